Context: an optimization exercise on an open-source flow, tuned for small area. The choices shown serve that exercise and are no tape-out recipe.
At most, simulation tests tie the RTL to the original design; equivalence was not proved.
The runs stand in the order in which they began. Some may have run side by side, so a run need not build on the results above it, and the first need not be the original design.
The series may have gaps, and a smaller design here may also do less where the tests do not look.
For run 1, only the layout was checked, not whether the RTL still works.

`design/flow/config.mk`:
```
export PLATFORM = sky130hd
export DESIGN_NAME = prog_loader
export DESIGN_NICKNAME = prog_loader
export VERILOG_FILES = /design/flow/design.v
export SDC_FILE = /design/flow/constraint.sdc
export NUM_CORES = 4
export LEC_CHECK = 0
export CAP_MARGIN = 20
export CORE_MARGIN = 2
export CORE_UTILIZATION = 40
export SLEW_MARGIN = 20
```
`design/flow/run.sh`:
```
#!/bin/bash
# synth_recipe.tcl (not shown) runs the flow's synth.tcl, then flattens the netlist and writes it again
# the make line also repeats each setting of config.mk as NAME=value (left out here)
make -C /OpenROAD-flow-scripts/flow DESIGN_CONFIG=/design/flow/config.mk WORK_HOME=/design/flow/orfs CLKGATE_MAP_FILE= SYNTH_SCRIPT=/design/flow/synth_recipe.tcl finish
```
`design/flow/constraint.sdc`:
```
create_clock -name core_clock -period 7.5 [get_ports {clk}]
set_input_delay 1.5000 -clock core_clock [delete_from_list [all_inputs] [get_ports {clk}]]
set_output_delay 1.5000 -clock core_clock [all_outputs]
set_load 0.01 [all_outputs]
```
`design/flow/design.v`:
```
package prog_loader_pkg;
    typedef enum logic [2:0] {
        IDLE = 3'd0,
        LEN  = 3'd1,
        DATA = 3'd2,
        CSUM = 3'd3,
        DONE = 3'd4,
        ERR  = 3'd5
    } loader_state_t;
    localparam logic [7:0]  SYNC_BYTE = 8'hA5;
    localparam logic [31:0] NOP_INSTR = 32'hE1A00000;
endpackage
module instr_ram #(
    parameter int unsigned DEPTH = 64,
    parameter int unsigned AW    = $clog2(DEPTH)
) (
    input  logic          clk,
    input  logic          we,
    input  logic [AW-1:0] waddr,
    input  logic [31:0]   wdata,
    input  logic [AW-1:0] raddr,
    output logic [31:0]   rdata
);
    logic [31:0] mem [DEPTH];
    always_ff @(posedge clk) begin
        if (we) begin
            mem[waddr] <= wdata;
        end
    end
    assign rdata = mem[raddr];
endmodule
import prog_loader_pkg::*;
module prog_loader #(
    parameter int unsigned DEPTH = 64
) (
    input  logic        clk,
    input  logic        reset,
    input  logic [7:0]  rx_data,
    input  logic        rx_valid,
    input  logic [31:0] PC,
    output logic [31:0] Instruction,
    output logic        cpu_reset,
    output logic        loaded,
    output logic        load_error,
    output logic [7:0]  word_count
);
    localparam int unsigned AW = $clog2(DEPTH);
    prog_loader_pkg::loader_state_t state, next_state;
    logic [7:0]  n_words;
    logic [1:0]  byte_idx;
    logic [23:0] pack;
    logic [7:0]  csum;
    logic        word_done;
    logic        last_word;
    logic [31:0] ram_rdata;
    logic        pc_unused;
    assign word_done = (state == DATA) && rx_valid && (byte_idx == 2'd3);
    assign last_word = (({1'b0, word_count} + 9'd1) == {1'b0, n_words});
    always_ff @(posedge clk or negedge reset) begin
        if (!reset) begin
            state <= IDLE;
        end else begin
            state <= next_state;
        end
    end
    always_comb begin
        next_state = state;
        if (rx_valid) begin
            case (state)
                IDLE: begin
                    if (rx_data == SYNC_BYTE) next_state = LEN;
                end
                LEN: begin
                    next_state = ((rx_data != 8'd0) && ({1'b0, rx_data} <= 9'(DEPTH))) ? DATA : ERR;
                end
                DATA: begin
                    if (word_done && last_word) begin
                        next_state = CSUM;
                    end
                end
                CSUM: begin
                    next_state = (rx_data == csum) ? DONE : ERR;
                end
                DONE, ERR: begin
                    if (rx_data == SYNC_BYTE) next_state = LEN;
                end
                default: next_state = IDLE;
            endcase
        end
    end
    always_ff @(posedge clk or negedge reset) begin
        if (!reset) begin
            n_words    <= '0;
            byte_idx   <= '0;
            pack       <= '0;
            word_count <= '0;
            load_error <= 1'b0;
            csum       <= '0;
        end else begin
            if (rx_valid) begin
                case (state)
                    LEN: begin
                        n_words    <= rx_data;
                        word_count <= '0;
                        byte_idx   <= '0;
                        csum       <= '0;
                    end
                    DATA: begin
                        byte_idx <= byte_idx + 2'd1;
                        pack     <= {rx_data, pack[23:8]};
                        csum     <= csum + rx_data;
                        if (byte_idx == 2'd3) begin
                            word_count <= word_count + 8'd1;
                        end
                    end
                    default: ;
                endcase
            end
            if (state != LEN && next_state == LEN) begin
                load_error <= 1'b0;
            end else if (state != ERR && next_state == ERR) begin
                load_error <= 1'b1;
            end
        end
    end
    instr_ram #(
        .DEPTH (DEPTH),
        .AW    (AW)
    ) u_ram (
        .clk   (clk),
        .we    (word_done),
        .waddr (word_count[AW-1:0]),
        .wdata ({rx_data, pack}),
        .raddr (PC[AW+1:2]),
        .rdata (ram_rdata)
    );
    assign pc_unused   = ^PC[1:0];
    assign Instruction = (PC[31:AW+2] != '0) ? NOP_INSTR : ram_rdata;
    assign cpu_reset   = (state != DONE);
    assign loaded      = (state == DONE);
endmodule
```
==> results of run 1 <==
through the flow:
stage	hold WS (ns)	worst slack, ns	utilization [%]	std cells	cell area, µm²
3_3_place_gp	0.487	0.419	43.1	6239	87000
5_1_grt	0.518	0.414	46.5	6633	94000
4_1_cts	0.510	0.390	46.5	6629	93900
3_5_place_dp	0.497	0.432	43.1	6240	87000
2_1_floorplan	0.470	2.42	-	3472	81200
6_report	0.511	0.411	46.5	6634	94000
how the worst max path moves through the flow:
| stage | start | to | slack [ns] | cells after the start |
|---|---|---|---|---|
| final | PC[21] | Instruction[13] | 0.41 | 9 |
| after floorplan | PC[4] | Instruction[18] | 2.42 | 8 |
| after global routing | PC[21] | Instruction[13] | 0.41 | 9 |
| after global placement | PC[21] | Instruction[13] | 0.42 | 9 |
| after CTS | PC[21] | Instruction[13] | 0.39 | 9 |
| after detailed placement | PC[21] | Instruction[13] | 0.43 | 9 |
final cells by class:
type | instances | share of cell area [%]
Sequential cell | 2102 | 66.9
Multi-Input combinational cell | 1170 | 19.0
Clock buffer | 254 | 5.86
Tap cell | 2672 | 3.56
Timing Repair Buffer | 282 | 3.19
Clock inverter | 135 | 1.42
Inverter | 17 | 0.0679
Antenna cell | 2 | 0.00533
sequential cells by signal, indices dropped and copies added (netlist names):
| register | cells |
|---|---|
| byte_idx | 2 |
| csum | 8 |
| load_error | 1 |
| n_words | 8 |
| pack | 24 |
| state | 3 |
| u_ram.mem | 2048 |
| word_count | 8 |
cell usage in the layout, fill, tap and decap left out, types with 6 or more instances in the layout:
master	n
nor2b_1	40
xnor2_1	9
mux2i_1	81
a211oi_1	44
or4_1	8
mux4_2	590
o21ai_0	26
clkdlybuf4s50_1	69
nand3_1	24
nor4_1	8
clkinvlp_4	10
o22ai_1	12
xor2_1	8
or2_2	9
edfxtp_1	2048
clkbuf_16	213
nand3b_1	6
nor3_1	6
nor2_1	20
clkinv_2	40
inv_1	15
mux2_2	43
o211ai_1	6
clkinv_1	49
a22o_1	9
buf_12	53
clkbuf_1	39
bufinv_16	19
ha_1	9
dfrtp_4	7
buf_4	145
dfrtp_1	42
a21oi_1	22
a22oi_1	18
nor2_4	64
nand2_1	45
buf_2	9
worst register-to-register path, cell delays in order, from the launching register on:
cell and delay [ns]:
dfrtp_1 0.55, nor4bb_4 0.30, nand2_1 0.42, nor3_1 0.34, nand2b_1 0.49, nor2_4 1.03
buf_12 0.29
cell families after synthesis:
kind of cell               after synthesis  synth area share [%]
DFF                                   2102                  77.4
and+or+nand+nor                        261                  1.61
buffers and inverters                  200                  1.27
muxes                                  714                  18.0
AOI/OAI and AO/OA                      168                  1.42
xor gates and xnor gates                17                 0.183
adders and majority gates               10                 0.163
metal layers:
layer / track usage (%) / vias up / routed length, µm
met5: 0 / - / 0
met1: 28.8 / 21200 / 87900
li1: - / 15500 / -
met2: 32.5 / 1548 / 102000
met3: 3.38 / 244 / 14500
met4: 5.50 / 0 / 5160
==> results.txt, run 1 <==
status timing/DRC/antenna clean; Worst-path clk slew 0.05 ns; drt wl/cell 31.6 µm; remaining antenna violation count after routing 0; Async SR Flop Fraction 2.57%; Synth area leader edfxtp_1; I/O Pins 86; H-tree depth 4; CP endpoint kind output port; critical path type in2out; worst hold-check path type reg2reg; fmax 141 MHz; r2r endpoint u_ram.mem[1][0]; CTS tree done; Slowest cell on crit path clkdlybuf4s50_1; drt drc 0; Synthesis Warnings 2; drt pass-1 iters 7; initial antenna violation count 3; Synth cell types 56; Mapped Cells 3472; hold path cells 1; Slew headroom 20.9%; Worst-Margin Slew 1.18 ns; Overflow after GRT 0; CP peak stage delay 0.79 ns; sequential share of the synthesized area 77.4%; fin nets 3835; CP Cell Sequence clkdlybuf4s50_1 -> nor4_1 -> nand4_1 -> nor2_1 -> buf_4 -> nand2_1 -> a2111oi_0 -> or4_1 -> clkdlybuf4s50_1; syn avg cell area 23.4 µm²; fin crit period 7.09 ns; top_reg_cell synth edfxtp_1; vias in the first global route 38800; EDFF count, synth 2048; first-pass GRT wire length 295 mm; GPL Wtd Cong 0.779; FF/Latch Area 0.0629 mm²; Port Buffers 83; max-cap viol count 0; Hold Crit Endpoint byte_idx[1]; FILL cells 16400; Syn Std Cell Area 0.0812 mm²; synth cell count leaders edfxtp_1 (2048), mux4_2 (590), nor2_1 (84); GRT Overall Usage 20.3%; critical path startpoint category input pin; final setup fails 0; unrepaired setup endpoints after global routing no; largest net degree at the start of global routing 75; R2R depth 6; synthesized flop and latch total 2102; area grow syn2layout 15.7%; share of cells above drive strength 1 31.3%; hold buffers post-CTS 0; post-synthesis net count 3525; setup tns final 0 ns; worst clock skew 0.0363 ns; reg2reg start state[1]; Post-CTS Repair Setup Buffers 0; Routed WL 209 mm; iteration-0 DRC count of the detailed router 4544; top cell type's share of synthesized area 75.7%; post-CTS sizing 0; crit path max fanout 10; Worst R2R Setup Slack 3.74 ns; chip width 455 µm; FP Rows 165; DIE AREA 0.207 mm²; period utilisation layout 94.5%; CTS buffer count 209; total number of vias 38500; CTS max path bufs 3; starting density of the core 40.2%; Die Y 455 µm; synth top area cells edfxtp_1 (76%), mux4_2 (16%), dfrtp_1 (1.7%); core area 0.202 mm²; via/cell ratio 5.80; CTS Sinks 2102; most used cell along the critical path clkdlybuf4s50_1; Detailed Place HPWL 122 mm; worst hold path startpoint byte_idx[1]; Clock Tree Root clkbuf_16; Hold Fails Final Rpt 0; Worst-Skew Late Latency 0.85 ns; Worst EP arrival 5.59 ns; Top delay family on crit path buffers and inverters; most common cell in the synthesized netlist edfxtp_1; Final Slew Violations 0; WP buf/inv 3; multi-input logic area 0.0178 mm²; worst path required time 6.00 ns
Power of run 1 is not shown: the default activity estimate is doubtful for this run.
==> run 2: changes to the inputs <==
==> design/flow/design.v (replaced) <==
package prog_loader_pkg;
    typedef enum logic [2:0] {
        IDLE = 3'd0,
        LEN  = 3'd1,
        DATA = 3'd2,
        CSUM = 3'd3,
        DONE = 3'd4,
        ERR  = 3'd5
    } loader_state_t;
    localparam logic [7:0]  SYNC_BYTE = 8'hA5;
    localparam logic [31:0] NOP_INSTR = 32'hE1A00000;
endpackage
module pl_wmux #(
    parameter int unsigned W = 32
) (
    input  logic [W-1:0] q,
    input  logic [W-1:0] d,
    input  logic         we,
    input  logic         nwe,
    output logic [W-1:0] y
);
    assign y = (q & {W{nwe}}) | (d & {W{we}});
endmodule
module pl_rsel2 (
    input  logic [31:0] a,
    input  logic [31:0] b,
    input  logic        na,
    input  logic        nb,
    output logic [31:0] y
);
    assign y = ~((a | {32{na}}) & (b | {32{nb}}));
endmodule
module instr_ram #(
    parameter int unsigned DEPTH = 64,
    parameter int unsigned AW    = $clog2(DEPTH)
) (
    input  logic          clk,
    input  logic          we,
    input  logic [AW-1:0] waddr,
    input  logic [31:0]   wdata,
    input  logic          oor,      
    input  logic [AW-1:0] raddr,
    output logic [31:0]   rdata
);
    logic [DEPTH-1:0][31:0]   mem;
    logic [DEPTH-1:0][31:0]   nxt;
    logic [DEPTH-1:0]         wsel, nwsel, nrsel;
    logic [DEPTH/2-1:0][31:0] grp;
    always_comb begin
        for (int i = 0; i < DEPTH; i++) begin
            wsel[i]  = we && (waddr == AW'(i));
            nwsel[i] = ~wsel[i];
            nrsel[i] = ~(!oor && (raddr == AW'(i)));
        end
    end
    for (genvar i = 0; i < DEPTH; i++) begin : g_word
        pl_wmux #(.W(32)) u_wmux (
            .q   (mem[i]),
            .d   (wdata),
            .we  (wsel[i]),
            .nwe (nwsel[i]),
            .y   (nxt[i])
        );
    end
    always_ff @(posedge clk) begin
        for (int i = 0; i < DEPTH; i++) begin
            mem[i] <= nxt[i];
        end
    end
    for (genvar g = 0; g < DEPTH / 2; g++) begin : g_rsel
        pl_rsel2 u_rsel (
            .a  (mem[2*g]),
            .b  (mem[2*g+1]),
            .na (nrsel[2*g]),
            .nb (nrsel[2*g+1]),
            .y  (grp[g])
        );
    end
    always_comb begin
        logic [31:0] any;
        any = '0;
        for (int g = 0; g < DEPTH / 2; g++) begin
            any = any | grp[g];
        end
        rdata = ~(any | ({32{oor}} & ~prog_loader_pkg::NOP_INSTR));
    end
endmodule
import prog_loader_pkg::*;
module prog_loader #(
    parameter int unsigned DEPTH = 64
) (
    input  logic        clk,
    input  logic        reset,
    input  logic [7:0]  rx_data,
    input  logic        rx_valid,
    input  logic [31:0] PC,
    output logic [31:0] Instruction,
    output logic        cpu_reset,
    output logic        loaded,
    output logic        load_error,
    output logic [7:0]  word_count
);
    localparam int unsigned AW = $clog2(DEPTH);
    prog_loader_pkg::loader_state_t state, next_state;
    logic [AW-1:0] n_words;
    logic [1:0]    byte_idx;
    logic [23:0]   pack;
    logic [23:0]   pack_nxt;
    logic [7:0]    csum;
    logic [AW:0]   wcnt;
    logic [AW:0]   wcnt_inc;
    logic          in_len, in_data;
    logic          word_done;
    logic          last_word;
    assign in_len    = rx_valid && (state == LEN);
    assign in_data   = rx_valid && (state == DATA);
    assign wcnt_inc  = wcnt + 1'b1;
    assign word_done = in_data && (byte_idx == 2'd3);
    assign last_word = (wcnt_inc[AW-1:0] == n_words);
    always_ff @(posedge clk or negedge reset) begin
        if (!reset) begin
            state <= IDLE;
        end else begin
            state <= next_state;
        end
    end
    always_comb begin
        next_state = state;
        if (rx_valid) begin
            case (state)
                IDLE: begin
                    if (rx_data == SYNC_BYTE) next_state = LEN;
                end
                LEN: begin
                    next_state = ((rx_data != 8'd0) && ({1'b0, rx_data} <= 9'(DEPTH))) ? DATA : ERR;
                end
                DATA: begin
                    if ((byte_idx == 2'd3) && last_word) begin
                        next_state = CSUM;
                    end
                end
                CSUM: begin
                    next_state = (rx_data == csum) ? DONE : ERR;
                end
                DONE, ERR: begin
                    if (rx_data == SYNC_BYTE) next_state = LEN;
                end
                default: next_state = IDLE;
            endcase
        end
    end
    always_ff @(posedge clk or negedge reset) begin
        if (!reset) begin
            wcnt <= '0;
        end else if (in_len) begin
            wcnt <= '0;
        end else if (word_done) begin
            wcnt <= wcnt_inc;
        end
    end
    always_ff @(posedge clk) begin
        if (in_len) begin
            n_words  <= rx_data[AW-1:0];
            byte_idx <= '0;
            csum     <= '0;
        end else if (in_data) begin
            byte_idx <= byte_idx + 2'd1;
            csum     <= csum + rx_data;
        end
    end
    pl_wmux #(.W(24)) u_pack_mux (
        .q   (pack),
        .d   ({rx_data, pack[23:8]}),
        .we  (rx_valid),
        .nwe (~rx_valid),
        .y   (pack_nxt)
    );
    always_ff @(posedge clk) begin
        pack <= pack_nxt;
    end
    instr_ram #(
        .DEPTH (DEPTH),
        .AW    (AW)
    ) u_ram (
        .clk   (clk),
        .we    (word_done),
        .waddr (wcnt[AW-1:0]),
        .wdata ({rx_data, pack}),
        .oor   (PC[31:AW+2] != '0),
        .raddr (PC[AW+1:2]),
        .rdata (Instruction)
    );
    assign word_count = {{(7-AW){1'b0}}, wcnt};
    assign cpu_reset  = (state != DONE);
    assign loaded     = (state == DONE);
    assign load_error = (state == ERR);
endmodule
--- a/design/flow/config.mk
+++ b/design/flow/config.mk
@@ -7,5 +7,8 @@
 export LEC_CHECK = 0
 export CAP_MARGIN = 20
 export CORE_MARGIN = 2
-export CORE_UTILIZATION = 40
+export CORE_UTILIZATION = 60
+export CTS_BUF_LIST = sky130_fd_sc_hd__clkbuf_4 sky130_fd_sc_hd__clkbuf_8
+export PLACE_DENSITY = 0.75
 export SLEW_MARGIN = 20
+export SYNTH_HIERARCHICAL = 1
==> run 2 against run 1 <==
Net effect:
- still clean
- flip-flop and latch count decreased by 4
- setup slack got worse by 0.26 ns
- critical path depth increased by 5
- global-route usage increased by 19 points
- worst hold slack got worse by 0.054 ns
- clock skew increased by 0.0089 ns
- critical path type unchanged
- critical endpoint is now Instruction[1]
==> results.txt, run 2 <==
GRT Overall Usage 39.7%; via/cell ratio 7.29; Synth cell types 63; top_reg_cell synth dfxtp_1; worst clock skew 0.0452 ns; Final Slew Violations 0; Worst-path clk slew 0.05 ns; Async SR Flop Fraction 0.477%; Worst EP arrival 5.85 ns; vias in the first global route 62300; I/O Pins 86; starting density of the core 60.2%; Detailed Place HPWL 156 mm; final setup fails 0; period utilisation layout 98.0%; multi-input logic area 0.0295 mm²; fin nets 6876; Hold Fails Final Rpt 0; unrepaired setup endpoints after global routing no; Overflow after GRT 0; iteration-0 DRC count of the detailed router 9101; crit path max fanout 17; synth top area cells dfxtp_1 (54%), a22o_1 (22%), o22ai_1 (8.2%); critical path type in2out; setup tns final 0 ns; syn avg cell area 11.8 µm²; Die Y 364 µm; CP endpoint kind output port; Design Area, Final 0.0854 mm²; fmax 136 MHz; Synth area leader dfxtp_1; share of cells above drive strength 1 18.2%; drt drc 0; FILL cells 9830; top cell type's share of synthesized area 53.7%; Syn Std Cell Area 0.0777 mm²; initial antenna violation count 10; H-tree depth 5; FP Rows 132; drt wl/cell 31.0 µm; Slew headroom 22.0%; area grow syn2layout 9.91%; core area 0.129 mm²; status timing/DRC/antenna clean; synth cell count leaders dfxtp_1 (2082), a22o_1 (1941), o22ai_1 (1024); Top Registers u_ram.mem x2048, pack x24, csum x8; Hold Slack 0.457 ns; fin crit period 7.35 ns; CTS buffer count 333; most common cell after layout, fill and taps aside dfxtp_1; Port Buffers 82; first-pass GRT wire length 399 mm; sequential share of the synthesized area 54.2%; DP Area 0.0782 mm²; drt pass-1 iters 6; Worst-Margin Slew 1.17 ns; CTS tree done; remaining antenna violation count after routing 0; CTS max path bufs 4; CTS Sinks 2098; EDFF count, synth 6; GPL Wtd Cong 0.995; critical path startpoint category input pin; Clock Tree Root clkbuf_8; flip-flop count of the largest register after layout 2048; fin util 66.2%; post-synthesis net count 6660; FF/Latch Area 0.0422 mm²; Synthesis Warnings 8; synthesized flop and latch total 2098; Mapped Cells 6607; max-cap viol count 0; Routed WL 273 mm; most frequent cells in the layout dfxtp_1 (2058), a22o_1 (1941), o22ai_1 (1024), clkbuf_8 (431), buf_4 (386); Post-CTS Repair Setup Buffers 0; worst hold-check path type reg2reg; chip width 364 µm; DIE AREA 0.132 mm²; largest net degree at the start of global routing 75; total number of vias 64200; most common cell in the synthesized netlist dfxtp_1; worst path required time 6.00 ns; Worst-Skew Late Latency 1.06 ns; Largest Register u_ram.mem
-- run 2: cell types whose count changed after synthesis, sizes merged, moves of 80 or more --
cell | before | now
mux4 | 590 | 0
a22o | 9 | 2073
nor4 | 10 | 241
buf | 118 | 602
mux2i | 81 | 1
edfxtp | 2048 | 6
o22ai | 12 | 1024
dfxtp | 0 | 2082
nand2 | 45 | 160
-- run 2: area by class of cell --
type / count / area share [%]
timing repair buffer: 492 / 4.99
multi-input combinational: 3882 / 34.5
inverter: 16 / 0.0762
clock inverter: 58 / 0.657
antenna: 4 / 0.0117
sequential: 2098 / 49.4
tap: 1742 / 2.55
clock buffer: 522 / 7.75
-- run 2: critical path, stage by stage --
cell             delay (ns)
clkdlybuf4s50_1        0.49
nor4_1                 0.06
and4_1                 0.20
nand3_2                0.20
nor3b_2                0.08
buf_4                  0.23
nand2_1                0.39
buf_4                  0.36
o22ai_1                0.14
nor4_1                 0.84
nand4_1                0.19
nor3_1                 0.37
buf_4                  0.23
clkdlybuf4s50_1        0.55
-- run 2: metrics by stage --
step                setup WS, ns  instances
global placement           0.232       8229
global route               0.191       8811
floorplan                   2.54       6607
CTS                        0.182       8810
detailed placement         0.205       8230
finish                     0.153       8814
-- run 2: final timing paths --
check / start / endpoint / slack [ns] / cells past startpoint
max: PC[8] / Instruction[1] / 0.15 / 14
min: csum[3] / csum[3] / 0.46 / 2
max reg2reg: state[2] / u_ram.mem[628] / 3.22 / 7
min reg2reg: csum[3] / csum[3] / 0.46 / 2
max in group asynchronous: reset / wcnt[5] / 6.37 / 1
min in group asynchronous: reset / wcnt[2] / 0.80 / 1
-- run 2: cell families (layout without fill, tap and decap cells) --
group / Yosys count / in the layout / share of synthesized area, %
XOR/XNOR: 13 / 13 / 0.147
other: 1 / 5 / 0.00483
adder cells (fa/ha/maj): 10 / 10 / 0.171
AO/OA/AOI/OAI: 3140 / 3140 / 32.2
flip-flops: 2098 / 2098 / 54.2
buffers and inverters: 627 / 1088 / 8.12
AND/OR/NAND/NOR: 717 / 717 / 5.15
multiplexers: 1 / 1 / 0.0129
-- run 2: timing repair --
action	CTS	global route
setup endpoints to repair	0	1
hold buffers	0	0
gates resized for setup	0	1
-- run 2: Yosys stat by module, one instance, submodules excluded, a selection --
module	cell area, µm²	times used	cells	flip-flops and latches
pl_rsel2	251	32	38	0
prog_loader	2150	1	210	50
-- run 2: layer usage --
metal / part of all wire, % / GRT usage (%)
met1: 39 / 51.9
met2: 42 / 56.8
met3: 14 / 14.8
met4: 5.4 / 21.6
met5: 0.051 / 0.0726
Power of run 2 is not shown: the default activity estimate is doubtful for this run.
==> run 3: changes to the inputs <==
==> design/flow/config.mk (replaced) <==
export PLATFORM = sky130hd
export DESIGN_NAME = prog_loader
export DESIGN_NICKNAME = prog_loader
export VERILOG_FILES = /design/flow/design.v
export SDC_FILE = /design/flow/constraint.sdc
export NUM_CORES = 4
export LEC_CHECK = 0
export CAP_MARGIN = 20
export CORE_MARGIN = 2
export CORE_UTILIZATION = 40
export SLEW_MARGIN = 20
export SYNTH_HIERARCHICAL = 1
==> run 3 against run 2 <==
Net effect:
- critical endpoint is now Instruction[0]
- the layout now fails its checks (negative setup slack)
- flip-flop and latch count unchanged
- area after synthesis unchanged
- core utilization decreased by 21 points
==> results.txt, run 3 <==
status finished with violations; layout check faults negative setup slack; DP Area 0.0795 mm²; worst hold-check path type reg2reg; Top Registers u_ram.mem x2048, pack x24, csum x8; Synth area leader dfxtp_1; drt drc 0; I/O Pins 86; H-tree depth 4; CTS tree done; share of cells above drive strength 1 15.8%; Async SR Flop Fraction 0.477%; most frequent cells in the layout dfxtp_1 (2058), a22o_1 (1941), o22ai_1 (1024), buf_4 (397), nor4_1 (207); Worst R2R Setup Slack 3.47 ns; Slew headroom 15.0%; Clock Tree Root clkbuf_16; Syn Std Cell Area 0.0777 mm²; hold buffers post-CTS 0; fin util 45.0%; fin crit period 7.56 ns; starting density of the core 40.3%; WP buf/inv 4; final setup fails 2; fin nets 6770; unrepaired setup endpoints after global routing no; Design Area, Final 0.0867 mm²; Synth cell types 63; worst path required time 6.00 ns; worst clock skew 0.0460 ns; area grow syn2layout 11.7%; vias in the first global route 59500; chip width 445 µm; drt wl/cell 30.8 µm; CP Cell Sequence clkdlybuf4s50_1 -> nor4_1 -> and4_1 -> nand3_2 -> and3b_2 -> nand2_2 -> o22ai_1 -> nor4_2 -> nand4_1 -> buf_4 -> nor3_2 -> buf_4 -> clkdlybuf4s50_1; Slowest cell on crit path nor4_2; CTS Sinks 2098; Worst EP arrival 6.06 ns; top cell type's share of synthesized area 53.7%; Port Buffers 82; core area 0.193 mm²; synth top area cells dfxtp_1 (54%), a22o_1 (22%), o22ai_1 (8.2%); Die Y 445 µm; flip-flop count of the largest register after layout 2048; Worst-Margin Slew 1.27 ns; GPL Wtd Cong 0.935; crit path max fanout 16; EDFF count, synth 6; Top delay family on crit path simple AND/OR/NAND/NOR gates; iteration-0 DRC count of the detailed router 7946; max-cap viol count 0; period utilisation layout 101%; Overflow after GRT 0; via/cell ratio 6.66; most common cell after layout, fill and taps aside dfxtp_1; critical path type in2out; synth cell count leaders dfxtp_1 (2082), a22o_1 (1941), o22ai_1 (1024); initial antenna violation count 15; top_reg_cell synth dfxtp_1; FP Rows 161; post-synthesis net count 6660; synthesized flop and latch total 2098; FF/Latch Area 0.0422 mm²; critical path startpoint category input pin; largest net degree at the start of global routing 68; first-pass GRT wire length 416 mm; drt pass-1 iters 8; Worst-path clk slew 0.06 ns; Final Slew Violations 0; multi-input logic area 0.0296 mm²; CTS max path bufs 3; syn avg cell area 11.8 µm²; Largest Register u_ram.mem; CTS buffer count 203; Worst-Skew Late Latency 0.87 ns; Mapped Cells 6607; Routed WL 290 mm; sequential share of the synthesized area 54.2%; FILL cells 17500; Synthesis Warnings 8; CP endpoint kind output port; Detailed Place HPWL 167 mm; DIE AREA 0.198 mm²; GRT Overall Usage 27.9%; Hold Fails Final Rpt 0; CP peak stage delay 0.68 ns; fmax 132 MHz; setup ws final -0.0619 ns; total number of vias 62800; remaining antenna violation count after routing 0; most common cell in the synthesized netlist dfxtp_1
==> run 3: cell counts after synthesis <==
No cell type changed its count.
==> run 3: kinds of logic after synthesis <==
kind of cell | Yosys count | share of synthesized area (%)
fa+ha+maj | 10 | 0.171
xor+xnor | 13 | 0.147
compound gates | 3140 | 32.2
mux | 1 | 0.0129
other cells | 1 | 0.00483
simple gates | 717 | 5.15
buf+inv | 627 | 8.12
flops | 2098 | 54.2
==> run 3: Yosys stat by module, one instance, submodules excluded, a selection <==
module,flops+latches,cells inside
pl_rsel2,0,38
prog_loader,50,210
==> run 3: repair_timing <==
item,CTS,global route
setup endpoints to repair,2,6
gates cloned,0,0
endpoints found under the hold margin,0,0
setup buffers,0,0
resized for setup,3,8
==> run 3: area by class of cell <==
class | instances | area share, %
diodes | 10 | 0.0288
clock buffers | 310 | 7.14
clock inverters | 71 | 1.05
inverters | 16 | 0.0750
multi-input cells | 3882 | 34.1
flip-flops and latches | 2098 | 48.6
well taps | 2526 | 3.64
repair buffers | 516 | 5.33
==> run 3: final timing paths <==
path                            startpoint             end  depth (start not counted)
worst max register to register    state[2]  u_ram.mem[480]                         10
worst min-delay path               csum[3]         csum[3]                          2
worst max-delay path                 PC[9]  Instruction[0]                         13
worst min register to register     csum[3]         csum[3]                          2
max in group asynchronous            reset         wcnt[4]                          1
min in group asynchronous            reset        state[0]                          1
==> run 3: routing by layer <==
layer | routed length, µm | share of wire, % | track usage, %
met5 | 23 | 0.0079 | 0
met4 | 15400 | 5.3 | 14.6
met3 | 31400 | 11 | 7.39
met2 | 121000 | 42 | 40.1
met1 | 123000 | 42 | 38.2
==> run 3: metrics by stage <==
step | setup WS [ns] | TNS, ns | hold slack (ns) | instances
2_1_floorplan | 2.54 | 0 | 0.434 | 6607
3_3_place_gp | -0.564 | -0.565 | 0.447 | 9037
3_5_place_dp | -0.607 | -0.607 | 0.453 | 9037
4_1_cts | 0.00386 | 0 | 0.462 | 9418
5_1_grt | 0.0124 | 0 | 0.486 | 9424
6_report | -0.0619 | -0.0812 | 0.460 | 9429
==> run 3: worst register-to-register path, stage by stage, from the launching register on <==
cell	delay [ns]
dfrtp_1	0.47
and4bb_2	0.33
buf_4	0.23
nand2_1	0.21
inv_1	0.48
or3b_1	0.75
nor2_2	0.26
buf_4	0.46
inv_1	0.11
buf_4	0.31
a22o_2	0.30
Power of run 3 is not shown: the default activity estimate is doubtful for this run.
==> run 4: changes to the inputs <==
==> design/flow/config.mk (replaced) <==
export PLATFORM = sky130hd
export DESIGN_NAME = prog_loader
export DESIGN_NICKNAME = prog_loader
export VERILOG_FILES = /design/flow/design.v
export SDC_FILE = /design/flow/constraint.sdc
export NUM_CORES = 4
export LEC_CHECK = 0
export CAP_MARGIN = 10
export CORE_MARGIN = 2
export CORE_UTILIZATION = 70
export CTS_BUF_LIST = sky130_fd_sc_hd__clkbuf_16
export CTS_CLUSTER_DIAMETER = 100
export CTS_CLUSTER_SIZE = 30
export PLACE_DENSITY = 0.85
export SLEW_MARGIN = 10
export SYNTH_HIERARCHICAL = 1
==> run 4 against run 3 <==
Net effect:
- the layout still fails its checks (negative setup slack)
- wire length decreased by 9.1%
- worst hold slack better by 0.0090 ns
- sequential share of layout area grew 4.1 points
- synthesized cell count unchanged
- non-clock buffer count shrank 21
- critical path type unchanged
- highest routed layer unchanged
==> results.txt, run 4 <==
status finished with violations; layout check faults negative setup slack; CTS Sinks 2098; first-pass GRT wire length 385 mm; EDFF count, synth 6; multi-input logic area 0.0295 mm²; worst clock skew 0.0372 ns; flip-flop count of the largest register after layout 2048; final setup fails 1; Top Registers u_ram.mem x2048, pack x24, csum x8; period utilisation layout 100%; Syn Std Cell Area 0.0777 mm²; Async SR Flop Fraction 0.477%; most frequent cells in the layout dfxtp_1 (2058), a22o_1 (1941), o22ai_1 (1024), buf_4 (395), nor4_1 (214); worst hold-check path type reg2reg; synth top area cells dfxtp_1 (54%), a22o_1 (22%), o22ai_1 (8.2%); FF/Latch Area 0.0422 mm²; # placed instances 7977; Synthesis Warnings 8; Worst-Margin Slew 1.33 ns; Worst-Skew Late Latency 0.74 ns; fin util 72.4%; CTS max path bufs 3; Final Slew Violations 0; critical path type in2out; syn avg cell area 11.8 µm²; Worst-path clk slew 0.10 ns; DIE AREA 0.114 mm²; Hold Slack 0.469 ns; CTS tree done; initial antenna violation count 10; synthesized flop and latch total 2098; setup ws final -0.0240 ns; top_reg_cell synth dfxtp_1; Hold Fails Final Rpt 0; CP endpoint kind output port; FILL cells 7674; Design Area, Final 0.0799 mm²; unrepaired setup endpoints after global routing no; Detailed Place HPWL 155 mm; sequential share of the synthesized area 54.2%; fin crit period 7.52 ns; remaining antenna violation count after routing 0; synth cell count leaders dfxtp_1 (2082), a22o_1 (1941), o22ai_1 (1024); GRT Overall Usage 44.5%; Overflow after GRT 0; drt drc 0; Routed WL 264 mm; crit path max fanout 16; H-tree depth 3; top cell type's share of synthesized area 53.7%; drt wl/cell 32.6 µm; max-cap viol count 0; chip width 337 µm; area grow syn2layout 2.91%; Synth area leader dfxtp_1; Slew headroom 10.4%; worst path required time 6.00 ns; fmax 133 MHz; post-synthesis net count 6660; DP Area 0.0777 mm²; Largest Register u_ram.mem; Clock Tree Root clkbuf_16; hold buffers post-CTS 0; drt pass-1 iters 8; vias in the first global route 61100; largest net degree at the start of global routing 75; FP Rows 122; Port Buffers 82; Mapped Cells 6607; GPL Wtd Cong 0.998; fin nets 6626; Worst EP arrival 6.02 ns; core area 0.110 mm²; most common cell in the synthesized netlist dfxtp_1; share of cells above drive strength 1 12.1%; iteration-0 DRC count of the detailed router 10800; Non-Filler Instances 8079; CTS buffer count 80; most common cell after layout, fill and taps aside dfxtp_1; I/O Pins 86; Die Y 337 µm; Synth cell types 63; starting density of the core 70.4%; critical path startpoint category input pin; total number of vias 63800; via/cell ratio 7.90
run 4: cell counts after synthesis:
No cell type changed its count.
run 4: per-stage QoR:
step	setup slack (ns)	TNS (ns)
after floorplan	2.54	0
after global placement	-0.0895	-0.226
after detailed placement	-0.162	-0.638
after CTS	0.0966	0
after global routing	0.0829	0
final	-0.0240	-0.0240
run 4: worst paths after layout:
check / end / depth (start not counted) / from / slack, ns
worst max register to register: u_ram.mem[535] / 9 / state[2] / 3.00
min in group asynchronous: state[2] / 1 / reset / 1.09
worst min register to register: csum[2] / 2 / csum[2] / 0.47
worst min-delay path: csum[2] / 2 / csum[2] / 0.47
max in group asynchronous: wcnt[4] / 1 / reset / 6.07
worst max-delay path: Instruction[7] / 12 / PC[31] / -0.02
run 4: area by class of cell:
| cell class | count | share of cell area (%) |
|---|---|---|
| sequential | 2098 | 52.7 |
| clock inverter | 13 | 0.0908 |
| inverter | 16 | 0.0814 |
| multi-input combinational | 3882 | 36.9 |
| timing repair buffer | 495 | 5.28 |
| antenna | 6 | 0.0188 |
| clock buffer | 81 | 2.54 |
| tap | 1488 | 2.33 |
run 4: per-module statistics from Yosys (local to each module, per instance), excerpt:
module / cells inside / times used
pl_rsel2: 38 / 32
prog_loader: 210 / 1
run 4: worst max-delay path, cell delays in order:
cell and delay (ns):
clkdlybuf4s50_1 0.47, nor4_1 0.05, and4_1 0.22, nand3_2 0.31, nor3b_2 0.09, buf_4 0.23
nand2_1 0.51, o22ai_1 0.22, nor4_2 0.77, nand4_1 0.48, nor3_2 0.52, clkdlybuf4s50_1 0.63
run 4: routing by layer:
metal / vias up / part of all wire, % / GRT usage [%]
met4: 8 / 6.6 / 26.4
met3: 896 / 16 / 17.5
met2: 5302 / 40 / 62.0
met5: - / 0.017 / 0.213
met1: 31200 / 37 / 58.2
li1: 26400 / - / -
run 4: timing repair:
item / in CTS / in global routing
resized for setup: 4 / 4
setup buffers: 0 / 1
pin swaps: 0 / 2
gates cloned: 0 / 0
endpoints found under the hold margin: 0 / 0
setup endpoints to repair: 7 / 6
run 4: kinds of logic after synthesis:
logic type / share of synthesized area, %
AO/OA/AOI/OAI: 32.2
flip-flops: 54.2
AND/OR/NAND/NOR: 5.15
buffers and inverters: 8.12
XOR/XNOR: 0.147
adder cells (fa/ha/maj): 0.171
other: 0.00483
multiplexers: 0.0129
Power of run 4 is not shown: the default activity estimate is doubtful for this run.
==> run 5: changes to the inputs <==
--- a/design/flow/design.v
+++ b/design/flow/design.v
@@ -50,7 +50,7 @@
         for (int i = 0; i < DEPTH; i++) begin
             wsel[i]  = we && (waddr == AW'(i));
             nwsel[i] = ~wsel[i];
-            nrsel[i] = ~(!oor && (raddr == AW'(i)));
+            nrsel[i] = ~(raddr == AW'(i));
         end
     end
     for (genvar i = 0; i < DEPTH; i++) begin : g_word
@@ -82,7 +82,7 @@
         for (int g = 0; g < DEPTH / 2; g++) begin
             any = any | grp[g];
         end
-        rdata = ~(any | ({32{oor}} & ~prog_loader_pkg::NOP_INSTR));
+        rdata = oor ? prog_loader_pkg::NOP_INSTR : ~any;
     end
 endmodule
 import prog_loader_pkg::*;
==> design/flow/config.mk (replaced) <==
export PLATFORM = sky130hd
export DESIGN_NAME = prog_loader
export DESIGN_NICKNAME = prog_loader
export VERILOG_FILES = /design/flow/design.v
export SDC_FILE = /design/flow/constraint.sdc
export NUM_CORES = 4
export LEC_CHECK = 0
export CAP_MARGIN = 20
export CORE_MARGIN = 2
export CORE_UTILIZATION = 60
export CTS_BUF_LIST = sky130_fd_sc_hd__clkbuf_16
export CTS_CLUSTER_DIAMETER = 100
export CTS_CLUSTER_SIZE = 28
export PLACE_DENSITY = 0.75
export SLEW_MARGIN = 20
export SYNTH_HIERARCHICAL = 1
==> run 5 against run 4 <==
Net effect:
- still fails the layout checks on negative setup slack
- wire length down 0.66%
- global-route usage down 6.6 points
- final cell count up 1.1%
- clock-buffer cell count up 8
- clock skew down 0.0097 ns
- area after synthesis down 0.21%
- via count down 3.4%
- worst hold slack worse by 0.0050 ns
- synthesized cell count about the same
- maximum frequency down 0.31%
- design area down 0.36%
- non-clock buffer count down 93
==> results.txt, run 5 <==
CP endpoint kind output port; Overflow after GRT 0; post-synthesis net count 6665; synthesized flop and latch total 2098; Routed WL 262 mm; synth top area cells dfxtp_1 (54%), a22o_1 (22%), o22ai_1 (8.3%); drt drc 0; chip width 363 µm; iteration-0 DRC count of the detailed router 9303; Async SR Flop Fraction 0.477%; DP Area 0.0772 mm²; post-place setup slack 0.209 ns; Worst-Margin Slew 1.29 ns; area grow syn2layout 2.75%; reg2reg start state[1]; Synth area leader dfxtp_1; core area 0.128 mm²; Die Y 363 µm; Worst-path clk slew 0.08 ns; WP buf/inv 4; Synthesis Warnings 8; sequential share of the synthesized area 54.3%; remaining antenna violation count after routing 0; initial antenna violation count 6; syn avg cell area 11.7 µm²; Largest Register u_ram.mem; H-tree depth 3; first-pass GRT wire length 381 mm; layout check faults negative setup slack; most common cell in the synthesized netlist dfxtp_1; total number of vias 61600; Hold Fails Final Rpt 0; CTS tree done; I/O Pins 86; R2R depth 9; top cell type's share of synthesized area 53.8%; fin nets 6541; critical path startpoint category input pin; Hold Crit Endpoint csum[0]; Slew headroom 13.0%; max-cap viol count 0; CTS buffer count 85; drt pass-1 iters 9; vias in the first global route 58500; status finished with violations; final setup fails 1; most common cell after layout, fill and taps aside dfxtp_1; hold path cells 2; hold buffers post-CTS 0; FP Rows 131; fin util 62.3%; most frequent cells in the layout dfxtp_1 (2058), a22o_1 (1941), o22ai_1 (1026), buf_4 (294), nor4_1 (221); DIE AREA 0.132 mm²; Slowest cell on crit path nor4_1; Design Area, Final 0.0796 mm²; share of cells above drive strength 1 10.4%; top_reg_cell synth dfxtp_1; largest net degree at the start of global routing 75; Final Slew Violations 0; worst hold path startpoint csum[0]; critical path type in2out; Synth cell types 63; setup tns final -0.0477 ns; synth cell count leaders dfxtp_1 (2082), a22o_1 (1941), o22ai_1 (1026); worst clock skew 0.0275 ns; worst hold-check path type reg2reg; Port Buffers 82; CTS max path bufs 3; EDFF count, synth 6; Worst-Skew Late Latency 0.72 ns; setup ws final -0.0477 ns; Detailed Place HPWL 152 mm; drt wl/cell 32.1 µm; via/cell ratio 7.55; Clock Tree Root clkbuf_16; flip-flop count of the largest register after layout 2048; Post-CTS Repair Setup Buffers 0; CP Cell Sequence clkdlybuf4s50_1 -> and2_1 -> nand2_1 -> buf_4 -> o22ai_1 -> nor4_1 -> nand4_1 -> nor3_1 -> buf_4 -> clkdlybuf4s50_1; GRT Overall Usage 37.9%; CTS Sinks 2098; crit path max fanout 16; r2r endpoint u_ram.mem[1009]; fmax 132 MHz; CP peak stage delay 1.04 ns; starting density of the core 60.6%; unrepaired setup endpoints after global routing no; fin crit period 7.55 ns; post-CTS sizing 0; Syn Std Cell Area 0.0775 mm²; GPL Wtd Cong 0.988; period utilisation layout 101%; Top delay family on crit path simple AND/OR/NAND/NOR gates; Worst R2R Setup Slack 3.49 ns; Top Registers u_ram.mem x2048, pack x24, csum x8; worst path required time 6.00 ns; Worst EP arrival 6.05 ns; Mapped Cells 6612
[run 5: cell types whose count changed after synthesis, sizes merged, moves of 3 or more]
cell / delta
nand2: -5
nor2: -5
o21ai: -3
o21bai: +6
xnor2: +3
xor2: -3
[run 5: per-stage QoR]
step	instances	hold WS, ns
6_report	8167	0.464
4_1_cts	8162	0.467
2_1_floorplan	6612	0.429
3_3_place_gp	8063	0.444
5_1_grt	8165	0.491
3_5_place_dp	8063	0.455
[run 5: per-layer routing]
layer	part of all wire, %	global-route usage, %
met5	0.0088	0
met4	4.4	16.6
met2	42	55.2
met3	13	11.2
met1	41	51.9
[run 5: cells by family after synthesis]
logic type / count (synthesis) / share of synthesized area [%]
adders and majority gates: 10 / 0.171
AOI/OAI and AO/OA: 3148 / 32.3
DFF: 2098 / 54.3
buffers and inverters: 628 / 8.09
other: 1 / 0.00484
and+or+nand+nor: 714 / 4.92
xor gates and xnor gates: 13 / 0.147
[run 5: layout make-up]
cell class                 count  area (µm²)
fill                       10400       48200
sequential                  2098       42200
multi-input combinational   3886       29400
timing repair buffer         402        3610
clock buffer                  89        2230
tap                         1662        2080
clock inverter                10        63.8
inverter                      15        56.3
antenna                        5        12.5
[run 5: tightest hold or removal path, cell delays in order (launching register included)]
cell	delay, ns
dfxtp_1	0.32
nand2_1	0.05
a21oi_1	0.05
[run 5: worst max-delay path by stage]
stage                       to  depth (start not counted)  startpoint  slack, ns
3_3_place_gp   Instruction[13]                         10       PC[7]       0.19
4_1_cts        Instruction[13]                         10       PC[7]       0.19
6_report       Instruction[17]                         10       PC[7]      -0.05
2_1_floorplan  Instruction[10]                          9       PC[6]       2.98
5_1_grt        Instruction[17]                         10       PC[6]       0.05
3_5_place_dp   Instruction[13]                         10       PC[7]       0.21
[run 5: Yosys stat by module, one instance, submodules excluded, a selection]
module       cells inside  times used
pl_rsel2               38          32
prog_loader           213           1
Power of run 5 is not shown: the default activity estimate is doubtful for this run.
==> run 6: changes to the inputs <==
--- a/design/flow/design.v
+++ b/design/flow/design.v
@@ -50,7 +50,7 @@
         for (int i = 0; i < DEPTH; i++) begin
             wsel[i]  = we && (waddr == AW'(i));
             nwsel[i] = ~wsel[i];
-            nrsel[i] = ~(raddr == AW'(i));
+            nrsel[i] = ~(!oor && (raddr == AW'(i)));
         end
     end
     for (genvar i = 0; i < DEPTH; i++) begin : g_word
@@ -82,7 +82,7 @@
         for (int g = 0; g < DEPTH / 2; g++) begin
             any = any | grp[g];
         end
-        rdata = oor ? prog_loader_pkg::NOP_INSTR : ~any;
+        rdata = ~(any | ({32{oor}} & ~prog_loader_pkg::NOP_INSTR));
     end
 endmodule
 import prog_loader_pkg::*;
--- a/design/flow/config.mk
+++ b/design/flow/config.mk
@@ -10,7 +10,7 @@
 export CORE_UTILIZATION = 60
 export CTS_BUF_LIST = sky130_fd_sc_hd__clkbuf_16
 export CTS_CLUSTER_DIAMETER = 100
-export CTS_CLUSTER_SIZE = 28
+export CTS_CLUSTER_SIZE = 30
 export PLACE_DENSITY = 0.75
 export SLEW_MARGIN = 20
 export SYNTH_HIERARCHICAL = 1
==> run 6 against run 5 <==
Net effect:
- now clean on timing, DRC and antenna
- core utilization is essentially flat
- critical path depth grew 4
- via count grew 0.59%
- synthesized cell count is essentially flat
- non-clock buffer count grew 90
- flip-flop and latch count is the same
==> results.txt, run 6 <==
synth top area cells dfxtp_1 (54%), a22o_1 (22%), o22ai_1 (8.2%); Worst-Skew Late Latency 0.74 ns; drt wl/cell 31.9 µm; Hold Fails Final Rpt 0; status timing/DRC/antenna clean; iteration-0 DRC count of the detailed router 9339; compound-cell area share of the yosys netlist 32.2%; Worst EP arrival 5.79 ns; first-pass GRT wire length 388 mm; Detailed Place HPWL 156 mm; worst path required time 6.00 ns; M1 GR Usage 51.8%; Worst-Margin Slew 1.14 ns; FP Rows 132; syn avg cell area 11.8 µm²; total number of vias 62000; post-synthesis adder-cell area fraction 0.171%; met3 GRT Util 12.3%; core area 0.129 mm²; synth cell count leaders dfxtp_1 (2082), a22o_1 (1941), o22ai_1 (1024); flip-flop count of the largest register after layout 2048; period utilisation layout 97.2%; worst clock skew 0.0451 ns; Async SR Flop Fraction 0.477%; Port Buffers 82; final setup fails 0; starting density of the core 60.2%; Routed WL 266 mm; reg2reg start state[2]; top cell type's share of synthesized area 53.7%; post-place setup slack 0.205 ns; Synth cell types 63; largest family of logic cells by synthesized area compound AO/OA/AOI/OAI gates; post-synthesis net count 6660; crit path max fanout 17; Synth area leader dfxtp_1; CTS Sinks 2098; fin crit period 7.29 ns; Mapped Cells 6607; Largest Register u_ram.mem; Die Y 364 µm; Simple-Gate Fraction of Synth Area 5.15%; worst hold-check path type reg2reg; DIE AREA 0.132 mm²; critical path type in2out; Overflow after GRT 0; via/cell ratio 7.44; Clock Tree Root clkbuf_16; GPL Wtd Cong 0.995; critical path startpoint category input pin; Post-CTS Repair Setup Buffers 0; most frequent cells in the layout dfxtp_1 (2058), a22o_1 (1941), o22ai_1 (1024), buf_4 (386), nor4_1 (218); CTS max path bufs 3; drt pass-1 iters 9; synthesized flop and latch total 2098; Synthesis Warnings 8; vias in the first global route 59500; GRT Overall Usage 38.5%; worst hold path startpoint csum[3]; CTS tree done; CP endpoint kind output port; most common cell in the synthesized netlist dfxtp_1; Worst-path clk slew 0.10 ns; largest net degree at the start of global routing 75; layer with the highest usage met2; most common cell after layout, fill and taps aside dfxtp_1; fmax 137 MHz; setup ws final 0.211 ns; H-tree depth 3; mux cell area share after synthesis 0.0129%; share of cells above drive strength 1 12.1%; Worst R2R Setup Slack 3.15 ns; EDFF count, synth 6; max-cap viol count 0; I/O Pins 86; Slew headroom 23.8%; drt drc 0; area grow syn2layout 3.52%; top_reg_cell synth dfxtp_1; XOR/XNOR Fraction of Synth Area 0.147%; hold buffers post-CTS 0; Final Slew Violations 0; fin nets 6623; remaining antenna violation count after routing 0; chip width 364 µm; fin util 62.3%; sequential share of the synthesized area 54.2%; met2 Use GR 55.4%; Syn Std Cell Area 0.0777 mm²; CTS buffer count 80; unrepaired setup endpoints after global routing no; Top Registers u_ram.mem x2048, pack x24, csum x8; setup tns final 0 ns; Setup crit start PC[8]; initial antenna violation count 12
## run 6: metal layers
metal / up-vias / share of wire, %
met5: - / 0.035
met2: 4099 / 42
met3: 562 / 13
met4: 14 / 5.3
li1: 26300 / -
met1: 31000 / 40
## run 6: area by class of cell
class                      instances  area (µm²)
inverter                          16        65.1
timing repair buffer             492        4260
clock buffer                      85        2130
multi-input combinational       3882       29500
antenna                            1        2.50
fill                           10400       48600
clock inverter                    16        92.6
sequential                      2098       42200
tap                             1742        2180
## run 6: per-stage QoR
stage / instances / cell area (µm²) / hold slack (ns)
after floorplan: 6607 / 77700 / 0.434
after global placement: 8229 / 78200 / 0.445
after detailed placement: 8230 / 78200 / 0.454
after CTS: 8331 / 80400 / 0.469
after global routing: 8331 / 80400 / 0.489
final: 8332 / 80400 / 0.464
## run 6: path summary, 6_finish.rpt
check	endpoint	cells after the start
worst max-delay path	Instruction[1]	14
worst min-delay path	csum[3]	2
worst max register to register	u_ram.mem[621]	7
worst min register to register	csum[3]	2
max in group asynchronous	state[0]	1
min in group asynchronous	wcnt[6]	1
## run 6: cell families after synthesis
logic type / after synthesis
other: 1
muxes: 1
and+or+nand+nor: 717
AOI/OAI and AO/OA: 3140
xor gates and xnor gates: 13
buffers and inverters: 627
DFF: 2098
adders and majority gates: 10
## run 6: per-module statistics from Yosys, one instance, submodules excluded, excerpt
module / copies in the design / flip-flops and latches / cells
prog_loader: 1 / 50 / 210
pl_rsel2: 32 / 0 / 38
## run 6: repair_timing
item / in CTS / in global routing
resized for setup: 0 / 1
endpoints found under the setup margin: 0 / 1
hold endpoints to repair: 0 / 0
## run 6: worst max-delay path, cell delays in order
cell and delay, ns:
clkdlybuf4s50_1 0.48, nor4_1 0.06, and4_1 0.19, nand3_2 0.19, nor3b_2 0.08, buf_4 0.23
nand2_1 0.39, buf_4 0.36, o22ai_1 0.13, nor4_1 0.83, nand4_1 0.19, nor3_1 0.35
buf_4 0.22, clkdlybuf4s50_1 0.55
Power of run 6 is not shown: the default activity estimate is doubtful for this run.
==> run 7: changes to the inputs <==
--- a/design/flow/design.v
+++ b/design/flow/design.v
@@ -50,7 +50,7 @@
         for (int i = 0; i < DEPTH; i++) begin
             wsel[i]  = we && (waddr == AW'(i));
             nwsel[i] = ~wsel[i];
-            nrsel[i] = ~(!oor && (raddr == AW'(i)));
+            nrsel[i] = ~(raddr == AW'(i));
         end
     end
     for (genvar i = 0; i < DEPTH; i++) begin : g_word
@@ -82,7 +82,7 @@
         for (int g = 0; g < DEPTH / 2; g++) begin
             any = any | grp[g];
         end
-        rdata = ~(any | ({32{oor}} & ~prog_loader_pkg::NOP_INSTR));
+        rdata = oor ? prog_loader_pkg::NOP_INSTR : ~any;
     end
 endmodule
 import prog_loader_pkg::*;
==> design/flow/flow/run.sh (new file) <==
#!/bin/bash
# Standard layout with two changes: ports are buffered with buf_2 cells, and
# CTS does not insert dummy loads. The make output goes to flow_make.log and
# each ORFS step writes its own log under orfs/logs/.
set -euo pipefail
export BUFFER_PORTS_ARGS="-buffer_cell sky130_fd_sc_hd__buf_2"
export CTS_ARGS="-sink_clustering_enable -repair_clock_nets -buf_list sky130_fd_sc_hd__clkbuf_16 -sink_clustering_size 28 -sink_clustering_max_diameter 100 -dont_use_dummy_load"
bash standard.sh > flow_make.log 2>&1
==> design/flow/standard.sh (new file) <==
#!/bin/bash
# synth_recipe.tcl (not shown) runs the flow's synth.tcl, then flattens the netlist and writes it again
# the make line also repeats each setting of config.mk as NAME=value (left out here)
make -C /OpenROAD-flow-scripts/flow DESIGN_CONFIG=/design/flow/config.mk WORK_HOME=/design/flow/orfs CLKGATE_MAP_FILE= SYNTH_SCRIPT=/design/flow/synth_recipe.tcl "${@:-finish}"
--- a/design/flow/config.mk
+++ b/design/flow/config.mk
@@ -10,7 +10,7 @@
 export CORE_UTILIZATION = 60
 export CTS_BUF_LIST = sky130_fd_sc_hd__clkbuf_16
 export CTS_CLUSTER_DIAMETER = 100
-export CTS_CLUSTER_SIZE = 30
+export CTS_CLUSTER_SIZE = 28
 export PLACE_DENSITY = 0.75
 export SLEW_MARGIN = 20
 export SYNTH_HIERARCHICAL = 1
removed: design/flow/run.sh
==> run 7 against run 6 <==
Net effect:
- flip-flop and latch count unchanged
- maximum frequency up 3.2%
- synthesized cell count hardly changed
- wire length fell by 1.6%
- area after synthesis fell by 0.21%
- setup slack better by 0.23 ns
- critical path depth is 3 lower
- via count is 0.50% lower
- first-iteration DRC count is 2.6% higher
==> results.txt, run 7 <==
Worst-Margin Slew 1.24 ns; share of cells above drive strength 1 11.2%; status timing/DRC/antenna clean; CTS tree done; critical path type in2out; I/O Pins 86; DR top layer met5; Largest Register u_ram.mem; Routed met2 length 110 mm; synthesized flop and latch total 2098; drt pass-1 iters 6; r2r endpoint u_ram.mem[1556]; unrepaired setup endpoints after global routing no; fin crit period 7.06 ns; FILL cells 10400; FF/Latch Area 0.0422 mm²; most common cell in the synthesized netlist dfxtp_1; reg2reg start state[1]; worst clock skew 0.0568 ns; drt wl/cell 32.2 µm; hold buffers post-CTS 0; max-cap viol count 0; worst path required time 6.00 ns; synth top area cells dfxtp_1 (54%), a22o_1 (22%), o22ai_1 (8.3%); EDFF count, synth 6; flip-flop count of the largest register after layout 2048; final setup fails 0; Final Slew Violations 0; remaining antenna violation count after routing 0; initial antenna violation count 15; critical path startpoint category input pin; Synthesis Warnings 8; Top delay family on crit path simple AND/OR/NAND/NOR gates; period utilisation layout 94.2%; M1 WL 103 mm; most frequent cells in the layout dfxtp_1 (2058), a22o_1 (1941), o22ai_1 (1026), buf_4 (300), nor4_1 (231); most common cell after layout, fill and taps aside dfxtp_1; Detailed Place HPWL 154 mm; starting density of the core 60.6%; synth cell count leaders dfxtp_1 (2082), a22o_1 (1941), o22ai_1 (1026); crit path max fanout 16; chip width 363 µm; FP Rows 131; post-synthesis net count 6665; Top Registers u_ram.mem x2048, pack x24, csum x8; fmax 142 MHz; area grow syn2layout 1.28%; Mapped Cells 6612; R2R depth 9; H-tree depth 3; Overflow after GRT 0; top cell type's share of synthesized area 53.8%; first-pass GRT wire length 382 mm; drt drc 0; syn avg cell area 11.7 µm²; CP peak stage delay 0.72 ns; Hold Fails Final Rpt 0; Slowest cell on crit path nand2_1; CTS Sinks 2098; via/cell ratio 7.59; Worst EP arrival 5.56 ns; post-CTS sizing 0; vias in the first global route 58100; CP Cell Sequence buf_2 -> nor2b_1 -> buf_4 -> nand2_1 -> buf_4 -> o22ai_1 -> nor4_1 -> nand4_1 -> nor3_1 -> buf_4 -> buf_2; top_reg_cell synth dfxtp_1; Async SR Flop Fraction 0.477%; Synth cell types 63; fin util 61.4%; DIE AREA 0.132 mm²; WP buf/inv 5; total number of vias 61700; Synth area leader dfxtp_1; worst hold-check path type reg2reg; setup tns final 0 ns; Post-CTS Repair Setup Buffers 0; worst hold path startpoint csum[2]; largest net degree at the start of global routing 75; Clock Tree Root clkbuf_16; sequential share of the synthesized area 54.3%; Worst-Skew Late Latency 0.72 ns; hold path cells 2; Routed WL 262 mm; Worst R2R Setup Slack 3.46 ns; CP endpoint kind output port; met3 WL 35.6 mm; multi-input logic area 0.0294 mm²; Syn Std Cell Area 0.0775 mm²; Worst-path clk slew 0.11 ns; most used cell along the critical path buf_4; fin nets 6518; Slew headroom 16.5%; Hold Crit Endpoint csum[2]; GPL Wtd Cong 0.961; GRT Overall Usage 37.9%; CTS max path bufs 3; Port Buffers 82; Die Y 363 µm; CTS buffer count 85; core area 0.128 mm²; iteration-0 DRC count of the detailed router 9578; Hold Slack 0.469 ns
run 7: cells by family after synthesis:
family,count (synthesis),share of synthesized area [%]
compound gates,3148,32.3
xor+xnor,13,0.147
fa+ha+maj,10,0.171
buf+inv,628,8.09
flops,2098,54.3
other cells,1,0.00484
simple gates,714,4.92
run 7: layout make-up:
class | count | area share [%]
Multi-Input combinational cell | 3886 | 37.4
Clock buffer | 85 | 2.71
Sequential cell | 2098 | 53.7
Inverter | 15 | 0.0717
Antenna cell | 6 | 0.0191
Timing Repair Buffer | 379 | 3.42
Tap cell | 1662 | 2.65
run 7: how the worst max path moves through the flow:
stage | start | to | slack, ns | cells after the start
2_1_floorplan | PC[6] | Instruction[10] | 2.98 | 9
3_3_place_gp | PC[6] | Instruction[6] | 0.67 | 11
3_5_place_dp | PC[6] | Instruction[6] | 0.65 | 11
4_1_cts | PC[6] | Instruction[6] | 0.65 | 11
5_1_grt | PC[6] | Instruction[6] | 0.43 | 11
6_report | PC[6] | Instruction[6] | 0.44 | 11
run 7: stage by stage:
stage | cells | instance area, µm² | setup WS (ns)
floorplan | 6612 | 77500 | 2.98
global placement | 8038 | 76300 | 0.666
detailed placement | 8038 | 76300 | 0.654
CTS | 8123 | 78400 | 0.655
global route | 8129 | 78500 | 0.425
finish | 8131 | 78500 | 0.436
run 7: modules after synthesis, one instance, submodules excluded, a selection:
module       copies in the design  area, µm²
pl_rsel2                       32        251
prog_loader                     1       2220
run 7: worst register-to-register path: cells and delay by family (launching register included):
family / cells / cell delay, ns
buf+inv: 4 / 2.01
compound gates: 1 / 0.15
simple gates: 4 / 1.27
flops: 1 / 0.54
run 7: metal layers:
layer	up-vias	global-route usage [%]
met1	30800	52.3
met4	14	18.1
li1	26100	-
met3	561	10.4
met5	-	0
met2	4240	55.0
Power of run 7 is not shown: the default activity estimate is doubtful for this run.
==> run 8: changes to the inputs <==
--- a/design/flow/design.v
+++ b/design/flow/design.v
@@ -10,6 +10,15 @@
     localparam logic [7:0]  SYNC_BYTE = 8'hA5;
     localparam logic [31:0] NOP_INSTR = 32'hE1A00000;
 endpackage
+module pl_wbit (
+    input  logic q,
+    input  logic d,
+    input  logic we,
+    input  logic nwe,
+    output logic y
+);
+    assign y = (q & nwe) | (d & we);
+endmodule
 module pl_wmux #(
     parameter int unsigned W = 32
 ) (
@@ -19,16 +28,80 @@
     input  logic         nwe,
     output logic [W-1:0] y
 );
-    assign y = (q & {W{nwe}}) | (d & {W{we}});
-endmodule
-module pl_rsel2 (
-    input  logic [31:0] a,
-    input  logic [31:0] b,
-    input  logic        na,
-    input  logic        nb,
-    output logic [31:0] y
-);
-    assign y = ~((a | {32{na}}) & (b | {32{nb}}));
+    for (genvar j = 0; j < W; j++) begin : g_bit
+        pl_wbit u_bit (.q(q[j]), .d(d[j]), .we(we), .nwe(nwe), .y(y[j]));
+    end
+endmodule
+module pl_rbit (
+    input  logic a,
+    input  logic b,
+    input  logic na,
+    input  logic nb,
+    output logic y
+);
+    assign y = ~((a | na) & (b | nb));
+endmodule
+module pl_rsel2 #(
+    parameter int unsigned W = 32
+) (
+    input  logic [W-1:0] a,
+    input  logic [W-1:0] b,
+    input  logic         na,
+    input  logic         nb,
+    output logic [W-1:0] y
+);
+    for (genvar j = 0; j < W; j++) begin : g_bit
+        pl_rbit u_bit (.a(a[j]), .b(b[j]), .na(na), .nb(nb), .y(y[j]));
+    end
+endmodule
+module pl_nor4 (
+    input  logic a, b, c, d,
+    output logic y
+);
+    assign y = ~(a | b | c | d);
+endmodule
+module pl_nand4 (
+    input  logic a, b, c, d,
+    output logic y
+);
+    assign y = ~(a & b & c & d);
+endmodule
+module pl_obit #(
+    parameter bit NOP = 1'b0
+) (
+    input  logic a,
+    input  logic b,
+    input  logic oor,
+    output logic y
+);
+    assign y = oor ? NOP : ~(a | b);
+endmodule
+module pl_whalf (
+    input  logic [15:0] q,
+    input  logic [15:0] d,
+    input  logic        pa,
+    input  logic        pb,
+    output logic [15:0] y
+);
+    logic we;
+    assign we = pa & pb;
+    pl_wmux #(.W(16)) u_mux (.q(q), .d(d), .we(we), .nwe(~we), .y(y));
+endmodule
+module pl_rhalf (
+    input  logic [15:0] a,
+    input  logic [15:0] b,
+    input  logic        pa0,
+    input  logic        pa1,
+    input  logic        pb,
+    output logic [15:0] y
+);
+    pl_rsel2 #(.W(16)) u_sel (
+        .a  (a),
+        .b  (b),
+        .na (~(pa0 & pb)),
+        .nb (~(pa1 & pb)),
+        .y  (y)
+    );
 endmodule
 module instr_ram #(
     parameter int unsigned DEPTH = 64,
@@ -42,25 +115,34 @@
     input  logic [AW-1:0] raddr,
     output logic [31:0]   rdata
 );
+    localparam int unsigned LA = AW / 2;         
+    localparam int unsigned NA = 1 << LA;        
+    localparam int unsigned NB = DEPTH / NA;     
     logic [DEPTH-1:0][31:0]   mem;
     logic [DEPTH-1:0][31:0]   nxt;
-    logic [DEPTH-1:0]         wsel, nwsel, nrsel;
     logic [DEPTH/2-1:0][31:0] grp;
+    logic [NA-1:0]            wpa, rpa;
+    logic [NB-1:0]            wpb, rpb;
     always_comb begin
-        for (int i = 0; i < DEPTH; i++) begin
-            wsel[i]  = we && (waddr == AW'(i));
-            nwsel[i] = ~wsel[i];
-            nrsel[i] = ~(raddr == AW'(i));
+        for (int k = 0; k < NA; k++) begin
+            wpa[k] = we && (waddr[LA-1:0] == LA'(k));
+            rpa[k] = (raddr[LA-1:0] == LA'(k));
+        end
+        for (int k = 0; k < NB; k++) begin
+            wpb[k] = (waddr[AW-1:LA] == (AW-LA)'(k));
+            rpb[k] = (raddr[AW-1:LA] == (AW-LA)'(k));
         end
     end
     for (genvar i = 0; i < DEPTH; i++) begin : g_word
-        pl_wmux #(.W(32)) u_wmux (
-            .q   (mem[i]),
-            .d   (wdata),
-            .we  (wsel[i]),
-            .nwe (nwsel[i]),
-            .y   (nxt[i])
-        );
+        for (genvar h = 0; h < 2; h++) begin : g_half
+            pl_whalf u_whalf (
+                .q  (mem[i][16*h +: 16]),
+                .d  (wdata[16*h +: 16]),
+                .pa (wpa[i % NA]),
+                .pb (wpb[i / NA]),
+                .y  (nxt[i][16*h +: 16])
+            );
+        end
     end
     always_ff @(posedge clk) begin
         for (int i = 0; i < DEPTH; i++) begin
@@ -68,21 +150,35 @@
         end
     end
     for (genvar g = 0; g < DEPTH / 2; g++) begin : g_rsel
-        pl_rsel2 u_rsel (
-            .a  (mem[2*g]),
-            .b  (mem[2*g+1]),
-            .na (nrsel[2*g]),
-            .nb (nrsel[2*g+1]),
-            .y  (grp[g])
+        for (genvar h = 0; h < 2; h++) begin : g_half
+            pl_rhalf u_rhalf (
+                .a   (mem[2*g][16*h +: 16]),
+                .b   (mem[2*g+1][16*h +: 16]),
+                .pa0 (rpa[(2*g) % NA]),
+                .pa1 (rpa[(2*g+1) % NA]),
+                .pb  (rpb[(2*g) / NA]),
+                .y   (grp[g][16*h +: 16])
+            );
+        end
+    end
+    logic [7:0][31:0] t1;
+    logic [1:0][31:0] t2;
+    for (genvar j = 0; j < 32; j++) begin : g_tree
+        for (genvar k = 0; k < 8; k++) begin : g_l1
+            pl_nor4 u_nor (
+                .a (grp[4*k][j]), .b (grp[4*k+1][j]), .c (grp[4*k+2][j]), .d (grp[4*k+3][j]),
+                .y (t1[k][j])
+            );
+        end
+        for (genvar k = 0; k < 2; k++) begin : g_l2
+            pl_nand4 u_nand (
+                .a (t1[4*k][j]), .b (t1[4*k+1][j]), .c (t1[4*k+2][j]), .d (t1[4*k+3][j]),
+                .y (t2[k][j])
+            );
+        end
+        pl_obit #(.NOP(prog_loader_pkg::NOP_INSTR[j])) u_out (
+            .a (t2[0][j]), .b (t2[1][j]), .oor (oor), .y (rdata[j])
         );
-    end
-    always_comb begin
-        logic [31:0] any;
-        any = '0;
-        for (int g = 0; g < DEPTH / 2; g++) begin
-            any = any | grp[g];
-        end
-        rdata = oor ? prog_loader_pkg::NOP_INSTR : ~any;
     end
 endmodule
 import prog_loader_pkg::*;
==> design/flow/flow/run.sh (replaced) <==
#!/bin/bash
# Standard layout (standard.sh) with these changes:
#  - after floorplan, logic gates start at their smallest drive (downsize.tcl);
#  - ports are buffered with buf_2 cells;
#  - CTS uses clkbuf_4 in small clusters and no dummy loads.
# make's output goes to flow_make.log; each ORFS step logs under orfs/logs/.
set -euo pipefail
here=$(cd "$(dirname "$0")" && pwd)
export POST_FLOORPLAN_TCL="$here/downsize.tcl"
export BUFFER_PORTS_ARGS="-buffer_cell sky130_fd_sc_hd__buf_2"
export CTS_ARGS="-sink_clustering_enable -repair_clock_nets -buf_list sky130_fd_sc_hd__clkbuf_4 -sink_clustering_size 10 -sink_clustering_max_diameter 50 -dont_use_dummy_load"
bash standard.sh > flow_make.log 2>&1
==> design/flow/flow/downsize.tcl (new file) <==
# Start every logic gate at its smallest drive strength (the _1 variant);
# placement, CTS and routing repair then upsize or buffer only what timing,
# slew or load need. Flip-flops and clock cells are left as they are.
set n 0
foreach inst [get_cells *] {
  set m [get_property $inst ref_name]
  if {[regexp {^sky130_fd_sc_hd__(\w+)_(\d+)$} $m -> base drv]} {
    if {$drv > 1 && ![regexp {^(df|edf|sdf|dl|clk|conb|tap|fill|decap)} $base]} {
      set target sky130_fd_sc_hd__${base}_1
      if {[llength [get_lib_cells -quiet */$target]]} {
        replace_cell $inst [get_lib_cells */$target]
        incr n
      }
    }
  }
}
puts "downsize.tcl: replaced $n cells by their _1 variant"
==> run 8 against run 7 <==
Net effect:
- still clean
- worst hold slack lost 0.0025 ns
- synthesized cell count decreased by 7.4%
- final cell count increased by 0.33%
- die area down 4.9%
- clock skew grew 0.028 ns
- first-iteration DRC count rose by 1.4%
- critical path type unchanged
- critical endpoint is now Instruction[15]
- largest cell class unchanged
- highest routed layer unchanged
==> results.txt, run 8 <==
most used cell along the critical path buf_2; share of cells above drive strength 1 6.93%; GPL Wtd Cong 0.914; CTS Sinks 2098; CP Cell Sequence buf_2 -> and3b_1 -> buf_4 -> nand2_1 -> o22ai_1 -> nor4_1 -> nand4_1 -> nor3_1 -> buf_2; FF/Latch Area 0.0422 mm²; status timing/DRC/antenna clean; area grow syn2layout 4.43%; post-synthesis adder-cell area fraction 0.180%; drt pass-1 iters 6; GRT Overall Usage 38.2%; final setup fails 0; Overflow after GRT 0; Async SR Flop Fraction 0.477%; drt wl/cell 31.0 µm; FILL cells 9894; H-tree depth 4; Port Buffers 82; r2r endpoint u_ram.mem[475]; Synth area leader dfxtp_1; setup tns final 0 ns; first-pass GRT wire length 369 mm; via/cell ratio 7.61; unrepaired setup endpoints after global routing no; critical path startpoint category input pin; Hold Crit Endpoint csum[2]; Worst-Skew Late Latency 1.31 ns; reg2reg start state[2]; CP peak stage delay 0.84 ns; Routed WL 253 mm; top cell type's share of synthesized area 56.6%; worst hold path startpoint csum[2]; Worst EP arrival 5.31 ns; initial antenna violation count 12; top_reg_cell synth dfxtp_1; Slowest cell on crit path nor4_1; synthesized flop and latch total 2098; Hold Fails Final Rpt 0; Largest Register u_ram.mem; Slew headroom 13.7%; chip width 354 µm; drt drc 0; Detailed Place HPWL 147 mm; flip-flop count of the largest register after layout 2048; Simple-Gate Fraction of Synth Area 8.64%; Worst-path clk slew 0.08 ns; max-cap viol count 0; largest net degree at the start of global routing 67; total number of vias 62100; post-synthesis net count 6176; worst clock skew 0.0850 ns; synth top area cells dfxtp_1 (57%), a22o_1 (25%), o22ai_1 (8.7%); number of cells on the critical path 9; most frequent cells in the layout a22o_1 (2072), dfxtp_1 (2058), o22ai_1 (1025), nand2_1 (275), nor4_1 (267); Top Registers u_ram.mem x2048, pack x24, csum x8; Die Y 354 µm; Worst-Margin Slew 1.29 ns; Syn Std Cell Area 0.0737 mm²; hold path cells 2; Mapped Cells 6123; DIE AREA 0.126 mm²; vias in the first global route 57900; FP Rows 128; WP buf/inv 3; compound-cell area share of the yosys netlist 33.8%; CTS tree done; fin crit period 6.81 ns; CTS max path bufs 3; iteration-0 DRC count of the detailed router 9714; multi-input logic area 0.0298 mm²; mux cell area share after synthesis 0%; Clock Tree Root clkbuf_4; synth cell count leaders dfxtp_1 (2082), a22o_1 (2072), o22ai_1 (1025); Post-CTS Repair Setup Buffers 0; EDFF count, synth 6; worst path required time 6.00 ns; most common cell in the synthesized netlist dfxtp_1; core area 0.122 mm²; I/O Pins 86; syn avg cell area 12.0 µm²; fmax 147 MHz; R2R depth 7; CTS buffer count 230; critical path type in2out; sequential share of the synthesized area 57.1%; remaining antenna violation count after routing 0; XOR/XNOR Fraction of Synth Area 0.166%; largest family of logic cells by synthesized area compound AO/OA/AOI/OAI gates; Synth cell types 56; Top delay family on crit path simple AND/OR/NAND/NOR gates; Final Slew Violations 0; period utilisation layout 90.7%; fin nets 6577; most common cell after layout, fill and taps aside a22o_1; Worst R2R Setup Slack 3.28 ns; crit path max fanout 16; Synthesis Warnings 8; CP endpoint kind output port; worst hold-check path type reg2reg; starting density of the core 60.5%
==> run 8: changes by cell type after synthesis, sizes merged, moves of 11 or more <==
cell	before	now
clkbuf	11	0
buf	602	7
nor3b	4	16
nor3	45	34
nor2	121	12
nor4	241	268
nand2	155	275
nand2b	11	0
or3	30	1
and2	2	129
==> run 8: per-layer routing <==
| metal | GRT usage (%) | wire, µm |
|---|---|---|
| met5 | 0 | 137 |
| met4 | 19.8 | 14200 |
| met3 | 10.6 | 31300 |
| met2 | 55.5 | 108000 |
| met1 | 52.1 | 99500 |
==> run 8: worst max path at each step <==
stage                     start         endpoint  slack [ns]
final                     PC[3]  Instruction[15]        0.69
after global routing      PC[3]  Instruction[15]        0.78
after CTS                 PC[3]  Instruction[15]        0.99
after detailed placement  PC[3]  Instruction[15]        1.01
after global placement    PC[3]  Instruction[15]        1.04
after floorplan           PC[2]  Instruction[21]        2.51
==> run 8: timing repair <==
item                       in CTS  in global routing
hold buffers                    1                  0
setup endpoints to repair       0                  0
hold endpoints to repair        7                  0
resized for setup               0                  0
==> run 8: worst min-delay path: stages, from the launching register on <==
cell and delay (ns):
dfxtp_1 0.32, nand2_1 0.05, a21oi_1 0.05
==> run 8: final cells by class <==
type,count,area share (%)
multi-input combinational,4008,38.7
tap,1625,2.64
clock buffer,230,2.24
sequential,2098,54.8
inverter,10,0.0488
timing repair buffer,176,1.48
antenna,11,0.0358
==> run 8: stage by stage <==
step | area, µm² | hold WS, ns | util [%] | worst slack (ns) | std cells
2_1_floorplan | 73700 | 0.429 | - | 2.51 | 6123
3_3_place_gp | 75200 | 0.446 | 61.7 | 1.04 | 7916
3_5_place_dp | 75200 | 0.451 | 61.7 | 1.01 | 7916
4_1_cts | 76900 | 0.467 | 63.1 | 0.994 | 8147
5_1_grt | 77000 | 0.502 | 63.1 | 0.777 | 8155
6_report | 77000 | 0.466 | 63.1 | 0.695 | 8158
==> run 8: modules after synthesis, one instance, submodules excluded, excerpt <==
module	cell area, µm²	flops+latches	cells inside	times used
pl_rbit	6.26	0	1	1024
pl_nand4	6.26	0	1	64
pl_whalf	10.0	0	2	128
pl_wbit	8.76	0	1	2072
pl_rhalf	7.51	0	2	64
pl_nor4	12.5	0	1	256
prog_loader	2190	50	211	1
==> run 8: cell families after synthesis <==
group           Yosys count
buf+inv                  17
simple gates            839
flops                  2098
fa+ha+maj                10
compound gates         3144
other cells               1
xor+xnor                 14
Power of run 8 is not shown: the default activity estimate is doubtful for this run.
==> run 9: changes to the inputs <==
==> design/flow/flow/run.sh (replaced) <==
#!/bin/bash
# Standard layout (standard.sh) with these changes:
#  - after floorplan, logic gates start at their smallest drive (downsize.tcl);
#  - ports are buffered with buf_1 cells;
#  - after global routing, gates off the critical paths are downsized (RECOVER_POWER);
#  - CTS uses clkbuf_4 in small clusters and no dummy loads.
# make's output goes to flow_make.log; each ORFS step logs under orfs/logs/.
set -euo pipefail
here=$(cd "$(dirname "$0")" && pwd)
export POST_FLOORPLAN_TCL="$here/downsize.tcl"
export BUFFER_PORTS_ARGS="-buffer_cell sky130_fd_sc_hd__buf_1"
export CTS_ARGS="-sink_clustering_enable -repair_clock_nets -buf_list sky130_fd_sc_hd__clkbuf_4 -sink_clustering_size 10 -sink_clustering_max_diameter 50 -dont_use_dummy_load"
export RECOVER_POWER=100
bash standard.sh > flow_make.log 2>&1
--- a/design/flow/config.mk
+++ b/design/flow/config.mk
@@ -8,9 +8,6 @@
 export CAP_MARGIN = 20
 export CORE_MARGIN = 2
 export CORE_UTILIZATION = 60
-export CTS_BUF_LIST = sky130_fd_sc_hd__clkbuf_16
-export CTS_CLUSTER_DIAMETER = 100
-export CTS_CLUSTER_SIZE = 28
 export PLACE_DENSITY = 0.75
 export SLEW_MARGIN = 20
 export SYNTH_HIERARCHICAL = 1
==> run 9 against run 8 <==
Net effect:
- now fails the layout checks on max-capacitance violations, max-slew violations
- die area did not move
- critical path depth increased by 1
- largest cell class unchanged
- global-route usage is 0.12 points lower
- register-to-register slack worse by 2.4 ns
- design area down 0.35%
- worst hold slack got worse by 0.30 ns
- setup slack worse by 0.23 ns
- highest routed layer unchanged
- clock skew is 0.015 ns lower
- area after synthesis did not move
- first-iteration DRC count increased by 3.4%
==> results.txt, run 9 <==
crit path max fanout 16; Slowest cell on crit path nor4_1; CP peak stage delay 0.82 ns; GPL Wtd Cong 0.905; Syn Std Cell Area 0.0737 mm²; multi-input logic area 0.0298 mm²; drt pass-1 iters 8; fmax 142 MHz; sequential share of the synthesized area 57.1%; Detailed Place HPWL 149 mm; chip width 354 µm; starting density of the core 60.5%; Die Y 354 µm; Worst-path clk slew 0.11 ns; top_reg_cell synth dfxtp_1; Worst-Skew Late Latency 1.31 ns; fin util 62.9%; FILL cells 9863; Final Slew Violations 1451; core area 0.122 mm²; FF/Latch Area 0.0422 mm²; CTS tree done; CTS buffer count 229; first-pass GRT wire length 368 mm; top cell type's share of synthesized area 56.6%; worst hold-check path type in2async; max-cap viol count 35; most common cell after layout, fill and taps aside a22o_1; EDFF count, synth 6; Top Registers u_ram.mem x2048, pack x24, csum x8; Hold Fails Final Rpt 0; Async SR Flop Fraction 0.477%; Synthesis Warnings 8; final setup fails 0; Synth cell types 56; layout check faults max-capacitance violations, max-slew violations; period utilisation layout 93.8%; largest net degree at the start of global routing 67; Post-CTS Repair Setup Buffers 0; unrepaired setup endpoints after global routing no; drt wl/cell 31.0 µm; GRT Overall Usage 38.1%; CP endpoint kind output port; Clock Tree Root clkbuf_4; drt drc 0; Slew headroom -170%; area grow syn2layout 4.06%; total number of vias 61900; worst clock skew 0.0698 ns; most common cell in the synthesized netlist dfxtp_1; Worst EP arrival 5.54 ns; vias in the first global route 57000; synthesized flop and latch total 2098; fin nets 6573; Port Buffers 82; Top delay family on crit path simple AND/OR/NAND/NOR gates; most frequent cells in the layout a22o_1 (2072), dfxtp_1 (2068), o22ai_1 (1025), nand2_1 (275), nor4_1 (268); flip-flop count of the largest register after layout 2048; remaining antenna violation count after routing 0; CTS max path bufs 3; Overflow after GRT 0; Largest Register u_ram.mem; share of cells above drive strength 1 5.05%; synth top area cells dfxtp_1 (57%), a22o_1 (25%), o22ai_1 (8.7%); post-synthesis net count 6176; critical path startpoint category input pin; Worst-Margin Slew 4.05 ns; most used cell along the critical path clkbuf_1; H-tree depth 4; WP buf/inv 4; setup tns final 0 ns; status finished with violations; post-CTS sizing 0; syn avg cell area 12.0 µm²; CTS Sinks 2098; initial antenna violation count 12; worst path required time 6.00 ns; Mapped Cells 6123; fin crit period 7.04 ns; hold buffers post-CTS 0; Synth area leader dfxtp_1; iteration-0 DRC count of the detailed router 10000; Routed WL 253 mm; synth cell count leaders dfxtp_1 (2082), a22o_1 (2072), o22ai_1 (1025); FP Rows 128; CP Cell Sequence clkbuf_1 -> and3_1 -> clkbuf_1 -> buf_4 -> nand2_1 -> o22ai_1 -> nor4_1 -> nand4_1 -> nor3_1 -> buf_1; I/O Pins 86; via/cell ratio 7.59; critical path type in2out; DIE AREA 0.126 mm²
run 9: path summary, 6_finish.rpt:
check,startpoint,endpoint,slack [ns],depth (start not counted)
worst max-delay path,PC[4],Instruction[4],0.46,10
worst min-delay path,reset,wcnt[2],0.17,1
worst max register to register,state[2],u_ram.mem[776],0.91,7
worst min register to register,csum[2],csum[2],0.46,2
max in group asynchronous,reset,state[1],6.90,1
min in group core_clock,csum[2],csum[2],0.46,2
run 9: cell type report:
| type | instances | area share (%) |
|---|---|---|
| diodes | 8 | 0.0261 |
| multi-input cells | 4008 | 38.8 |
| clock buffers | 229 | 2.24 |
| repair buffers | 173 | 1.22 |
| flip-flops and latches | 2098 | 55.0 |
| inverters | 10 | 0.0489 |
| well taps | 1625 | 2.65 |
run 9: cell families after synthesis:
| logic type | after synthesis | share of synthesized area (%) |
|---|---|---|
| flip-flops | 2098 | 57.1 |
| buffers and inverters | 17 | 0.102 |
| AND/OR/NAND/NOR | 839 | 8.64 |
| other | 1 | 0.00509 |
| AO/OA/AOI/OAI | 3144 | 33.8 |
| adder cells (fa/ha/maj) | 10 | 0.180 |
| XOR/XNOR | 14 | 0.166 |
run 9: stage by stage:
step | area [µm²] | setup slack (ns) | hold WS [ns] | std cells
after detailed placement | 75100 | 0.912 | 0.450 | 7914
final | 76700 | 0.462 | 0.170 | 8151
after global placement | 75100 | 0.943 | 0.442 | 7914
after CTS | 76800 | 0.884 | 0.100 | 8143
after floorplan | 73700 | 2.51 | 0.429 | 6123
after global routing | 76700 | 0.561 | 0.160 | 8151
run 9: worst register-to-register path, cell delays in order (launching register included):
cell      delay (ns)
dfrtp_1         0.49
and4bb_1        0.65
nand2_1         0.31
inv_1           0.34
nor4b_1         0.33
clkbuf_1        2.47
nand2_1         1.43
a22o_1          0.46
run 9: Yosys stat by module, one instance, submodules excluded, excerpt:
module,cell area (µm²),cells inside,copies in the design,flops+latches
pl_nor4,12.5,1,256,0
pl_whalf,10.0,2,128,0
pl_wbit,8.76,1,2072,0
pl_rhalf,7.51,2,64,0
pl_rbit,6.26,1,1024,0
pl_nand4,6.26,1,64,0
run 9: layer usage:
layer	GRT usage (%)	up-vias	part of all wire [%]
met1	52.5	30300	39
li1	-	26500	-
met2	55.5	4227	43
met4	17.8	8	5.5
met3	10.5	848	12
met5	0	-	0.024
Power of run 9 is not shown: the default activity estimate is doubtful for this run.
==> run 10: changes to the inputs <==
--- a/design/flow/design.v
+++ b/design/flow/design.v
@@ -32,6 +32,27 @@
         pl_wbit u_bit (.q(q[j]), .d(d[j]), .we(we), .nwe(nwe), .y(y[j]));
     end
 endmodule
+module pl_hbit (
+    input  logic q,
+    input  logic dn,
+    input  logic hold_a,
+    input  logic hold_b,
+    output logic y
+);
+    assign y = (q & hold_a) | ~(dn | hold_b);
+endmodule
+module pl_hmux #(
+    parameter int unsigned W = 32
+) (
+    input  logic [W-1:0] q,
+    input  logic [W-1:0] dn,
+    input  logic         hold,
+    output logic [W-1:0] y
+);
+    for (genvar j = 0; j < W; j++) begin : g_bit
+        pl_hbit u_bit (.q(q[j]), .dn(dn[j]), .hold_a(hold), .hold_b(hold), .y(y[j]));
+    end
+endmodule
 module pl_rbit (
     input  logic a,
     input  logic b,
@@ -78,14 +99,12 @@
 endmodule
 module pl_whalf (
     input  logic [15:0] q,
-    input  logic [15:0] d,
+    input  logic [15:0] dn,
     input  logic        pa,
     input  logic        pb,
     output logic [15:0] y
 );
-    logic we;
-    assign we = pa & pb;
-    pl_wmux #(.W(16)) u_mux (.q(q), .d(d), .we(we), .nwe(~we), .y(y));
+    pl_hmux #(.W(16)) u_mux (.q(q), .dn(dn), .hold(~(pa & pb)), .y(y));
 endmodule
 module pl_rhalf (
     input  logic [15:0] a,
@@ -110,7 +129,7 @@
     input  logic          clk,
     input  logic          we,
     input  logic [AW-1:0] waddr,
-    input  logic [31:0]   wdata,
+    input  logic [31:0]   wdata_n,  
     input  logic          oor,      
     input  logic [AW-1:0] raddr,
     output logic [31:0]   rdata
@@ -137,7 +156,7 @@
         for (genvar h = 0; h < 2; h++) begin : g_half
             pl_whalf u_whalf (
                 .q  (mem[i][16*h +: 16]),
-                .d  (wdata[16*h +: 16]),
+                .dn (wdata_n[16*h +: 16]),
                 .pa (wpa[i % NA]),
                 .pb (wpb[i / NA]),
                 .y  (nxt[i][16*h +: 16])
@@ -200,7 +219,7 @@
     prog_loader_pkg::loader_state_t state, next_state;
     logic [AW-1:0] n_words;
     logic [1:0]    byte_idx;
-    logic [23:0]   pack;
+    logic [23:0]   pack_n;
     logic [23:0]   pack_nxt;
     logic [7:0]    csum;
     logic [AW:0]   wcnt;
@@ -264,15 +283,21 @@
             csum     <= csum + rx_data;
         end
     end
-    pl_wmux #(.W(24)) u_pack_mux (
-        .q   (pack),
-        .d   ({rx_data, pack[23:8]}),
+    pl_hmux #(.W(8)) u_pack_in (
+        .q    (pack_n[23:16]),
+        .dn   (rx_data),
+        .hold (~rx_valid),
+        .y    (pack_nxt[23:16])
+    );
+    pl_wmux #(.W(16)) u_pack_shift (
+        .q   (pack_n[15:0]),
+        .d   (pack_n[23:8]),
         .we  (rx_valid),
         .nwe (~rx_valid),
-        .y   (pack_nxt)
+        .y   (pack_nxt[15:0])
     );
     always_ff @(posedge clk) begin
-        pack <= pack_nxt;
+        pack_n <= pack_nxt;
     end
     instr_ram #(
         .DEPTH (DEPTH),
@@ -281,7 +306,7 @@
         .clk   (clk),
         .we    (word_done),
         .waddr (wcnt[AW-1:0]),
-        .wdata ({rx_data, pack}),
+        .wdata_n ({~rx_data, pack_n}),
         .oor   (PC[31:AW+2] != '0),
         .raddr (PC[AW+1:2]),
         .rdata (Instruction)
==> design/flow/flow/run.sh (replaced) <==
#!/bin/bash
# Standard layout (standard.sh) with these changes:
#  - after floorplan, logic gates start at their smallest drive (downsize.tcl);
#  - ports are buffered with buf_1 cells;
#  - CTS uses clkbuf_4 in small clusters and no dummy loads.
# make's output goes to flow_make.log; each ORFS step logs under orfs/logs/.
set -euo pipefail
here=$(cd "$(dirname "$0")" && pwd)
export POST_FLOORPLAN_TCL="$here/downsize.tcl"
export BUFFER_PORTS_ARGS="-buffer_cell sky130_fd_sc_hd__buf_1"
export CTS_ARGS="-sink_clustering_enable -repair_clock_nets -buf_list sky130_fd_sc_hd__clkbuf_4 -sink_clustering_size 10 -sink_clustering_max_diameter 50 -dont_use_dummy_load"
bash standard.sh > flow_make.log 2>&1
==> run 10 against run 9 <==
Net effect:
- the run now finishes clean
- sequential share of layout area is 0.17 points lower
- non-clock buffer count grew 36
- clock-buffer cell count grew 5
- critical endpoint is now Instruction[12]
==> results.txt, run 10 <==
Overflow after GRT 0; worst clock skew 0.126 ns; syn avg cell area 14.3 µm²; drt wl/cell 26.1 µm; share of cells above drive strength 1 7.31%; status timing/DRC/antenna clean; final setup fails 0; iteration-0 DRC count of the detailed router 6036; sequential share of the synthesized area 49.1%; Detailed Place HPWL 129 mm; most frequent cells in the layout dfxtp_1 (2058), o2bb2ai_1 (2057), o22ai_1 (1026), nor4_1 (266), clkbuf_4 (234); Async SR Flop Fraction 0.477%; vias in the first global route 53800; worst hold-check path type in2async; EDFF count, synth 6; synthesized flop and latch total 2098; Routed WL 218 mm; unrepaired setup endpoints after global routing no; worst path required time 6.00 ns; CTS max path bufs 3; Slew headroom 15.7%; Syn Std Cell Area 0.0858 mm²; I/O Pins 86; starting density of the core 60.5%; H-tree depth 4; Worst EP arrival 5.35 ns; Top Registers u_ram.mem x2048, pack_n x24, csum x8; Synth cell types 56; core area 0.142 mm²; Worst-Skew Late Latency 1.30 ns; CP Cell Sequence buf_1 -> and3_1 -> buf_4 -> nand2_1 -> o22ai_1 -> nor4_1 -> nand4_1 -> nor3_1 -> buf_1; Routed met2 length 95.4 mm; setup tns final 0 ns; critical path type in2out; chip width 382 µm; CTS buffer count 234; FILL cells 12200; period utilisation layout 91.3%; area grow syn2layout -10.3%; drt pass-1 iters 6; synth top area cells dfxtp_1 (49%), o2bb2ai_2 (36%), o22ai_1 (7.5%); synth cell count leaders dfxtp_1 (2082), o2bb2ai_2 (2056), o22ai_1 (1026); Slowest cell on crit path nor4_1; Final Slew Violations 0; top cell type's share of synthesized area 48.6%; most common cell after layout, fill and taps aside dfxtp_1; Hold Fails Final Rpt 0; most used cell along the critical path buf_1; critical path startpoint category input pin; CP peak stage delay 0.78 ns; Clock Tree Root clkbuf_4; post-synthesis net count 6059; Post-CTS Repair Setup Buffers 0; post-CTS sizing 0; CTS Sinks 2098; DR top layer met5; met3 WL 18.6 mm; max-cap viol count 0; top_reg_cell synth dfxtp_1; CTS tree done; Port Buffers 82; fin crit period 6.85 ns; FP Rows 138; Die Y 382 µm; crit path max fanout 16; via/cell ratio 6.85; drt drc 0; hold buffers post-CTS 0; Synthesis Warnings 8; fmax 146 MHz; Worst-Margin Slew 1.27 ns; Largest Register u_ram.mem; total number of vias 57100; M1 WL 94.4 mm; most common cell in the synthesized netlist dfxtp_1; flip-flop count of the largest register after layout 2048; Synth area leader dfxtp_1; Worst-path clk slew 0.10 ns; largest net degree at the start of global routing 67; DIE AREA 0.146 mm²; GPL Wtd Cong 0.865; Mapped Cells 6006; remaining antenna violation count after routing 0; fin nets 6495; first-pass GRT wire length 330 mm; GRT Overall Usage 28.7%; CP endpoint kind output port; initial antenna violation count 5
-- run 10: changes by cell type in the layout (fill, tap and decap cells not counted), sizes merged, moves of 7 or more --
| cell | change |
|---|---|
| buf | +68 |
| o2bb2ai | +2056 |
| clkbuf | -27 |
| and2 | -128 |
| a22o | -2056 |
| inv | +7 |
-- run 10: metrics by stage --
stage	setup slack, ns	instance area, µm²	cells	hold WS, ns	util [%]
6_report	0.649	77000	8340	0.181	54.3
5_1_grt	0.680	76900	8336	0.138	54.3
4_1_cts	0.810	76500	8313	0.0803	54.0
3_5_place_dp	0.822	74700	8079	0.445	52.7
3_3_place_gp	0.880	74700	8078	0.441	52.7
2_1_floorplan	2.51	85800	6006	0.429	-
-- run 10: per-layer routing --
layer / global-route usage, % / vias up
li1: - / 26400
met1: 40.4 / 27700
met2: 43.1 / 2595
met3: 5.15 / 489
met4: 12.6 / 6
met5: 0 / -
-- run 10: per-module statistics from Yosys (local to each module, per instance), excerpt --
module / times used / flops+latches / cell area [µm²]
pl_hbit: 2056 / 0 / 15.0
pl_nand4: 64 / 0 / 6.26
pl_nor4: 256 / 0 / 12.5
pl_rbit: 1024 / 0 / 6.26
pl_rhalf: 64 / 0 / 7.51
pl_wbit: 16 / 0 / 8.76
pl_whalf: 128 / 0 / 3.75
prog_loader: 1 / 50 / 2210
-- run 10: logic make-up after synthesis --
family                   count (synthesis)  share of synthesized area, %
adder cells (fa/ha/maj)                 10                         0.155
buffers and inverters                   26                         0.128
AND/OR/NAND/NOR                        714                          6.47
AO/OA/AOI/OAI                         3143                          44.0
flip-flops                            2098                          49.1
XOR/XNOR                                14                         0.143
other                                    1                       0.00437
-- run 10: worst paths after layout --
check / to / cells after the start / start / slack, ns
worst max-delay path: Instruction[12] / 9 / PC[4] / 0.65
worst min-delay path: state[2] / 1 / reset / 0.18
worst max register to register: u_ram.mem[1066] / 6 / state[2] / 3.05
worst min register to register: u_ram.mem[1854] / 1 / u_ram.mem[1854] / 0.46
max in group asynchronous: wcnt[4] / 1 / reset / 6.87
min in group core_clock: u_ram.mem[1854] / 1 / u_ram.mem[1854] / 0.46
-- run 10: final cells by class --
type | instances | area, µm² | area share [%]
tap | 1890 | 2360 | 3.07
antenna | 10 | 25.0 | 0.0325
clock buffer | 234 | 1760 | 2.28
multi-input combinational | 3882 | 29200 | 37.9
sequential | 2098 | 42200 | 54.8
timing repair buffer | 209 | 1410 | 1.84
inverter | 17 | 63.8 | 0.0829
-- run 10: critical path, delay by kind of cell --
| kind | cells | cell delay, ns |
|---|---|---|
| simple gates | 5 | 2.79 |
| buf+inv | 3 | 0.82 |
| compound gates | 1 | 0.21 |
Power of run 10 is not shown: the default activity estimate is doubtful for this run.
==> run 11: changes to the inputs <==
--- a/design/flow/config.mk
+++ b/design/flow/config.mk
@@ -7,7 +7,7 @@
 export LEC_CHECK = 0
 export CAP_MARGIN = 20
 export CORE_MARGIN = 2
-export CORE_UTILIZATION = 60
-export PLACE_DENSITY = 0.75
+export CORE_UTILIZATION = 66
+export PLACE_DENSITY = 0.8
 export SLEW_MARGIN = 20
 export SYNTH_HIERARCHICAL = 1
==> run 11 against run 10 <==
Net effect:
- maximum frequency decreased by 2.0%
- final cell count decreased by 2.0%
- non-clock buffer count decreased by 13
- global-route usage increased by 3.0 points
==> results.txt, run 11 <==
status timing/DRC/antenna clean; Mapped Cells 6006; CTS max path bufs 3; H-tree depth 4; Worst R2R Setup Slack 3.05 ns; FP Rows 132; Hold Fails Final Rpt 0; flip-flop count of the largest register after layout 2048; final setup fails 0; Port Buffers 82; Top Registers u_ram.mem x2048, pack_n x24, csum x8; Slew headroom 18.1%; FF/Latch Area 0.0422 mm²; Worst EP arrival 5.49 ns; Synth area leader dfxtp_1; largest net degree at the start of global routing 67; starting density of the core 66.3%; drt pass-1 iters 7; sequential share of the synthesized area 49.1%; Synthesis Warnings 8; Design Area, Final 0.0766 mm²; share of cells above drive strength 1 6.83%; DIE AREA 0.133 mm²; worst clock skew 0.117 ns; Overflow after GRT 0; critical path type in2out; syn avg cell area 14.3 µm²; remaining antenna violation count after routing 0; Largest Register u_ram.mem; core area 0.129 mm²; area grow syn2layout -10.7%; CP endpoint kind output port; total number of vias 57300; CTS tree done; Post-CTS Repair Setup Buffers 0; Final Slew Violations 0; FILL cells 10600; critical path startpoint category input pin; GPL Wtd Cong 0.867; synth cell count leaders dfxtp_1 (2082), o2bb2ai_2 (2056), o22ai_1 (1026); most common cell in the synthesized netlist dfxtp_1; first-pass GRT wire length 329 mm; setup tns final 0 ns; via/cell ratio 7.01; Worst-path clk slew 0.11 ns; fin crit period 6.99 ns; Synth cell types 56; Detailed Place HPWL 129 mm; iteration-0 DRC count of the detailed router 6954; I/O Pins 86; synthesized flop and latch total 2098; Worst-Margin Slew 1.23 ns; DP Area 0.0745 mm²; GRT Overall Usage 31.7%; EDFF count, synth 6; worst hold-check path type in2async; vias in the first global route 54100; crit path max fanout 16; reg2reg start state[2]; CTS Sinks 2098; drt drc 0; fin nets 6479; worst path required time 6.00 ns; unrepaired setup endpoints after global routing no; R2R depth 6; Worst-Skew Late Latency 1.25 ns; drt wl/cell 26.6 µm; most common cell after layout, fill and taps aside dfxtp_1; post-synthesis net count 6059; fmax 143 MHz; Die Y 364 µm; period utilisation layout 93.2%; Async SR Flop Fraction 0.477%; CTS buffer count 231; chip width 364 µm; most frequent cells in the layout dfxtp_1 (2058), o2bb2ai_1 (2057), o22ai_1 (1026), nor4_1 (266), nand2_1 (237); top_reg_cell synth dfxtp_1; multi-input logic area 0.0291 mm²; hold buffers post-CTS 0; initial antenna violation count 5; synth top area cells dfxtp_1 (49%), o2bb2ai_2 (36%), o22ai_1 (7.5%); Syn Std Cell Area 0.0858 mm²; r2r endpoint u_ram.mem[568]; Clock Tree Root clkbuf_4; top cell type's share of synthesized area 48.6%; max-cap viol count 0; Routed WL 217 mm; post-CTS sizing 0
## run 11: critical path, cell delays in order
cell and delay [ns]:
buf_1 0.32, and3b_1 0.48, buf_4 0.38, nand2_1 0.48, o22ai_1 0.28, nor4_1 0.62
nand4_1 0.50, nor3_1 0.57, buf_4 0.20, buf_1 0.15
## run 11: cell type report
| cell class | count | share of cell area (%) |
|---|---|---|
| sequential | 2098 | 55.1 |
| multi-input combinational | 3882 | 38.0 |
| clock buffer | 231 | 2.26 |
| inverter | 17 | 0.0833 |
| antenna | 11 | 0.0359 |
| tap | 1742 | 2.85 |
| timing repair buffer | 196 | 1.68 |
## run 11: how the worst max path moves through the flow
stage               slack, ns  cells past startpoint  startpoint              end
finish                   0.51                     10       PC[3]  Instruction[22]
global route             0.60                     10       PC[3]  Instruction[22]
CTS                      0.76                     10       PC[3]  Instruction[22]
detailed placement       0.78                     10       PC[3]  Instruction[22]
global placement         0.64                      9       PC[4]  Instruction[22]
floorplan                2.51                      6       PC[2]  Instruction[21]
## run 11: through the flow
stage	hold WS [ns]	cells	util, %	worst slack (ns)
finish	0.196	8177	59.2	0.507
global route	0.174	8174	59.2	0.599
floorplan	0.429	6006	-	2.51
global placement	0.443	7923	57.6	0.638
CTS	0.142	8154	59.0	0.763
detailed placement	0.447	7923	57.6	0.778
## run 11: kinds of logic after synthesis
logic type,after synthesis,synth area share (%)
AO/OA/AOI/OAI,3143,44.0
flip-flops,2098,49.1
AND/OR/NAND/NOR,714,6.47
buffers and inverters,26,0.128
XOR/XNOR,14,0.143
adder cells (fa/ha/maj),10,0.155
other,1,0.00437
## run 11: layer usage
metal / vias to the layer above / track usage [%] / part of all wire (%)
li1: 26400 / - / -
met1: 27600 / 43.0 / 42
met2: 2853 / 47.3 / 43
met3: 576 / 7.62 / 9.8
met4: 6 / 15.7 / 5.0
met5: - / 0 / 0.029
## run 11: per-module statistics from Yosys (local to each module, per instance), excerpt
| module | cells | flip-flops and latches |
|---|---|---|
| pl_rhalf | 2 | 0 |
| prog_loader | 222 | 50 |
| pl_hbit | 1 | 0 |
| pl_nand4 | 1 | 0 |
| pl_whalf | 1 | 0 |
| pl_rbit | 1 | 0 |
| pl_wbit | 1 | 0 |
| pl_nor4 | 1 | 0 |
Power of run 11 is not shown: the default activity estimate is doubtful for this run.
==> run 12: changes to the inputs <==
--- a/design/flow/config.mk
+++ b/design/flow/config.mk
@@ -7,7 +7,7 @@
 export LEC_CHECK = 0
 export CAP_MARGIN = 20
 export CORE_MARGIN = 2
-export CORE_UTILIZATION = 66
-export PLACE_DENSITY = 0.8
+export CORE_UTILIZATION = 78
+export PLACE_DENSITY = 0.86
 export SLEW_MARGIN = 20
 export SYNTH_HIERARCHICAL = 1
==> run 12 against run 11 <==
Net effect:
- flip-flop and latch count is the same
- wire length shrank 1.5%
- critical endpoint is now Instruction[9]
- register-to-register slack gained 0.07 ns
- design area shrank 0.62%
- area after synthesis is the same
- still clean
- critical path depth shrank 2
==> results.txt, run 12 <==
status timing/DRC/antenna clean; synth cell count leaders dfxtp_1 (2082), o2bb2ai_2 (2056), o22ai_1 (1026); critical path type in2out; Largest Register u_ram.mem; GPL Wtd Cong 0.911; CTS buffer count 230; CTS tree done; fin util 69.8%; Slew headroom 18.0%; fmax 145 MHz; hold buffers post-CTS 0; sequential share of the synthesized area 49.1%; area grow syn2layout -11.3%; Simple-Gate Fraction of Synth Area 6.47%; iteration-0 DRC count of the detailed router 6667; top cell type's share of synthesized area 48.6%; fin crit period 6.89 ns; FP Rows 121; largest net degree at the start of global routing 67; CTS Sinks 2098; CP peak stage delay 0.78 ns; flip-flop count of the largest register after layout 2048; FF/Latch Area 0.0422 mm²; Syn Std Cell Area 0.0858 mm²; Final Slew Violations 0; share of cells above drive strength 1 6.70%; critical path startpoint category input pin; I/O Pins 86; Post-CTS Repair Setup Buffers 0; worst clock skew 0.0830 ns; compound-cell area share of the yosys netlist 44.0%; period utilisation layout 91.9%; Overflow after GRT 0; most used cell along the critical path buf_1; GRT Overall Usage 36.9%; Top delay family on crit path simple AND/OR/NAND/NOR gates; largest family of logic cells by synthesized area compound AO/OA/AOI/OAI gates; Worst-path clk slew 0.10 ns; drt drc 0; Top Registers u_ram.mem x2048, pack_n x24, csum x8; remaining antenna violation count after routing 0; Hold Slack 0.248 ns; vias in the first global route 54700; post-synthesis adder-cell area fraction 0.155%; Clock Tree Root clkbuf_4; Synth cell types 56; top_reg_cell synth dfxtp_1; Port Buffers 82; # placed instances 7591; most common cell after layout, fill and taps aside dfxtp_1; synthesized flop and latch total 2098; multi-input logic area 0.0291 mm²; core area 0.109 mm²; Mapped Cells 6006; Worst-Margin Slew 1.22 ns; via/cell ratio 7.38; CTS max path bufs 3; final setup fails 0; post-CTS sizing 0; Detailed Place HPWL 127 mm; post-synthesis net count 6059; first-pass GRT wire length 325 mm; initial antenna violation count 5; chip width 336 µm; WP buf/inv 2; Synthesis Warnings 8; Slowest cell on crit path nand2_1; Synth area leader dfxtp_1; syn avg cell area 14.3 µm²; synth top area cells dfxtp_1 (49%), o2bb2ai_2 (36%), o22ai_1 (7.5%); Non-Filler Instances 7843; DIE AREA 0.113 mm²; most common cell in the synthesized netlist dfxtp_1; mux cell area share after synthesis 0%; setup tns final 0 ns; FILL cells 7948; most frequent cells in the layout dfxtp_1 (2058), o2bb2ai_1 (2057), o22ai_1 (1026), nor4_1 (266), nand2_1 (238); CP endpoint kind output port; unrepaired setup endpoints after global routing no; Worst-Skew Late Latency 1.23 ns; total number of vias 57900; worst path required time 6.00 ns; Worst EP arrival 5.39 ns; worst hold-check path type in2async; Routed WL 214 mm; H-tree depth 4; Die Y 336 µm; fin nets 6475; crit path max fanout 16; drt wl/cell 27.3 µm; CP Cell Sequence buf_1 -> and3b_1 -> nand2_1 -> o22ai_1 -> nor4_1 -> nand4_1 -> nor3_1 -> buf_1; starting density of the core 78.7%; Hold Fails Final Rpt 0; XOR/XNOR Fraction of Synth Area 0.143%; max-cap viol count 0; EDFF count, synth 6; drt pass-1 iters 6; Async SR Flop Fraction 0.477%
run 12: cells by family after synthesis:
kind of cell,count (synthesis)
AND/OR/NAND/NOR,714
XOR/XNOR,14
buffers and inverters,26
AO/OA/AOI/OAI,3143
flip-flops,2098
adder cells (fa/ha/maj),10
other,1
run 12: routing by layer:
layer,GRT usage (%),wire [µm]
met2,54.6,92900
met3,8.86,22100
met4,21.1,12100
met1,49.3,86700
met5,0,27
run 12: layout make-up:
cell class | instances | area share [%]
antenna | 9 | 0.0296
clock buffer | 230 | 2.27
timing repair buffer | 193 | 1.63
multi-input combinational | 3882 | 38.2
tap | 1414 | 2.32
inverter | 17 | 0.0838
sequential | 2098 | 55.4
run 12: metrics by stage:
step	instance area [µm²]	setup WS, ns
floorplan	85800	2.51
global placement	74000	0.798
detailed placement	74000	0.926
CTS	75800	0.924
global route	76100	0.529
finish	76100	0.606
run 12: path summary, 6_finish.rpt:
kind	start	slack [ns]	cells past startpoint	endpoint
worst max register to register	state[1]	3.12	6	u_ram.mem[588]
worst max-delay path	PC[3]	0.61	8	Instruction[9]
min in group core_clock	u_ram.mem[534]	0.47	1	u_ram.mem[534]
max in group asynchronous	reset	6.83	1	wcnt[2]
worst min register to register	u_ram.mem[534]	0.47	1	u_ram.mem[534]
worst min-delay path	reset	0.25	1	wcnt[6]
run 12: Yosys stat by module (local to each module, per instance), excerpt:
module | cells inside | times used
prog_loader | 222 | 1
pl_hbit | 1 | 2056
pl_nor4 | 1 | 256
pl_rhalf | 2 | 64
pl_nand4 | 1 | 64
pl_rbit | 1 | 1024
Power of run 12 is not shown: the default activity estimate is doubtful for this run.
==> run 13: changes to the inputs <==
--- a/design/flow/design.v
+++ b/design/flow/design.v
@@ -2,10 +2,10 @@
     typedef enum logic [2:0] {
         IDLE = 3'd0,
         LEN  = 3'd1,
-        DATA = 3'd2,
-        CSUM = 3'd3,
-        DONE = 3'd4,
-        ERR  = 3'd5
+        DATA = 3'd3,
+        CSUM = 3'd2,
+        DONE = 3'd6,
+        ERR  = 3'd4
     } loader_state_t;
     localparam logic [7:0]  SYNC_BYTE = 8'hA5;
     localparam logic [31:0] NOP_INSTR = 32'hE1A00000;
==> run 13 against run 12 <==
Net effect:
- still clean on timing, DRC and antenna
- core utilization increased by 0.12 points
- maximum frequency shrank 0.63%
- sequential share of layout area about the same
- clock-buffer cell count down 1
- non-clock buffer count grew 12
- clock skew grew 0.038 ns
- final cell count about the same
- area after synthesis barely moved
- first-iteration DRC count rose by 0.88%
- critical path type unchanged
==> results.txt, run 13 <==
most used cell along the critical path buf_1; total number of vias 57400; post-synthesis net count 6046; CTS Sinks 2098; unrepaired setup endpoints after global routing no; remaining antenna violation count after routing 0; mux cell area share after synthesis 0.0117%; status timing/DRC/antenna clean; Routed WL 212 mm; Top Registers u_ram.mem x2048, pack_n x24, csum x8; most common cell after layout, fill and taps aside dfxtp_1; post-place setup slack 0.858 ns; period utilisation layout 92.5%; Non-Filler Instances 7850; CTS max path bufs 3; top cell type's share of synthesized area 48.6%; via/cell ratio 7.31; drt drc 0; worst hold-check path type in2async; critical path type in2out; most common cell in the synthesized netlist dfxtp_1; CP endpoint kind output port; area grow syn2layout -11.1%; GRT Overall Usage 36.5%; FP Rows 121; initial antenna violation count 9; DIE AREA 0.113 mm²; EDFF count, synth 6; fmax 144 MHz; H-tree depth 4; synth cell count leaders dfxtp_1 (2082), o2bb2ai_2 (2056), o22ai_1 (1024); Worst-path clk slew 0.11 ns; first-pass GRT wire length 322 mm; hold buffers post-CTS 0; fin nets 6478; most frequent cells in the layout dfxtp_1 (2058), o2bb2ai_1 (2056), o22ai_1 (1024), nor4_1 (264), nand2_1 (240); Top delay family on crit path simple AND/OR/NAND/NOR gates; compound-cell area share of the yosys netlist 44.1%; drt wl/cell 27.0 µm; I/O Pins 86; iteration-0 DRC count of the detailed router 6726; number of cells on the critical path 9; Simple-Gate Fraction of Synth Area 6.36%; Async SR Flop Fraction 0.477%; top_reg_cell synth dfxtp_1; Final Slew Violations 0; synth top area cells dfxtp_1 (49%), o2bb2ai_2 (36%), o22ai_1 (7.5%); largest family of logic cells by synthesized area compound AO/OA/AOI/OAI gates; critical path startpoint category input pin; share of cells above drive strength 1 6.82%; Overflow after GRT 0; crit path max fanout 16; CP Cell Sequence buf_1 -> and3b_1 -> buf_4 -> nand2_1 -> o22ai_1 -> nor4_1 -> nand4_1 -> nor3_1 -> buf_1; largest net degree at the start of global routing 67; Clock Tree Root clkbuf_4; vias in the first global route 54300; Mapped Cells 5993; Worst-Margin Slew 1.19 ns; Slowest cell on crit path nor4_1; worst clock skew 0.121 ns; FILL cells 7846; starting density of the core 78.7%; drt pass-1 iters 7; Post-CTS Repair Setup Buffers 0; fin crit period 6.94 ns; core area 0.109 mm²; Worst EP arrival 5.44 ns; setup ws final 0.562 ns; R2R depth 6; post-CTS sizing 0; GPL Wtd Cong 0.928; chip width 335 µm; # placed instances 7595; max-cap viol count 0; Synth cell types 57; setup tns final 0 ns; flip-flop count of the largest register after layout 2048; Hold Fails Final Rpt 0; XOR/XNOR Fraction of Synth Area 0.164%; Largest Register u_ram.mem; sequential share of the synthesized area 49.1%; Die Y 335 µm; Hold Slack 0.197 ns; Syn Std Cell Area 0.0857 mm²; worst path required time 6.00 ns; Detailed Place HPWL 127 mm; CTS buffer count 229; final setup fails 0; synthesized flop and latch total 2098; CP peak stage delay 0.69 ns; WP buf/inv 3; Synthesis Warnings 8; Synth area leader dfxtp_1; Worst R2R Setup Slack 3.42 ns; Slew headroom 20.8%; CTS tree done; Port Buffers 82; post-synthesis adder-cell area fraction 0.155%; syn avg cell area 14.3 µm²; Worst-Skew Late Latency 1.24 ns
run 13: cell types whose count changed after synthesis, sizes merged, moves of 3 or more:
cell | previous run | this run
a211oi | 6 | 1
o21ai | 11 | 15
buf | 6 | 2
nor3b | 14 | 9
xor2 | 2 | 5
o21a | 1 | 4
o41ai | 0 | 3
nor2 | 14 | 10
nor4 | 267 | 264
run 13: final cells by class:
cell class,count,area [µm²],share of cell area [%]
repair buffers,205,1340,1.76
inverters,15,56.3,0.0739
flip-flops and latches,2098,42200,55.4
multi-input cells,3876,29100,38.2
clock buffers,229,1720,2.26
diodes,13,32.5,0.0427
well taps,1414,1770,2.32
run 13: path summary, 6_finish.rpt:
check / endpoint / startpoint
setup / recovery: Instruction[13] / PC[3]
hold / removal: state[1] / reset
setup reg to reg: u_ram.mem[1437] / state[2]
hold reg to reg: byte_idx[1] / byte_idx[1]
max in group asynchronous: wcnt[5] / reset
min in group core_clock: byte_idx[1] / byte_idx[1]
run 13: per-stage QoR:
stage / utilization (%) / instance area, µm²
5_1_grt: 69.9 / 76100
6_report: 70.0 / 76100
2_1_floorplan: - / 85700
3_3_place_gp: 68.1 / 74100
4_1_cts: 69.6 / 75800
3_5_place_dp: 68.1 / 74100
run 13: logic make-up (layout without fill, tap and decap cells):
| family | Yosys count | count (layout) |
|---|---|---|
| flip-flops | 2098 | 2098 |
| buffers and inverters | 19 | 449 |
| other | 1 | 14 |
| adder cells (fa/ha/maj) | 10 | 10 |
| XOR/XNOR | 16 | 16 |
| AO/OA/AOI/OAI | 3148 | 3148 |
| AND/OR/NAND/NOR | 700 | 700 |
| multiplexers | 1 | 1 |
run 13: per-layer routing:
| metal | share of wire, % | global-route usage (%) |
|---|---|---|
| met3 | 10 | 8.31 |
| met4 | 5.4 | 20.0 |
| met5 | 0.026 | 0 |
| met1 | 41 | 49.2 |
| met2 | 44 | 54.3 |
run 13: worst register-to-register path: cells and delay by family (launching register included):
family | cells | cell delay, ns
and+or+nand+nor | 4 | 2.71
AOI/OAI and AO/OA | 1 | 0.38
buffers and inverters | 1 | 0.34
DFF | 1 | 0.49
run 13: per-module statistics from Yosys (local to each module, per instance), a selection:
module / cells inside / flip-flops and latches / cell area (µm²)
pl_wbit: 1 / 0 / 8.76
pl_whalf: 1 / 0 / 3.75
pl_rbit: 1 / 0 / 6.26
pl_hbit: 1 / 0 / 15.0
pl_nand4: 1 / 0 / 6.26
prog_loader: 209 / 50 / 2130
pl_rhalf: 2 / 0 / 7.51
pl_nor4: 1 / 0 / 12.5
Power of run 13 is not shown: the default activity estimate is doubtful for this run.

## re-timing with driven ports
The flow's constraints put no driver on any port. The routed layouts listed below were extracted and timed again, unchanged, in two steps.
Step 1 assumes that a clkbuf_16 drives the clock port and a buf_2 every other input.
Step 2 times the ports against the registers' clock, not the clock port: input delays grow and output delays shrink by t, the midpoint of the rising clock arrivals with the driver on.
a / b / c = ideal / step 1 / step 2; a / b = the first two.
| run | t (ns) | setup WS [ns] | worst hold slack (ns) | latest minus earliest clock arrival (ns) | worst register clock-pin slew, ns | max-slew violations |
|---|---|---|---|---|---|---|
| run 1 | 0.927 | 0.411 / 0.390 / 0.390 | 0.511 / 0.511 / 0.511 | 0.046 / 0.046 | 0.07 / 0.07 | 0 / 0 |
| run 2 | 1.099 | 0.153 / 0.112 / 0.112 | 0.457 / 0.457 / 0.457 | 0.059 / 0.059 | 0.08 / 0.08 | 0 / 0 |
| run 3 | 0.941 | -0.062 / -0.098 / -0.098 | 0.460 / 0.460 / 0.460 | 0.056 / 0.056 | 0.07 / 0.07 | 0 / 0 |
| run 4 | 0.794 | -0.024 / -0.064 / -0.064 | 0.469 / 0.469 / 0.469 | 0.039 / 0.040 | 0.12 / 0.12 | 0 / 0 |
| run 5 | 0.790 | -0.048 / -0.104 / -0.104 | 0.464 / 0.464 / 0.464 | 0.033 / 0.033 | 0.12 / 0.12 | 0 / 0 |
| run 6 | 0.800 | 0.211 / 0.169 / 0.169 | 0.464 / 0.464 / 0.464 | 0.050 / 0.050 | 0.12 / 0.12 | 0 / 0 |
| run 7 | 0.777 | 0.436 / 0.337 / 0.337 | 0.469 / 0.469 / 0.469 | 0.065 / 0.064 | 0.12 / 0.12 | 0 / 0 |
| run 8 | 1.339 | 0.695 / 0.608 / 0.608 | 0.466 / 0.466 / 0.466 | 0.096 / 0.096 | 0.12 / 0.12 | 0 / 0 |
| run 9 | 1.353 | 0.462 / 0.400 / -0.105 | 0.170 / 0.120 / 0.464 | 0.082 / 0.082 | 0.12 / 0.12 | 1451 / 1452 |
| run 10 | 1.310 | 0.649 / 0.583 / 0.583 | 0.181 / 0.130 / 0.461 | 0.129 / 0.129 | 0.12 / 0.12 | 0 / 0 |
| run 11 | 1.270 | 0.507 / 0.420 / 0.420 | 0.196 / 0.149 / 0.466 | 0.140 / 0.140 | 0.12 / 0.12 | 0 / 0 |
| run 12 | 1.249 | 0.606 / 0.509 / 0.509 | 0.248 / 0.208 / 0.467 | 0.104 / 0.104 | 0.12 / 0.12 | 0 / 0 |
| run 13 | 1.258 | 0.562 / 0.478 / 0.478 | 0.197 / 0.155 / 0.451 | 0.145 / 0.146 | 0.12 / 0.12 | 0 / 0 |
With drivers on, slew violations rise in run 9. The setup slack of run 9, which loses most, moves by -0.062 ns with the drivers and by -0.567 ns with both steps.
